Background: an optimization exercise with open tools, aiming at small area and a short achievable clock period. Do not read the settings as production practice. At most, simulation tests tie the RTL to the original design; equivalence was not proved. The runs stand in the order in which they began. Some may have run side by side, so a run need not build on the results above it, and the first need not be the original design. Some runs may be left out. An edit can pass the tests and still lose a function that they never use. Function not checked in run 3: the RTL went through the layout flow alone. Power figures rest on the tool's default switching activity, not on a simulated workload.

==> design.v <==
package cpu_pkg;
   localparam int REG_ADDR_W = 5;
   localparam int DATA_W     = 32;
   localparam int NUM_REGS   = 2 ** REG_ADDR_W;
   typedef logic [REG_ADDR_W-1:0] reg_addr_t;
   typedef logic [DATA_W-1:0]     reg_data_t;
   localparam reg_addr_t REG_ZERO = 5'd0;
   localparam reg_addr_t REG_AT = 5'd1;
   localparam reg_addr_t REG_V0 = 5'd2;
   localparam reg_addr_t REG_GP = 5'd28;
   localparam reg_addr_t REG_SP = 5'd29;
   localparam reg_addr_t REG_FP = 5'd30;
   localparam reg_addr_t REG_RA = 5'd31;
endpackage
module register_file #(
   parameter int DATA_WIDTH   = cpu_pkg::DATA_W,
   parameter int ADDR_WIDTH   = cpu_pkg::REG_ADDR_W,
   parameter bit WRITE_BYPASS = 1'b1
) (
   input  logic                  clock,
   input  logic                  reset_n,
   input  logic                  we,
   input  logic [ADDR_WIDTH-1:0] rs,
   input  logic [ADDR_WIDTH-1:0] rt,
   input  logic [ADDR_WIDTH-1:0] rd,
   input  logic [DATA_WIDTH-1:0] input_data,
   output logic [DATA_WIDTH-1:0] output_data_A,
   output logic [DATA_WIDTH-1:0] output_data_B
);
   localparam int DEPTH = 2 ** ADDR_WIDTH;
   logic [DEPTH-1:0][DATA_WIDTH-1:0] regs;
   logic                  write_hit;
   assign write_hit = reset_n && we && (rd != '0);
   always_ff @(posedge clock) begin
      if (!reset_n) begin
         for (int i = 0; i < DEPTH; i++) begin
            regs[i] <= '0;
         end
      end else if (write_hit) begin
         regs[rd] <= input_data;
      end
   end
   function automatic logic [DATA_WIDTH-1:0] read_port(
      input logic [ADDR_WIDTH-1:0] addr,
      input logic                  hit,
      input logic [ADDR_WIDTH-1:0] waddr,
      input logic [DATA_WIDTH-1:0] wdata,
      input logic [DATA_WIDTH-1:0] stored
   );
      if (addr == '0) begin
         read_port = {DATA_WIDTH{1'b0}};
      end else if (WRITE_BYPASS && hit && (addr == waddr)) begin
         read_port = wdata;
      end else begin
         read_port = stored;
      end
   endfunction
   always_comb begin
      output_data_A = read_port(rs, write_hit, rd, input_data, regs[rs]);
   end
   always_comb begin
      output_data_B = read_port(rt, write_hit, rd, input_data, regs[rt]);
   end
endmodule
==> run.sh <==
#!/bin/bash
# synth_recipe.tcl (not shown) runs the flow's synth.tcl, then flattens the netlist and writes it again
# the make line also repeats each setting of config.mk as NAME=value (left out here)
make -C /OpenROAD-flow-scripts/flow DESIGN_CONFIG=/design/flow/config.mk WORK_HOME=/design/flow/orfs CLKGATE_MAP_FILE= SYNTH_SCRIPT=/design/flow/synth_recipe.tcl finish
==> config.mk <==
export PLATFORM = sky130hd
export DESIGN_NAME = register_file
export DESIGN_NICKNAME = register_file
export VERILOG_FILES = /design/flow/design.v
export SDC_FILE = /design/flow/constraint.sdc
export NUM_CORES = 4
export LEC_CHECK = 0
export CAP_MARGIN = 20
export CORE_MARGIN = 2
export CORE_UTILIZATION = 40
export SLEW_MARGIN = 20
==> constraint.sdc <==
create_clock -name core_clock -period 7.0 [get_ports {clock}]
set_input_delay 1.4000 -clock core_clock [delete_from_list [all_inputs] [get_ports {clock}]]
set_output_delay 1.4000 -clock core_clock [all_outputs]
set_load 0.01 [all_outputs]
==> results by group, run 1 <==
Yosys
  • Top cells by area, synth: dfxtp_1 37%, mux4_2 15%, mux2i_1 13%
  • Dominant synthesized flop cell: dfxtp_1
  • Syn Area/Cell: 10.0 um2
  • Register area share after synthesis: 0.367
  • Most common cell in the synthesized netlist: dfxtp_1
  • Post-Syn Area: 55900 um2
  • Top cells by count, synth: 1024 x dfxtp_1, 912 x nand2_1, 701 x mux2i_1, 519 x nor2b_1, 405 x clkbuf_1
  • Yosys warnings: 1
  • Async SR Flop Fraction: 0
  • Mapped Nets: 5632
  • Yosys cell types: 62
  • Leading area contributor after synthesis: dfxtp_1
  • Synth top area share: 0.367
  • EDFF count, synth: 0
  • Mapped Cells: 5580
  • Yosys reg bits: 1024

Job
  • Max-cap viol count: 0

Detailed routing
  • Vias post-DR: 46196
  • Detailed Route WL: 224000 um
  • DRT Pass-1 Iters: 7
  • Wire per inst: 30.5 um
  • Initial drt markers: 6294
  • Via-to-Cell Ratio: 6.29
  • Post-route DRC: 0
  • Routed Antenna Nets: 0

Global routing
  • First-pass GRT wire length: 316000 um
  • Initial antenna violation count: 5
  • M3 GR Usage: 0.0626
  • Most Crowded Layer GR: met2
  • All-Layer GR Usage: 0.306
  • Largest net degree at the start of global routing: 253
  • Met2 Usage GRT: 0.460
  • Number of global-route vias before repair: 43123
  • Met1 Use GR: 0.412
  • Total grt overflow: 0

Final layout
  • Synth-to-layout area growth: 12.0%
  • Biggest regs: regs: 1024 flops
  • # nets final: 5430
  • Number of flip-flops in the largest register: 1024
  • Layout cell share with drive strength beyond 1: 0.182
  • Fill cells: 13204
  • Top reg by flops: regs

Timing
  • RSZ-0062 raised after global routing: false
  • Least-Margin Pin Slew: 1.30 ns
  • Final hold violations: 0
  • Setup Viol. Count Final: 0
  • Worst slew margin: 0.136
  • Setup Skew: 0 ns
  • Tmin final: 6.72 ns
  • Fmax: 0.149 GHz
  • Slew Limit Fails: 0
  • Final hold slack: 0.463 ns
  • TNS Setup: 0 ns
  • Final period util: 0.960

Power
  • Total Power: 13.4 mW
  • Maximum VDD drop: 0.204 mV
  • Pwr/cell area: 214 nW/um2
  • Leakage power total: 19.6 nW

CTS
  • Clock Root Buffer: clkbuf_16
  • TritonCTS clock tree: built
  • Bufs on Longest Clock Path: 3
  • Clock Pin Slew Worst Setup and Hold Paths: 0.06 ns
  • Insertion delay to the later sink of the worst-skew pair: 0.73 ns
  • TritonCTS Buffers: 112
  • Post-CTS setup buffer count: 0
  • # clock sinks: 1024
  • CTS HTree Levels: 3
  • Post_cts resized: 0
  • CTS Hold Buffers Added: 0

Outcome
  • Status: no timing/DRC/antenna violations

Die
  • Overall die width: 378 um
  • Die Ht: 378 um
  • Boundary Pins: 114
  • Die area: 143000 um2
  • FP Rows: 137
  • Core area: 139000 um2
  • Effective utilization at floorplan: 0.402

Setup path
  • Crit start category: primary input
  • Crit-path max FO: 31
  • Worst Setup End Kind: output port
  • Crit path kind: primary input to output port
  • Worst Path Required: 5.60 ns
  • CP Data Arrival Time: 5.32 ns

Placed design
  • IO Port Bufs: 113
  • RD Place Congestion: 0.887
  • HPWL after DPL: 129000 um

Min path
  • HP Class: flip-flop to flip-flop
## per-stage QoR
step | cell area, um2 | util | std cells | worst slack (ns)
final | 62600 | 0.450 | 7349 | 0.278
after global routing | 62600 | 0.450 | 7340 | 0.241
after CTS | 62600 | 0.450 | 7339 | 0.423
after detailed placement | 58800 | 0.422 | 7139 | 0.444
after global placement | 58800 | 0.422 | 7139 | 0.165
after floorplan | 55900 | - | 5580 | 1.69
## metal layers
layer	wire length [um]	share of wire
met3	23400	0.10
met4	12200	0.055
met2	98800	0.44
met5	0	0
met1	89500	0.40
## path summary, 6_finish.rpt
check                         start                      to  slack, ns  depth (start not counted)
max                           rd[1]        output_data_B[3]       0.28                         13
min          regs[236]$_SDFFE_PN0P_  regs[236]$_SDFFE_PN0P_       0.46                          2
max reg2reg  regs[882]$_SDFFE_PN0P_  regs[882]$_SDFFE_PN0P_       6.24                          2
min reg2reg  regs[236]$_SDFFE_PN0P_  regs[236]$_SDFFE_PN0P_       0.46                          2
## cell families after synthesis
family / after synthesis / synth area share
buffers and inverters: 634 / 0.0500
adders and majority gates: 2 / 0.000448
xor gates and xnor gates: 15 / 0.00235
AOI/OAI and AO/OA: 978 / 0.126
DFF: 1024 / 0.367
and+or+nand+nor: 1719 / 0.151
muxes: 1208 / 0.304
## report_power, final
group	switching [mW]	internal, mW	leakage [nW]
combinational	0.854	0.458	9.51
clock	2.62	3.60	1.85
sequential	0.0193	5.85	8.25
total	3.49	9.91	19.6
## cell usage in the layout, fill, tap and decap left out, drive strengths merged, types with 54 or more instances in the layout
cell type      synthesis  layout
dfxtp               1024    1024
nand2                912     912
mux2i                701     701
nor2b                519     519
a21boi               479     479
mux4                 379     379
buf                  225     211
clkbuf               405     165
o22ai                141     141
mux2                 128     128
clkdlybuf4s50          0     103
a22oi                 89      89
nor2                  69      69
o21ai                 68      68
nand3                 54      54
## worst max-delay path: stages
cell             delay [ns]
clkdlybuf4s50_1        0.47
inv_1                  0.09
ha_1                   0.15
nor3b_1                0.23
ha_1                   0.35
and3b_1                0.24
nand2_2                0.11
buf_4                  0.45
o31a_2                 0.23
buf_12                 0.31
nand3_1                0.12
a21oi_1                0.49
clkdlybuf4s50_1        0.65
## final cells by class
type / instances / area (um2) / share of cell area
antenna: 9 / 22.5 / 0.000360
clock buffer: 165 / 3320 / 0.0529
clock inverter: 35 / 473 / 0.00755
inverter: 4 / 15.0 / 0.000240
multi-input combinational: 3922 / 32900 / 0.526
sequential: 1024 / 20500 / 0.327
tap: 1876 / 2350 / 0.0375
timing repair buffer: 314 / 3010 / 0.0480
==> inputs of run 2 (changes only) <==
==> design.v (replaced) <==
package cpu_pkg;
   localparam int REG_ADDR_W = 5;
   localparam int DATA_W     = 32;
   localparam int NUM_REGS   = 2 ** REG_ADDR_W;
   typedef logic [REG_ADDR_W-1:0] reg_addr_t;
   typedef logic [DATA_W-1:0]     reg_data_t;
   localparam reg_addr_t REG_ZERO = 5'd0;
   localparam reg_addr_t REG_AT = 5'd1;
   localparam reg_addr_t REG_V0 = 5'd2;
   localparam reg_addr_t REG_GP = 5'd28;
   localparam reg_addr_t REG_SP = 5'd29;
   localparam reg_addr_t REG_FP = 5'd30;
   localparam reg_addr_t REG_RA = 5'd31;
endpackage
module register_file #(
   parameter int DATA_WIDTH   = cpu_pkg::DATA_W,
   parameter int ADDR_WIDTH   = cpu_pkg::REG_ADDR_W,
   parameter bit WRITE_BYPASS = 1'b1
) (
   input  logic                  clock,
   input  logic                  reset_n,
   input  logic                  we,
   input  logic [ADDR_WIDTH-1:0] rs,
   input  logic [ADDR_WIDTH-1:0] rt,
   input  logic [ADDR_WIDTH-1:0] rd,
   input  logic [DATA_WIDTH-1:0] input_data,
   output logic [DATA_WIDTH-1:0] output_data_A,
   output logic [DATA_WIDTH-1:0] output_data_B
);
   localparam int DEPTH = 2 ** ADDR_WIDTH;    
   logic [DATA_WIDTH-1:0]            wdata;
   logic [DEPTH-1:1]                 hit;     
   logic [DEPTH-1:1]                 load;    
   logic [DEPTH-1:0]                 sel_a, sel_b;
   logic [DATA_WIDTH-1:0][DEPTH-1:0] col;     
   assign wdata = input_data & {DATA_WIDTH{reset_n}};
   always_comb begin
      for (int i = 1; i < DEPTH; i++) begin
         hit[i]   = reset_n && we && (rd == ADDR_WIDTH'(i));
         load[i]  = !reset_n || hit[i];
         sel_a[i] = (rs == ADDR_WIDTH'(i)) && !(WRITE_BYPASS && hit[i]);
         sel_b[i] = (rt == ADDR_WIDTH'(i)) && !(WRITE_BYPASS && hit[i]);
      end
      sel_a[0] = WRITE_BYPASS && reset_n && we && (rd != '0) && (rs == rd);
      sel_b[0] = WRITE_BYPASS && reset_n && we && (rd != '0) && (rt == rd);
   end
   genvar i, b;
   for (b = 0; b < DATA_WIDTH; b = b + 1) begin : g_bit
      assign col[b][0] = input_data[b];
      for (i = 1; i < DEPTH; i = i + 1) begin : g_reg
         always_ff @(posedge clock) begin
            if (load[i]) col[b][i] <= wdata[b];
         end
      end
      rf_read_bit u_a (.sel(sel_a), .ent_bit(col[b]), .out(output_data_A[b]));
      rf_read_bit u_b (.sel(sel_b), .ent_bit(col[b]), .out(output_data_B[b]));
   end
endmodule
module rf_read_bit (
   input  logic [31:0] sel,
   input  logic [31:0] ent_bit,
   output logic        out
);
   logic [10:0] g;    
   logic [2:0]  h;    
   genvar k;
   for (k = 0; k < 10; k = k + 1) begin : g_aoi
      assign g[k] = !((sel[3*k] & ent_bit[3*k]) | (sel[3*k+1] & ent_bit[3*k+1]) |
                      (sel[3*k+2] & ent_bit[3*k+2]));
   end
   assign g[10] = !((sel[30] & ent_bit[30]) | (sel[31] & ent_bit[31]));
   assign h[0]  = !(g[0] & g[1] & g[2] & g[3]);
   assign h[1]  = !(g[4] & g[5] & g[6] & g[7]);
   assign h[2]  = !(g[8] & g[9] & g[10]);
   assign out   = h[0] | h[1] | h[2];
endmodule
--- a/config.mk
+++ b/config.mk
@@ -9,3 +9,5 @@
 export CORE_MARGIN = 2
-export CORE_UTILIZATION = 40
+export CORE_UTILIZATION = 55
 export SLEW_MARGIN = 20
+export SYNTH_HIERARCHICAL = 1
+export SYNTH_MINIMUM_KEEP_SIZE = 0
==> results by group, run 2 <==
Timing
  • RSZ-0062 raised after global routing: false (unchanged)
  • Least-Margin Pin Slew: 1.20 ns (was 1.30 ns)
  • Slew Limit Fails: 0 (unchanged)
  • Setup Viol. Count Final: 0 (unchanged)
  • Final period util: 0.962 (was 0.960)
  • Tmin final: 6.73 ns (was 6.72 ns)
  • Final hold violations: 0 (unchanged)
  • TNS Setup: 0 ns (unchanged)
  • PnR worst setup slack: 0.267 ns (was 0.278 ns)
  • Fmax: 0.149 GHz (about the same)
  • Worst slew margin: 0.193 (was 0.136)

Yosys
  • Top cells by area, synth: edfxtp_1 72%, a22oi_1 17%, nand4_1 3.9% (was dfxtp_1 37%, mux4_2 15%, mux2i_1 13%)
  • Mapped Cells: 2583 (was 5580)
  • Yosys warnings: 38 (was 1)
  • Largest family of logic cells by synthesized area: compound AO/OA/AOI/OAI gates (was multiplexers)
  • Yosys cell types: 37 (was 62)
  • Top cells by count, synth: 992 x edfxtp_1, 960 x a22oi_1, 256 x nand4_1, 68 x nor3_1 (was 1024 x dfxtp_1, 912 x nand2_1, 701 x mux2i_1, 519 x nor2b_1, 405 x clkbuf_1)
  • Most common cell in the synthesized netlist: edfxtp_1 (was dfxtp_1)
  • Async SR Flop Fraction: 0 (unchanged)
  • Leading area contributor after synthesis: edfxtp_1 (was dfxtp_1)
  • Mapped Nets: 2633 (was 5632)
  • Post-Syn Area: 41500 um2 (was 55900 um2)
  • Yosys reg bits: 992 (was 1024)
  • Xor/xnor share of the synthesized area: 0.00211 (was 0.00235)
  • Dominant synthesized flop cell: edfxtp_1 (was dfxtp_1)
  • Adder-Cell Fraction of Synth Area: 0 (was 0.000448)
  • Synth top area share: 0.718 (was 0.367)
  • EDFF count, synth: 992 (was 0)
  • Syn Area/Cell: 16.1 um2 (was 10.0 um2)
  • Simple-gate portion of the synthesized area: 0.0804 (was 0.151)
  • Register area share after synthesis: 0.718 (was 0.367)
  • Post-synthesis compound-gate area fraction: 0.195 (was 0.126)
  • Mux contribution to synthesized area: 0 (was 0.304)

Placed design
  • DP Worst Slack: 0.410 ns (was 0.444 ns)
  • IO Port Bufs: 113 (unchanged)
  • Post-DP Area: 45600 um2 (was 58800 um2)
  • Placed insts: 3786 (was 7139)
  • HPWL after DPL: 98100 um (was 129000 um)
  • RD Place Congestion: 1.01 (was 0.887)

Global routing
  • Total grt overflow: 0 (unchanged)
  • First-pass GRT wire length: 230000 um (was 316000 um)
  • Initial antenna violation count: 12 (was 5)
  • Number of global-route vias before repair: 31090 (was 43123)
  • All-Layer GR Usage: 0.426 (was 0.306)
  • Largest net degree at the start of global routing: 36 (was 253)

Detailed routing
  • DRT Pass-1 Iters: 6 (was 7)
  • Detailed Route WL: 168000 um (was 224000 um)
  • Vias post-DR: 32081 (was 46196)
  • Post-route DRC: 0 (unchanged)
  • Routed Antenna Nets: 0 (unchanged)
  • Wire per inst: 42.1 um (was 30.5 um)
  • Via-to-Cell Ratio: 8.05 (was 6.29)
  • Initial drt markers: 6034 (was 6294)

Setup path
  • Worst Setup End Kind: output port (unchanged)
  • Crit path kind: primary input to output port (unchanged)
  • CP Data Arrival Time: 5.33 ns (was 5.32 ns)
  • Crit start category: primary input (unchanged)
  • Crit path from: we (was rd[1])
  • Worst Path Required: 5.60 ns (about the same)
  • Crit path to: output_data_B[19] (was output_data_B[3])
  • Crit-path max FO: 28 (was 31)

CTS
  • Clock Pin Slew Worst Setup and Hold Paths: 0.07 ns (was 0.06 ns)
  • # clock sinks: 992 (was 1024)
  • Bufs on Longest Clock Path: 3 (unchanged)
  • CTS Hold Buffers Added: 0 (unchanged)
  • CTS HTree Levels: 3 (unchanged)
  • Post-CTS setup buffer count: 0 (unchanged)
  • Clock Root Buffer: clkbuf_16 (unchanged)
  • TritonCTS Buffers: 101 (was 112)
  • TritonCTS clock tree: built (unchanged)
  • Post_cts resized: 0 (unchanged)

Power
  • Leakage power total: 15.3 nW (was 19.6 nW)
  • Pwr/cell area: 287 nW/um2 (was 214 nW/um2)
  • Maximum VDD drop: 0.280 mV (was 0.204 mV)

Job
  • Max-cap viol count: 0 (unchanged)

Die
  • Core area: 74600 um2 (was 139000 um2)
  • FP Rows: 100 (was 137)
  • Overall die width: 279 um (was 378 um)
  • Effective utilization at floorplan: 0.556 (was 0.402)
  • Boundary Pins: 114 (unchanged)
  • Die area: 77600 um2 (was 143000 um2)
  • Die Ht: 279 um (was 378 um)

Min path
  • HP Class: primary input to flip-flop (was flip-flop to flip-flop)

Final layout
  • Design area: 49100 um2 (was 62600 um2)
  • Commonest non-fill, non-tap cell in the layout: edfxtp_1 (was dfxtp_1)
  • Top reg by flops: col (was regs)
  • # nets final: 2971 (was 5430)
  • Biggest regs: col: 992 flops (was regs: 1024 flops)
  • Number of flip-flops in the largest register: 992 (was 1024)
  • Synth-to-layout area growth: 18.4% (was 12.0%)
  • Most frequent cells in the layout: 992 x edfxtp_1, 960 x a22oi_1, 256 x nand4_1 (was 1024 x dfxtp_1, 908 x nand2_1, 700 x mux2i_1)
  • Non-filler instance count after layout: 3984 (was 7349)
  • Layout cell share with drive strength beyond 1: 0.166 (was 0.182)

Outcome
  • Status: no timing/DRC/antenna violations (unchanged)
[run 2: cell count changes in the layout (fill, tap and decap cells not counted), sizes merged, moves of 62 or more]
cell and change:
o22ai -141, a21boi -479, nor2b -518, nand4 +252, a22oi +935, nor2 -62, mux4 -379, nand2 -903
mux2i -701, edfxtp +992, nor3 +63, mux2 -128, dfxtp -1024
[run 2: final cells by class]
class	instances	area, um2
Fill cell	5220	25500
Antenna cell	5	12.5
Sequential cell	992	29800
Tap cell	969	1210
Timing Repair Buffer	264	2630
Clock inverter	73	758
Clock buffer	119	2640
Multi-Input combinational cell	1562	12000
[run 2: per-stage QoR]
step                hold slack (ns)  power [mW]  utilization
finish                         1.54        14.1        0.658
global route                   1.53        14.4        0.658
CTS                            1.52        14.0        0.657
detailed placement             2.23        8.61        0.612
global placement               2.24        8.56        0.611
floorplan                      1.96        7.89            -
[run 2: routing by layer]
layer,routed length (um),GRT usage,vias up
met2,72400,0.620,3053
met3,27200,0.155,722
met5,34,0,-
met1,57400,0.554,15922
li1,-,-,12378
met4,10800,0.246,6
[run 2: modules after synthesis, one instance, submodules excluded]
| module | copies in the design | cell area, um2 | flops+latches |
|---|---|---|---|
| rf_read_bit | 64 | 158 | 0 |
| register_file | 1 | 31400 | 992 |
[run 2: worst min path at each step]
stage | startpoint | to | slack [ns] | depth (start not counted)
floorplan | input_data[28] | col[897]$_DFFE_PP_ | 1.96 | 1
global placement | reset_n | col[123]$_DFFE_PP_ | 2.24 | 3
detailed placement | reset_n | col[123]$_DFFE_PP_ | 2.23 | 3
CTS | reset_n | col[955]$_DFFE_PP_ | 1.52 | 3
global route | reset_n | col[678]$_DFFE_PP_ | 1.53 | 2
finish | reset_n | col[700]$_DFFE_PP_ | 1.54 | 2
[run 2: power breakdown]
| group | switching (mW) | total, mW | internal, mW |
|---|---|---|---|
| logic | 0.804 | 1.17 | 0.370 |
| registers | 0.265 | 7.37 | 7.11 |
| clock network | 2.34 | 5.52 | 3.19 |
[run 2: cell families after synthesis]
| logic type | Yosys count |
|---|---|
| AOI/OAI and AO/OA | 1033 |
| DFF | 992 |
| and+or+nand+nor | 519 |
| buffers and inverters | 29 |
| xor gates and xnor gates | 10 |
[run 2: critical path, stage by stage]
cell	delay, ns
clkdlybuf4s50_1	0.84
nand4_4	0.32
nor3_2	0.33
nor3_2	0.15
buf_12	0.20
a22oi_1	0.27
nand4_1	0.47
or4_1	0.76
clkdlybuf4s50_1	0.54
==> inputs of run 3 (changes only) <==
--- a/design.v
+++ b/design.v
@@ -67,4 +67,3 @@
    for (k = 0; k < 10; k = k + 1) begin : g_aoi
-      assign g[k] = !((sel[3*k] & ent_bit[3*k]) | (sel[3*k+1] & ent_bit[3*k+1]) |
-                      (sel[3*k+2] & ent_bit[3*k+2]));
+      rf_aoi3 u_aoi (.s(sel[3*k+2:3*k]), .d(ent_bit[3*k+2:3*k]), .y(g[k]));
    end
@@ -76 +75,8 @@
 endmodule
+module rf_aoi3 (
+   input  logic [2:0] s,
+   input  logic [2:0] d,
+   output logic       y
+);
+   assign y = !(|(s & d));
+endmodule
--- a/config.mk
+++ b/config.mk
@@ -10,2 +10,3 @@
 export CORE_UTILIZATION = 55
+export SETUP_SLACK_MARGIN = 2.5
 export SLEW_MARGIN = 20
==> results by group, run 3 <==
Yosys
  • Top cells by area, synth: edfxtp_1 74%, a222oi_1 16%, nand4_1 2.0% (was edfxtp_1 72%, a22oi_1 17%, nand4_1 3.9%)
  • Post-Syn Area: 40100 um2 (was 41500 um2)
  • Syn Area/Cell: 18.2 um2 (was 16.1 um2)
  • Top cells by count, synth: 992 x edfxtp_1, 640 x a222oi_1, 128 x nand4_1, 73 x nand2_1, 68 x nor3_1 (was 992 x edfxtp_1, 960 x a22oi_1, 256 x nand4_1, 68 x nor3_1)
  • Leading area contributor after synthesis: edfxtp_1 (unchanged)
  • EDFF count, synth: 992 (unchanged)
  • Yosys reg bits: 992 (unchanged)
  • Most common cell in the synthesized netlist: edfxtp_1 (unchanged)
  • Yosys warnings: 38 (unchanged)
  • Mapped Cells: 2199 (was 2583)
  • Synth top area share: 0.743 (was 0.718)
  • Register area share after synthesis: 0.743 (was 0.718)
  • Async SR Flop Fraction: 0 (unchanged)
  • Mapped Nets: 2249 (was 2633)
  • Yosys cell types: 37 (unchanged)
  • Dominant synthesized flop cell: edfxtp_1 (unchanged)

Detailed routing
  • Post-route DRC: 0 (unchanged)
  • Wire per inst: 42.8 um (was 42.1 um)
  • Routed Antenna Nets: 0 (unchanged)
  • Via-to-Cell Ratio: 8.28 (was 8.05)
  • DRT Pass-1 Iters: 14 (was 6)
  • Initial drt markers: 9080 (was 6034)
  • Vias post-DR: 31617 (was 32081)
  • Detailed Route WL: 163000 um (was 168000 um)

Die
  • FP Rows: 99 (was 100)
  • Die Ht: 274 um (was 279 um)
  • Die area: 75100 um2 (was 77600 um2)
  • Core area: 72600 um2 (was 74600 um2)
  • Boundary Pins: 114 (unchanged)
  • Overall die width: 274 um (was 279 um)
  • Effective utilization at floorplan: 0.552 (was 0.556)

Power
  • Pwr/cell area: 272 nW/um2 (was 287 nW/um2)
  • Leakage power total: 17.6 nW (was 15.3 nW)
  • Maximum VDD drop: 0.228 mV (was 0.280 mV)

Timing
  • TNS Setup: 0 ns (unchanged)
  • RSZ-0062 raised after global routing: true (was false)
  • Final hold violations: 0 (unchanged)
  • Tmin final: 5.60 ns (was 6.73 ns)
  • Fmax: 0.179 GHz (was 0.149 GHz)
  • Least-Margin Pin Slew: 1.20 ns (about the same)
  • Setup Viol. Count Final: 0 (unchanged)
  • Worst slew margin: 0.198 (was 0.193)
  • Final period util: 0.800 (was 0.962)
  • Slew Limit Fails: 0 (unchanged)

Setup path
  • Crit start category: primary input (unchanged)
  • Crit-path max FO: 7 (was 28)
  • CP Data Arrival Time: 4.20 ns (was 5.33 ns)
  • Worst Setup End Kind: output port (unchanged)
  • Crit path kind: primary input to output port (unchanged)
  • Worst Path Required: 5.60 ns (about the same)

Global routing
  • Number of global-route vias before repair: 29457 (was 31090)
  • Initial antenna violation count: 10 (was 12)
  • All-Layer GR Usage: 0.420 (was 0.426)
  • First-pass GRT wire length: 220000 um (was 230000 um)
  • Total grt overflow: 0 (unchanged)
  • Largest net degree at the start of global routing: 47 (was 36)

Final layout
  • Design area: 51600 um2 (was 49100 um2)
  • # nets final: 2825 (was 2971)
  • Layout cell share with drive strength beyond 1: 0.298 (was 0.166)
  • Top reg by flops: col (unchanged)
  • Number of flip-flops in the largest register: 992 (unchanged)
  • Synth-to-layout area growth: 28.8% (was 18.4%)
  • Fill cells: 4563 (was 5220)
  • Most frequent cells in the layout: 992 x edfxtp_1, 640 x a222oi_1, 197 x buf_4 (was 992 x edfxtp_1, 960 x a22oi_1, 256 x nand4_1)
  • Biggest regs: col: 992 flops (unchanged)
  • Commonest non-fill, non-tap cell in the layout: edfxtp_1 (unchanged)

Job
  • Max-cap viol count: 0 (unchanged)

CTS
  • CTS Hold Buffers Added: 0 (unchanged)
  • Bufs on Longest Clock Path: 3 (unchanged)
  • TritonCTS Buffers: 99 (was 101)
  • TritonCTS clock tree: built (unchanged)
  • CTS HTree Levels: 3 (unchanged)
  • Clock Pin Slew Worst Setup and Hold Paths: 0.06 ns (was 0.07 ns)
  • # clock sinks: 992 (unchanged)
  • Clock Root Buffer: clkbuf_16 (unchanged)

Placed design
  • Post-DP Area: 44400 um2 (was 45600 um2)
  • HPWL after DPL: 84700 um (was 98100 um)
  • IO Port Bufs: 113 (unchanged)
  • RD Place Congestion: 1.00 (was 1.01)

Outcome
  • Status: no timing/DRC/antenna violations (unchanged)

Min path
  • HP Class: primary input to flip-flop (unchanged)
-- run 3: kinds of logic after synthesis --
group	synth area share
flops	0.743
xor+xnor	0.00218
compound gates	0.175
buf+inv	0.00440
simple gates	0.0752
-- run 3: worst paths after layout --
kind              startpoint                 end  slack (ns)  cells past startpoint
setup / recovery       rd[1]    output_data_B[5]        1.40                     13
hold / removal       reset_n  col[848]$_DFFE_PP_        1.48                      2
-- run 3: Yosys stat by module (local to each module, per instance) --
module	cell area (um2)	cells inside	flops+latches
rf_aoi3	10.0	1	0
register_file	31400	1239	992
rf_read_bit	36.3	5	0
-- run 3: critical path, cell delays in order --
cell,delay [ns]
buf_12,0.12
nand3b_4,0.21
buf_6,0.17
nor3_4,0.22
buf_6,0.14
nor3_4,0.08
buf_12,0.18
buf_12,0.14
buf_4,0.15
a222oi_1,0.31
nand4_1,0.30
or4_4,0.60
buf_6,0.15
-- run 3: repair_timing --
action,CTS,global route
gates cloned,31,10
setup buffers,184,42
pin swaps,318,240
endpoints found under the setup margin,64,64
gates resized for setup,548,70
-- run 3: metrics by stage --
step	worst slack, ns	hold WS [ns]	utilization	instances	power [mW]
finish	1.40	1.48	0.711	3820	14.0
global placement	0.235	2.19	0.612	3364	8.59
global route	1.43	1.47	0.711	3814	14.3
detailed placement	0.220	2.19	0.612	3364	8.65
CTS	1.46	1.45	0.700	3760	13.9
floorplan	2.21	1.95	-	2199	7.96
-- run 3: routing by layer --
metal / part of all wire / GRT usage / vias up / wire (um)
met4: 0.067 / 0.243 / 6 / 10900
met3: 0.18 / 0.115 / 518 / 28800
met5: 0.00029 / 0 / - / 48
li1: - / - / 12109 / -
met2: 0.43 / 0.613 / 3479 / 70100
met1: 0.33 / 0.570 / 15505 / 53500
-- run 3: area by class of cell --
class                           count  area, um2  share of cell area
Multi-Input combinational cell   1181      11500               0.222
Timing Repair Buffer              501       5980               0.116
Clock buffer                      116       2560              0.0496
Antenna cell                        6       15.0            0.000291
Tap cell                          959       1200              0.0232
Sequential cell                   992      29800               0.577
Clock inverter                     65        641              0.0124
-- run 3: power breakdown --
part | total (mW) | switching (mW) | internal, mW
logic | 1.38 | 0.864 | 0.516
clock network | 5.28 | 2.29 | 2.99
registers | 7.36 | 0.252 | 7.11
total | 14.0 | 3.41 | 10.6
==> inputs of run 4 (changes only) <==
--- a/design.v
+++ b/design.v
@@ -31,3 +31,4 @@
    logic [DATA_WIDTH-1:0]            wdata;
-   logic [DEPTH-1:1]                 hit;     
+   logic [3:0]                       w_hi, na_hi, nb_hi;    
+   logic [7:0]                       w_lo, na_lo, nb_lo;    
    logic [DEPTH-1:1]                 load;    
@@ -37,7 +38,14 @@
    always_comb begin
+      for (int h = 0; h < 4; h++) begin
+         w_hi[h]  = reset_n && we && (rd[4:3] == 2'(h));
+         na_hi[h] = !(rs[4:3] == 2'(h));
+         nb_hi[h] = !(rt[4:3] == 2'(h));
+      end
+      for (int l = 0; l < 8; l++) begin
+         w_lo[l]  = (rd[2:0] == 3'(l));
+         na_lo[l] = !(rs[2:0] == 3'(l));
+         nb_lo[l] = !(rt[2:0] == 3'(l));
+      end
       for (int i = 1; i < DEPTH; i++) begin
-         hit[i]   = reset_n && we && (rd == ADDR_WIDTH'(i));
-         load[i]  = !reset_n || hit[i];
-         sel_a[i] = (rs == ADDR_WIDTH'(i)) && !(WRITE_BYPASS && hit[i]);
-         sel_b[i] = (rt == ADDR_WIDTH'(i)) && !(WRITE_BYPASS && hit[i]);
+         load[i] = !reset_n || (w_hi[i/8] && w_lo[i%8]);
       end
@@ -47,2 +55,8 @@
    genvar i, b;
+   for (i = 1; i < DEPTH; i = i + 1) begin : g_sel
+      rf_sel u_sa (.w_hi(WRITE_BYPASS && w_hi[i/8]), .w_lo(w_lo[i%8]),
+                   .n_hi(na_hi[i/8]), .n_lo(na_lo[i%8]), .sel(sel_a[i]));
+      rf_sel u_sb (.w_hi(WRITE_BYPASS && w_hi[i/8]), .w_lo(w_lo[i%8]),
+                   .n_hi(nb_hi[i/8]), .n_lo(nb_lo[i%8]), .sel(sel_b[i]));
+   end
    for (b = 0; b < DATA_WIDTH; b = b + 1) begin : g_bit
@@ -58,2 +72,11 @@
 endmodule
+module rf_sel (
+   input  logic w_hi,
+   input  logic w_lo,
+   input  logic n_hi,
+   input  logic n_lo,
+   output logic sel
+);
+   assign sel = !((w_hi & w_lo) | n_hi | n_lo);
+endmodule
 module rf_read_bit (
@@ -64,12 +87,12 @@
    logic [10:0] g;    
-   logic [2:0]  h;    
-   genvar k;
-   for (k = 0; k < 10; k = k + 1) begin : g_aoi
-      rf_aoi3 u_aoi (.s(sel[3*k+2:3*k]), .d(ent_bit[3*k+2:3*k]), .y(g[k]));
+   logic [2:0]  k;    
+   genvar j;
+   for (j = 0; j < 10; j = j + 1) begin : g_aoi
+      rf_aoi3 u_aoi (.s(sel[3*j+2:3*j]), .d(ent_bit[3*j+2:3*j]), .y(g[j]));
    end
-   assign g[10] = !((sel[30] & ent_bit[30]) | (sel[31] & ent_bit[31]));
-   assign h[0]  = !(g[0] & g[1] & g[2] & g[3]);
-   assign h[1]  = !(g[4] & g[5] & g[6] & g[7]);
-   assign h[2]  = !(g[8] & g[9] & g[10]);
-   assign out   = h[0] | h[1] | h[2];
+   rf_aoi2 u_aoi_last (.s(sel[31:30]), .d(ent_bit[31:30]), .y(g[10]));
+   rf_and4 u_k0 (.a(g[3:0]), .y(k[0]));
+   rf_and4 u_k1 (.a(g[7:4]), .y(k[1]));
+   rf_and3 u_k2 (.a(g[10:8]), .y(k[2]));
+   rf_nand3 u_o (.a(k), .y(out));
 endmodule
@@ -82 +105,26 @@
 endmodule
+module rf_aoi2 (
+   input  logic [1:0] s,
+   input  logic [1:0] d,
+   output logic       y
+);
+   assign y = !(|(s & d));
+endmodule
+module rf_and4 (
+   input  logic [3:0] a,
+   output logic       y
+);
+   assign y = &a;
+endmodule
+module rf_and3 (
+   input  logic [2:0] a,
+   output logic       y
+);
+   assign y = &a;
+endmodule
+module rf_nand3 (
+   input  logic [2:0] a,
+   output logic       y
+);
+   assign y = !(&a);
+endmodule
--- a/config.mk
+++ b/config.mk
@@ -10,3 +10,5 @@
 export CORE_UTILIZATION = 55
-export SETUP_SLACK_MARGIN = 2.5
+export CTS_CLUSTER_DIAMETER = 100
+export CTS_CLUSTER_SIZE = 30
+export SETUP_SLACK_MARGIN = 2.0
 export SLEW_MARGIN = 20
==> results by group, run 4 <==
Yosys
  • Adder-Cell Fraction of Synth Area: 0 (unchanged)
  • Yosys warnings: 38 (unchanged)
  • Async SR Flop Fraction: 0 (unchanged)
  • Leading area contributor after synthesis: edfxtp_1 (unchanged)
  • Mapped Cells: 2162 (was 2199)
  • Yosys cell types: 29 (was 37)
  • Mux contribution to synthesized area: 0 (unchanged)
  • Dominant synthesized flop cell: edfxtp_1 (unchanged)
  • Mapped Nets: 2212 (was 2249)
  • Synth top area share: 0.735 (was 0.743)
  • Post-Syn Area: 40500 um2 (was 40100 um2)
  • Most common cell in the synthesized netlist: edfxtp_1 (unchanged)
  • Post-synthesis compound-gate area fraction: 0.202 (was 0.175)
  • Register area share after synthesis: 0.735 (was 0.743)
  • Largest family of logic cells by synthesized area: compound AO/OA/AOI/OAI gates (unchanged)
  • Syn Area/Cell: 18.7 um2 (was 18.2 um2)
  • EDFF count, synth: 992 (unchanged)
  • Top cells by area, synth: edfxtp_1 74%, a222oi_1 16%, and4_1 2.8% (was edfxtp_1 74%, a222oi_1 16%, nand4_1 2.0%)
  • Simple-gate portion of the synthesized area: 0.0575 (was 0.0752)
  • Xor/xnor share of the synthesized area: 0.00216 (was 0.00218)
  • Yosys reg bits: 992 (unchanged)
  • Top cells by count, synth: 992 x edfxtp_1, 640 x a222oi_1, 128 x and4_1, 70 x nand3_1 (was 992 x edfxtp_1, 640 x a222oi_1, 128 x nand4_1, 73 x nand2_1, 68 x nor3_1)

Die
  • Overall die width: 275 um (was 274 um)
  • Die area: 75800 um2 (was 75100 um2)
  • Core area: 73000 um2 (was 72600 um2)
  • Die Ht: 275 um (was 274 um)
  • Effective utilization at floorplan: 0.555 (was 0.552)
  • FP Rows: 99 (unchanged)
  • Boundary Pins: 114 (unchanged)

Timing
  • Fmax: 0.187 GHz (was 0.179 GHz)
  • Final hold violations: 0 (unchanged)
  • Setup Viol. Count Final: 0 (unchanged)
  • RSZ-0062 raised after global routing: true (unchanged)
  • Slew Limit Fails: 0 (unchanged)
  • Least-Margin Pin Slew: 1.27 ns (was 1.20 ns)
  • Final period util: 0.764 (was 0.800)
  • Tmin final: 5.35 ns (was 5.60 ns)
  • TNS Setup: 0 ns (unchanged)
  • Worst slew margin: 0.152 (was 0.198)

CTS
  • Bufs on Longest Clock Path: 3 (unchanged)
  • Clock Root Buffer: clkbuf_16 (unchanged)
  • CTS HTree Levels: 2 (was 3)
  • TritonCTS clock tree: built (unchanged)
  • TritonCTS Buffers: 39 (was 99)
  • Clock Pin Slew Worst Setup and Hold Paths: 0.12 ns (was 0.06 ns)
  • # clock sinks: 992 (unchanged)

Detailed routing
  • Post-route DRC: 0 (unchanged)
  • Initial drt markers: 9779 (was 9080)
  • Vias post-DR: 32708 (was 31617)
  • Detailed Route WL: 184000 um (was 163000 um)
  • Wire per inst: 50.3 um (was 42.8 um)
  • Routed Antenna Nets: 0 (unchanged)
  • Via-to-Cell Ratio: 8.96 (was 8.28)
  • DRT Pass-1 Iters: 13 (was 14)

Setup path
  • Crit-path max FO: 6 (was 7)
  • Crit start category: primary input (unchanged)
  • CP Data Arrival Time: 3.95 ns (was 4.20 ns)
  • Worst Path Required: 5.60 ns (about the same)
  • Worst Setup End Kind: output port (unchanged)
  • Crit path kind: primary input to output port (unchanged)

Final layout
  • # nets final: 2731 (was 2825)
  • Commonest non-fill, non-tap cell in the layout: edfxtp_1 (unchanged)
  • Layout cell share with drive strength beyond 1: 0.296 (was 0.298)
  • Number of flip-flops in the largest register: 992 (unchanged)
  • Synth-to-layout area growth: 23.2% (was 28.8%)
  • Core Util, Final: 0.684 (was 0.711)
  • Top reg by flops: col (unchanged)
  • Biggest regs: col: 992 flops (unchanged)
  • Most frequent cells in the layout: 992 x edfxtp_1, 640 x a222oi_1, 194 x buf_4 (was 992 x edfxtp_1, 640 x a222oi_1, 197 x buf_4)

Global routing
  • All-Layer GR Usage: 0.461 (was 0.420)
  • First-pass GRT wire length: 237000 um (was 220000 um)
  • Initial antenna violation count: 8 (was 10)
  • Total grt overflow: 0 (unchanged)
  • Largest net degree at the start of global routing: 33 (was 47)
  • Number of global-route vias before repair: 30375 (was 29457)

Min path
  • Hold path depth: 3 (was 2)
  • Hold Startpoint: reset_n (unchanged)
  • Hold Path Sink: col[963]$_DFFE_PP_ (was col[848]$_DFFE_PP_)
  • HP Class: primary input to flip-flop (unchanged)

Outcome
  • Status: no timing/DRC/antenna violations (unchanged)

Placed design
  • RD Place Congestion: 0.914 (was 1.00)
  • IO Port Bufs: 113 (unchanged)
  • HPWL after DPL: 97100 um (was 84700 um)

Power
  • Leakage power total: 15.5 nW (was 17.6 nW)
  • Maximum VDD drop: 0.208 mV (was 0.228 mV)
  • Pwr/cell area: 233 nW/um2 (was 272 nW/um2)

Job
  • Max-cap viol count: 0 (unchanged)
-- run 4: changes by cell type after synthesis, sizes merged, moves of 12 or more --
| cell | change |
|---|---|
| a211oi | +62 |
| o21ai | +23 |
| buf | -12 |
| nand3 | +64 |
| a22o | -64 |
| nand2 | -68 |
| nor3 | -78 |
| or4 | -64 |
| and3 | +60 |
| a22oi | +64 |
| nand4 | -128 |
| nand2b | -28 |
| and4 | +127 |
| inv | +12 |
-- run 4: Yosys stat by module (local to each module, per instance), excerpt --
| module | cell area, um2 | copies in the design |
|---|---|---|
| rf_and4 | 8.76 | 128 |
| rf_aoi3 | 10.0 | 640 |
| rf_sel | 12.5 | 62 |
| rf_nand3 | 5.00 | 64 |
| rf_and3 | 6.26 | 64 |
| rf_aoi2 | 12.5 | 64 |
-- run 4: how the worst max path moves through the flow --
stage	slack (ns)	start	to
after floorplan	1.61	rd[4]	output_data_A[0]
after global placement	0.32	rt[0]	output_data_B[25]
after detailed placement	0.38	rd[1]	output_data_A[23]
after CTS	1.90	reset_n	output_data_A[2]
after global routing	1.70	we	output_data_B[6]
final	1.65	we	output_data_B[6]
-- run 4: layer usage --
metal  vias up  wire length [um]  global-route usage
li1      11763                 -                   -
met2      3757             75100               0.637
met3       870             35200               0.207
met1     16304             58700               0.596
met4        14             14300               0.284
met5         -               261             0.00815
-- run 4: critical path, cell delays in order --
cell	delay (ns)
buf_4	0.17
nand4b_1	0.22
inv_2	0.21
buf_6	0.12
buf_6	0.10
buf_4	0.12
a211oi_4	0.06
buf_12	0.16
a222oi_1	0.61
and4_4	0.47
nand3_4	0.12
buf_6	0.14
-- run 4: cell type report --
cell class,count,area [um2]
inverter,12,73.8
sequential,992,29800
clock inverter,2,60.1
tap,959,1200
timing repair buffer,496,5850
antenna,9,22.5
clock buffer,41,1030
multi-input combinational,1140,11900
fill,4686,23100
-- run 4: timing repair --
| item | CTS | global route |
|---|---|---|
| setup buffers | 139 | 48 |
| pin swaps | 193 | 167 |
| hold buffers | 0 | 0 |
| resized for setup | 621 | 134 |
| gates cloned | 14 | 12 |
| setup endpoints to repair | 64 | 64 |
-- run 4: where the power goes --
part | internal [mW] | total [mW] | switching [mW] | leakage, nW
registers | 7.09 | 7.35 | 0.260 | 9.58
logic | 0.477 | 1.38 | 0.905 | 5.39
clock network | 1.11 | 2.88 | 1.77 | 0.531
-- run 4: cell families after synthesis --
kind of cell              Yosys count
buffers and inverters              30
AOI/OAI and AO/OA                 798
DFF                               992
and+or+nand+nor                   332
xor gates and xnor gates           10
-- run 4: metrics by stage --
step	hold WS [ns]	worst slack [ns]	instances	total power [mW]	area, um2
global route	1.44	1.70	3643	11.8	49900
CTS	1.46	1.90	3579	11.4	48700
finish	1.45	1.65	3651	11.6	49900
global placement	2.20	0.315	3380	8.57	44900
floorplan	1.98	1.61	2162	7.90	40500
detailed placement	2.21	0.376	3383	8.62	45000
==> inputs of run 5 (changes only) <==
--- a/design.v
+++ b/design.v
@@ -34,2 +34,3 @@
    logic [DEPTH-1:1]                 load;    
+   logic [DEPTH-1:1]                 nhit;    
    logic [DEPTH-1:0]                 sel_a, sel_b;
@@ -49,2 +50,3 @@
       for (int i = 1; i < DEPTH; i++) begin
+         nhit[i] = !(WRITE_BYPASS && w_hi[i/8] && w_lo[i%8]);
          load[i] = !reset_n || (w_hi[i/8] && w_lo[i%8]);
@@ -56,6 +58,4 @@
    for (i = 1; i < DEPTH; i = i + 1) begin : g_sel
-      rf_sel u_sa (.w_hi(WRITE_BYPASS && w_hi[i/8]), .w_lo(w_lo[i%8]),
-                   .n_hi(na_hi[i/8]), .n_lo(na_lo[i%8]), .sel(sel_a[i]));
-      rf_sel u_sb (.w_hi(WRITE_BYPASS && w_hi[i/8]), .w_lo(w_lo[i%8]),
-                   .n_hi(nb_hi[i/8]), .n_lo(nb_lo[i%8]), .sel(sel_b[i]));
+      rf_sel u_sa (.nhit(nhit[i]), .n_hi(na_hi[i/8]), .n_lo(na_lo[i%8]), .sel(sel_a[i]));
+      rf_sel u_sb (.nhit(nhit[i]), .n_hi(nb_hi[i/8]), .n_lo(nb_lo[i%8]), .sel(sel_b[i]));
    end
@@ -73,4 +73,3 @@
 module rf_sel (
-   input  logic w_hi,
-   input  logic w_lo,
+   input  logic nhit,
    input  logic n_hi,
@@ -79,3 +78,3 @@
 );
-   assign sel = !((w_hi & w_lo) | n_hi | n_lo);
+   assign sel = nhit & !n_hi & !n_lo;
 endmodule
--- a/config.mk
+++ b/config.mk
@@ -12,2 +12,3 @@
 export CTS_CLUSTER_SIZE = 30
+export PLACE_DENSITY = 0.9
 export SETUP_SLACK_MARGIN = 2.0
==> results by group, run 5 <==
Outcome
  • Status: no timing/DRC/antenna violations (unchanged)

Placed design
  • HPWL after DPL: 79200 um (was 97100 um)
  • IO Port Bufs: 113 (unchanged)
  • DP Worst Slack: 0.473 ns (was 0.376 ns)
  • RD Place Congestion: 0.975 (was 0.914)

Yosys
  • Post-Syn Area: 40600 um2 (was 40500 um2)
  • EDFF count, synth: 992 (unchanged)
  • Register area share after synthesis: 0.734 (was 0.735)
  • Most common cell in the synthesized netlist: edfxtp_1 (unchanged)
  • Yosys cell types: 28 (was 29)
  • Synth top area share: 0.734 (was 0.735)
  • Async SR Flop Fraction: 0 (unchanged)
  • Mapped Nets: 2232 (was 2212)
  • Leading area contributor after synthesis: edfxtp_1 (unchanged)
  • Top cells by count, synth: 992 x edfxtp_1, 640 x a222oi_1, 129 x and4_1, 68 x nand3_1, 66 x nand2_1 (was 992 x edfxtp_1, 640 x a222oi_1, 128 x and4_1, 70 x nand3_1)
  • Dominant synthesized flop cell: edfxtp_1 (unchanged)
  • Mapped Cells: 2182 (was 2162)
  • Yosys warnings: 38 (unchanged)
  • Syn Area/Cell: 18.6 um2 (was 18.7 um2)
  • Top cells by area, synth: edfxtp_1 73%, a222oi_1 16%, and4_1 2.8% (was edfxtp_1 74%, a222oi_1 16%, and4_1 2.8%)
  • Yosys reg bits: 992 (unchanged)

Min path
  • HP Class: primary input to flip-flop (unchanged)
  • Hold path depth: 4 (was 3)
  • Hold Path Sink: col[911]$_DFFE_PP_ (was col[963]$_DFFE_PP_)
  • Hold Startpoint: reset_n (unchanged)

Die
  • FP Rows: 99 (unchanged)
  • Effective utilization at floorplan: 0.556 (was 0.555)
  • Boundary Pins: 114 (unchanged)
  • Core area: 73000 um2 (unchanged)
  • Die Ht: 276 um (was 275 um)
  • Die area: 75900 um2 (was 75800 um2)
  • Overall die width: 276 um (was 275 um)

CTS
  • Clock Root Buffer: clkbuf_16 (unchanged)
  • CTS Hold Buffers Added: 0 (unchanged)
  • CTS HTree Levels: 2 (unchanged)
  • TritonCTS clock tree: built (unchanged)
  • Bufs on Longest Clock Path: 3 (unchanged)
  • Clock Pin Slew Worst Setup and Hold Paths: 0.12 ns (about the same)
  • TritonCTS Buffers: 39 (unchanged)
  • # clock sinks: 992 (unchanged)

Setup path
  • Crit-path max FO: 16 (was 6)
  • Worst Setup End Kind: output port (unchanged)
  • Worst Path Required: 5.60 ns (about the same)
  • Crit path kind: primary input to output port (unchanged)
  • Crit start category: primary input (unchanged)
  • CP Data Arrival Time: 3.97 ns (was 3.95 ns)

Global routing
  • First-pass GRT wire length: 208000 um (was 237000 um)
  • Total grt overflow: 0 (unchanged)
  • All-Layer GR Usage: 0.380 (was 0.461)
  • Number of global-route vias before repair: 31116 (was 30375)
  • Largest net degree at the start of global routing: 52 (was 33)
  • Initial antenna violation count: 5 (was 8)

Detailed routing
  • Detailed Route WL: 167000 um (was 184000 um)
  • Initial drt markers: 12863 (was 9779)
  • DRT Pass-1 Iters: 30 (was 13)
  • Wire per inst: 48.4 um (was 50.3 um)
  • Post-route DRC: 0 (unchanged)
  • Via-to-Cell Ratio: 9.64 (was 8.96)
  • Routed Antenna Nets: 0 (unchanged)
  • Vias post-DR: 33368 (was 32708)

Final layout
  • Number of flip-flops in the largest register: 992 (unchanged)
  • Fill cells: 4207 (was 4686)
  • Layout cell share with drive strength beyond 1: 0.255 (was 0.296)
  • Synth-to-layout area growth: 17.5% (was 23.2%)
  • Biggest regs: col: 992 flops (unchanged)
  • Top reg by flops: col (unchanged)
  • Commonest non-fill, non-tap cell in the layout: edfxtp_1 (unchanged)
  • # nets final: 2548 (was 2731)
  • Most frequent cells in the layout: 992 x edfxtp_1, 640 x a222oi_1, 65 x nor3b_4 (was 992 x edfxtp_1, 640 x a222oi_1, 194 x buf_4)

Power
  • Pwr/cell area: 242 nW/um2 (was 233 nW/um2)
  • Maximum VDD drop: 0.173 mV (was 0.208 mV)
  • Leakage power total: 14.6 nW (was 15.5 nW)

Job
  • Max-cap viol count: 0 (unchanged)

Timing
  • Setup Viol. Count Final: 0 (unchanged)
  • TNS Setup: 0 ns (unchanged)
  • PnR worst setup slack: 1.63 ns (was 1.65 ns)
  • Least-Margin Pin Slew: 1.28 ns (was 1.27 ns)
  • Tmin final: 5.37 ns (was 5.35 ns)
  • Final hold violations: 0 (unchanged)
  • RSZ-0062 raised after global routing: true (unchanged)
  • Worst slew margin: 0.146 (was 0.152)
  • Slew Limit Fails: 0 (unchanged)
  • Final period util: 0.767 (was 0.764)
  • Fmax: 0.186 GHz (was 0.187 GHz)
==> run 5: critical path, stage by stage <==
cell and delay [ns]:
buf_12 0.12, nor3_4 0.37, a21o_1 0.31, buf_6 0.14, nor4_4 0.04, buf_12 0.17, buf_16 0.18, a222oi_1 0.55
and4_4 0.41, nand3_2 0.10, buf_4 0.16
==> run 5: repair_timing <==
action                                  4_1_cts  5_1_grt
setup buffers                                27       39
pin swaps                                   230      168
endpoints found under the setup margin       64       64
gates resized for setup                     582      205
cloned                                        5       22
==> run 5: metrics by stage <==
step / std cells / hold WS (ns) / util / instance area (um2) / power (mW)
after detailed placement: 3319 / 2.30 / 0.602 / 43900 / 8.54
after global routing: 3459 / 1.58 / 0.654 / 47700 / 11.7
after CTS: 3394 / 1.50 / 0.634 / 46300 / 11.2
final: 3460 / 1.62 / 0.654 / 47700 / 11.5
after global placement: 3318 / 2.30 / 0.602 / 43900 / 8.43
after floorplan: 2182 / 1.98 / - / 40700 / 7.88
==> run 5: report_power, final <==
part	switching, mW	total (mW)	leakage, nW	internal (mW)
registers	0.335	7.44	9.58	7.10
logic	0.868	1.28	4.55	0.416
clock network	1.79	2.82	0.506	1.03
==> run 5: cell type report <==
cell class / instances / area, um2 / area share
antenna: 1 / 2.50 / 0.0000525
clock inverter: 4 / 56.3 / 0.00118
clock buffer: 39 / 976 / 0.0205
sequential: 992 / 29800 / 0.625
timing repair buffer: 295 / 3720 / 0.0781
multi-input combinational: 1170 / 11900 / 0.250
tap: 959 / 1200 / 0.0252
==> run 5: worst max-delay path by stage <==
stage                     cells after the start  slack [ns]  start                end
after floorplan                               8        2.00  rd[4]  output_data_A[11]
after global placement                        8        0.53  rt[0]  output_data_B[12]
after detailed placement                      8        0.47  rt[0]  output_data_B[12]
after CTS                                    10        1.95  rd[3]  output_data_A[25]
after global routing                         10        1.69  rd[4]  output_data_B[17]
final                                        11        1.63  rd[0]  output_data_B[23]
==> run 5: cells by family (layout without fill, tap and decap cells) <==
| group | after synthesis | after routing | synth area share |
|---|---|---|---|
| flops | 992 | 992 | 0.734 |
| compound gates | 705 | 705 | 0.178 |
| simple gates | 455 | 455 | 0.0831 |
| buf+inv | 20 | 338 | 0.00259 |
| xor+xnor | 10 | 10 | 0.00216 |
| other cells | 0 | 1 | 0 |
==> run 5: layer usage <==
layer / track usage / wire [um] / up-vias
li1: - / - / 11378
met5: 0 / 149 / -
met3: 0.170 / 35900 / 1721
met2: 0.554 / 67800 / 5057
met1: 0.451 / 43700 / 15204
met4: 0.268 / 19800 / 8
==> run 5: Yosys stat by module (local to each module, per instance), excerpt <==
| module | cell area [um2] | cells | flip-flops and latches |
|---|---|---|---|
| register_file | 30700 | 1160 | 992 |
| rf_and3 | 6.26 | 1 | 0 |
| rf_and4 | 8.76 | 1 | 0 |
| rf_aoi2 | 12.5 | 1 | 0 |
| rf_aoi3 | 10.0 | 1 | 0 |
| rf_nand3 | 5.00 | 1 | 0 |
| rf_sel | 12.5 | 1 | 0 |
==> inputs of run 6 (changes only) <==
--- a/config.mk
+++ b/config.mk
@@ -10,5 +10,5 @@
 export CORE_UTILIZATION = 55
-export CTS_CLUSTER_DIAMETER = 100
-export CTS_CLUSTER_SIZE = 30
-export PLACE_DENSITY = 0.9
+export CTS_CLUSTER_DIAMETER = 80
+export CTS_CLUSTER_SIZE = 24
+export PLACE_DENSITY = 0.75
 export SETUP_SLACK_MARGIN = 2.0
==> results by group, run 6 <==
Yosys
  • EDFF count, synth: 992 (unchanged)
  • Mux contribution to synthesized area: 0 (unchanged)
  • Dominant synthesized flop cell: edfxtp_1 (unchanged)
  • Syn Area/Cell: 18.6 um2 (unchanged)
  • Yosys reg bits: 992 (unchanged)
  • Most common cell in the synthesized netlist: edfxtp_1 (unchanged)
  • Top cells by count, synth: 992 x edfxtp_1, 640 x a222oi_1, 129 x and4_1, 68 x nand3_1, 66 x nand2_1 (unchanged)
  • Async SR Flop Fraction: 0 (unchanged)
  • Simple-gate portion of the synthesized area: 0.0831 (unchanged)
  • Register area share after synthesis: 0.734 (unchanged)
  • Adder-Cell Fraction of Synth Area: 0 (unchanged)
  • Yosys warnings: 38 (unchanged)
  • Post-synthesis compound-gate area fraction: 0.178 (unchanged)
  • Leading area contributor after synthesis: edfxtp_1 (unchanged)
  • Mapped Cells: 2182 (unchanged)
  • Yosys cell types: 28 (unchanged)
  • Xor/xnor share of the synthesized area: 0.00216 (unchanged)
  • Mapped Nets: 2232 (unchanged)
  • Top cells by area, synth: edfxtp_1 73%, a222oi_1 16%, and4_1 2.8% (unchanged)
  • Largest family of logic cells by synthesized area: compound AO/OA/AOI/OAI gates (unchanged)
  • Synth top area share: 0.734 (unchanged)
  • Post-Syn Area: 40600 um2 (unchanged)

CTS
  • CTS Hold Buffers Added: 0 (unchanged)
  • # clock sinks: 992 (unchanged)
  • Bufs on Longest Clock Path: 3 (unchanged)
  • Clock Pin Slew Worst Setup and Hold Paths: 0.09 ns (was 0.12 ns)
  • Clock Root Buffer: clkbuf_16 (unchanged)
  • TritonCTS clock tree: built (unchanged)
  • CTS HTree Levels: 2 (unchanged)
  • TritonCTS Buffers: 48 (was 39)

Setup path
  • Top delay family on crit path: simple AND/OR/NAND/NOR gates (unchanged)
  • Max stage delay on crit path: 0.94 ns (was 0.55 ns)
  • Crit path kind: primary input to output port (unchanged)
  • Crit start category: primary input (unchanged)
  • Worst Setup End Kind: output port (unchanged)
  • Crit-path max FO: 7 (was 16)
  • CP Data Arrival Time: 3.96 ns (was 3.97 ns)
  • Worst Path Required: 5.60 ns (about the same)
  • Crit path buf inv count: 4 (was 5)
  • Worst path cell trace: buf_12 > and4b_4 > nand2_4 > nor3b_4 > buf_12 > buf_12 > a222oi_1 > and4_1 > nand3_1 > buf_2 (was buf_12 > nor3_4 > a21o_1 > buf_6 > nor4_4 > buf_12 > buf_16 > a222oi_1 > and4_4 > nand3_2 > buf_4)
  • CP most frequent cell: buf_12 (unchanged)
  • Slowest cell on the critical path: a222oi_1 (unchanged)

Detailed routing
  • Via-to-Cell Ratio: 9.01 (was 9.64)
  • Vias post-DR: 32007 (was 33368)
  • Post-route DRC: 0 (unchanged)
  • Detailed Route WL: 166000 um (was 167000 um)
  • Initial drt markers: 10068 (was 12863)
  • Wire per inst: 46.6 um (was 48.4 um)
  • DRT Pass-1 Iters: 27 (was 30)
  • Routed Antenna Nets: 0 (unchanged)

Power
  • Maximum VDD drop: 0.239 mV (was 0.173 mV)
  • Total Power: 11.8 mW (was 11.5 mW)
  • Clock share of power: 0.264 (was 0.244)
  • Pwr/cell area: 243 nW/um2 (was 242 nW/um2)
  • Leakage power total: 15.2 nW (was 14.6 nW)
  • Reg power frac: 0.624 (was 0.644)
  • P_sw: 2.99 mW (was 3.00 mW)
  • Comb power frac: 0.112 (was 0.111)
  • Switching share of power: 0.253 (was 0.259)
  • Int Power: 8.81 mW (was 8.55 mW)

Timing
  • Final period util: 0.766 (was 0.767)
  • Fmax: 0.186 GHz (about the same)
  • Worst slew margin: 0.164 (was 0.146)
  • RSZ-0062 raised after global routing: true (unchanged)
  • Final hold violations: 0 (unchanged)
  • Tmin final: 5.36 ns (was 5.37 ns)
  • Least-Margin Pin Slew: 1.25 ns (was 1.28 ns)
  • Setup Viol. Count Final: 0 (unchanged)
  • Slew Limit Fails: 0 (unchanged)
  • TNS Setup: 0 ns (unchanged)

Final layout
  • # nets final: 2627 (was 2548)
  • Top reg by flops: col (unchanged)
  • Biggest regs: col: 992 flops (unchanged)
  • Number of flip-flops in the largest register: 992 (unchanged)
  • Synth-to-layout area growth: 19.8% (was 17.5%)
  • Layout cell share with drive strength beyond 1: 0.290 (was 0.255)
  • Most frequent cells in the layout: 992 x edfxtp_1, 640 x a222oi_1, 120 x buf_4 (was 992 x edfxtp_1, 640 x a222oi_1, 65 x nor3b_4)
  • Commonest non-fill, non-tap cell in the layout: edfxtp_1 (unchanged)
  • Fill cells: 4583 (was 4207)

Die
  • FP Rows: 99 (unchanged)
  • Die area: 75900 um2 (unchanged)
  • Core area: 73000 um2 (unchanged)
  • Effective utilization at floorplan: 0.556 (unchanged)
  • Overall die width: 276 um (unchanged)
  • Boundary Pins: 114 (unchanged)
  • Die Ht: 276 um (unchanged)

Global routing
  • Largest net degree at the start of global routing: 33 (was 52)
  • Total grt overflow: 0 (unchanged)
  • All-Layer GR Usage: 0.415 (was 0.380)
  • Number of global-route vias before repair: 30577 (was 31116)
  • First-pass GRT wire length: 221000 um (was 208000 um)
  • Initial antenna violation count: 4 (was 5)

Placed design
  • HPWL after DPL: 86000 um (was 79200 um)
  • RD Place Congestion: 0.965 (was 0.975)
  • IO Port Bufs: 113 (unchanged)

Job
  • Max-cap viol count: 0 (unchanged)

Outcome
  • Status: no timing/DRC/antenna violations (unchanged)

Min path
  • HP Class: primary input to flip-flop (unchanged)
[run 6: cell counts after synthesis]
No cell type changed its count.
[run 6: metal layers]
layer / global-route usage / vias to the layer above / share of wire
li1: - / 11582 / -
met1: 0.509 / 15227 / 0.29
met2: 0.602 / 4049 / 0.41
met3: 0.178 / 1143 / 0.20
met4: 0.271 / 6 / 0.10
met5: 0.00188 / - / 0.00048
[run 6: layout make-up]
cell class,count,area (um2),area share
Sequential cell,992,29800,0.613
Multi-Input combinational cell,1170,12000,0.246
Timing Repair Buffer,365,4340,0.0894
Clock buffer,52,1240,0.0255
Tap cell,959,1200,0.0247
Clock inverter,9,67.6,0.00139
Antenna cell,6,15.0,0.000309
[run 6: worst min-delay path, stage by stage]
cell	delay (ns)
buf_12	0.12
nor3b_4	0.05
buf_4	0.15
nand2_1	0.13
nand2_2	0.26
[run 6: path summary, 6_finish.rpt]
path	endpoint	slack, ns	startpoint	depth (start not counted)
hold / removal	col[60]$_DFFE_PP_	1.71	rd[1]	5
setup / recovery	output_data_B[15]	1.64	rd[3]	10
[run 6: Yosys stat by module (local to each module, per instance), excerpt]
| module | copies in the design | cells inside |
|---|---|---|
| rf_aoi2 | 64 | 1 |
| rf_sel | 62 | 1 |
| rf_and3 | 64 | 1 |
| rf_aoi3 | 640 | 1 |
| rf_nand3 | 64 | 1 |
| register_file | 1 | 1160 |
| rf_and4 | 128 | 1 |
[run 6: power by group through the flow]
| stage | registers (mW) | logic (mW) | clock network, mW |
|---|---|---|---|
| floorplan | 7.40 | 0.483 | 0 |
| global placement | 7.43 | 1.08 | 0 |
| detailed placement | 7.49 | 1.10 | 0 |
| CTS | 7.35 | 1.15 | 3.06 |
| global route | 7.41 | 1.31 | 3.26 |
| finish | 7.37 | 1.32 | 3.11 |
[run 6: what timing repair did]
item | CTS | global route
endpoints found under the setup margin | 64 | 64
pin swaps | 212 | 171
setup buffers | 64 | 35
gates cloned | 9 | 10
gates resized for setup | 518 | 197
[run 6: cell families after synthesis]
group / Yosys count
flops: 992
simple gates: 455
buf+inv: 20
xor+xnor: 10
compound gates: 705
[run 6: through the flow]
stage	worst slack [ns]	cells	cell area, um2	util	hold slack [ns]
2_1_floorplan	2.00	2182	40700	-	1.98
3_3_place_gp	0.568	3362	44700	0.613	2.40
3_5_place_dp	0.516	3363	44700	0.613	2.41
4_1_cts	1.85	3497	47600	0.652	1.69
5_1_grt	1.75	3547	48600	0.666	1.71
6_report	1.64	3553	48600	0.666	1.71
==> inputs of run 7 (changes only) <==
--- a/design.v
+++ b/design.v
@@ -85,17 +85,12 @@
 );
-   logic [10:0] g;    
-   logic [2:0]  k;    
+   logic [3:0]  k;    
    genvar j;
-   for (j = 0; j < 10; j = j + 1) begin : g_aoi
-      rf_aoi3 u_aoi (.s(sel[3*j+2:3*j]), .d(ent_bit[3*j+2:3*j]), .y(g[j]));
+   for (j = 0; j < 4; j = j + 1) begin : g_grp
+      rf_grp8 u_k (.s(sel[8*j+7:8*j]), .d(ent_bit[8*j+7:8*j]), .y(k[j]));
    end
-   rf_aoi2 u_aoi_last (.s(sel[31:30]), .d(ent_bit[31:30]), .y(g[10]));
-   rf_and4 u_k0 (.a(g[3:0]), .y(k[0]));
-   rf_and4 u_k1 (.a(g[7:4]), .y(k[1]));
-   rf_and3 u_k2 (.a(g[10:8]), .y(k[2]));
-   rf_nand3 u_o (.a(k), .y(out));
+   rf_nand4 u_o (.a(k), .y(out));
 endmodule
-module rf_aoi3 (
-   input  logic [2:0] s,
-   input  logic [2:0] d,
+module rf_grp8 (
+   input  logic [7:0] s,
+   input  logic [7:0] d,
    output logic       y
@@ -104,23 +99,4 @@
 endmodule
-module rf_aoi2 (
-   input  logic [1:0] s,
-   input  logic [1:0] d,
-   output logic       y
-);
-   assign y = !(|(s & d));
-endmodule
-module rf_and4 (
+module rf_nand4 (
    input  logic [3:0] a,
-   output logic       y
-);
-   assign y = &a;
-endmodule
-module rf_and3 (
-   input  logic [2:0] a,
-   output logic       y
-);
-   assign y = &a;
-endmodule
-module rf_nand3 (
-   input  logic [2:0] a,
    output logic       y
==> results by group, run 7 <==
Final layout
  • Synth-to-layout area growth: 16.9% (was 19.8%)
  • Number of flip-flops in the largest register: 992 (unchanged)
  • Top reg by flops: col (unchanged)
  • Non-filler instance count after layout: 3965 (was 3553)
  • Commonest non-fill, non-tap cell in the layout: edfxtp_1 (unchanged)
  • Most frequent cells in the layout: 992 x edfxtp_1, 971 x a22oi_1, 211 x and4_1 (was 992 x edfxtp_1, 640 x a222oi_1, 120 x buf_4)
  • # nets final: 3020 (was 2627)
  • Layout cell share with drive strength beyond 1: 0.203 (was 0.290)
  • Fill cells: 5089 (was 4583)
  • Area of the multi-input gates: 12900 um2 (was 12000 um2)
  • Register area: 29800 um2 (unchanged)
  • Biggest regs: col: 992 flops (unchanged)

Power
  • Maximum VDD drop: 0.223 mV (was 0.239 mV)
  • Int Power: 8.70 mW (was 8.81 mW)
  • Pwr/cell area: 236 nW/um2 (was 243 nW/um2)
  • Switching share of power: 0.247 (was 0.253)
  • Total Power: 11.6 mW (was 11.8 mW)
  • P_sw: 2.86 mW (was 2.99 mW)
  • Reg power frac: 0.637 (was 0.624)
  • Comb power frac: 0.098 (was 0.112)
  • Leakage power total: 14.4 nW (was 15.2 nW)
  • Clock share of power: 0.264 (about the same)

Setup path
  • Crit path kind: primary input to output port (unchanged)
  • Worst Path Required: 5.60 ns (about the same)
  • Slowest cell on the critical path: and4b_4 (was a222oi_1)
  • Top delay family on crit path: simple AND/OR/NAND/NOR gates (unchanged)
  • CP most frequent cell: buf_2 (was buf_12)
  • Crit-path max FO: 19 (was 7)
  • Worst path cell trace: buf_2 > and4b_4 > nand2_2 > nor3b_4 > buf_4 > buf_8 > a22oi_1 > and4_1 > nand4_1 > buf_2 (was buf_12 > and4b_4 > nand2_4 > nor3b_4 > buf_12 > buf_12 > a222oi_1 > and4_1 > nand3_1 > buf_2)
  • Crit start category: primary input (unchanged)
  • Crit path from: rd[3] (unchanged)
  • Max stage delay on crit path: 0.46 ns (was 0.94 ns)
  • CP Data Arrival Time: 3.65 ns (was 3.96 ns)
  • Worst Setup End Kind: output port (unchanged)
  • Crit path buf inv count: 4 (unchanged)

Timing
  • Setup Viol. Count Final: 0 (unchanged)
  • Least-Margin Pin Slew: 1.18 ns (was 1.25 ns)
  • Final period util: 0.722 (was 0.766)
  • Fmax: 0.198 GHz (was 0.186 GHz)
  • RSZ-0062 raised after global routing: true (unchanged)
  • TNS Setup: 0 ns (unchanged)
  • Final hold violations: 0 (unchanged)
  • Slew Limit Fails: 0 (unchanged)
  • Worst slew margin: 0.214 (was 0.164)
  • Tmin final: 5.05 ns (was 5.36 ns)

Outcome
  • Status: no timing/DRC/antenna violations (unchanged)

Detailed routing
  • Via-to-Cell Ratio: 8.33 (was 9.01)
  • Post-route DRC: 0 (unchanged)
  • Initial drt markers: 6980 (was 10068)
  • Routed Antenna Nets: 0 (unchanged)
  • Vias post-DR: 33047 (was 32007)
  • Wire per inst: 43.4 um (was 46.6 um)
  • Detailed Route WL: 172000 um (was 166000 um)
  • DRT Pass-1 Iters: 10 (was 27)

Yosys
  • Synth top area share: 0.712 (was 0.734)
  • Mapped Cells: 2566 (was 2182)
  • Yosys reg bits: 992 (unchanged)
  • Dominant synthesized flop cell: edfxtp_1 (unchanged)
  • Most common cell in the synthesized netlist: a22oi_1 (was edfxtp_1)
  • Yosys warnings: 38 (unchanged)
  • Async SR Flop Fraction: 0 (unchanged)
  • Top cells by count, synth: 1024 x a22oi_1, 992 x edfxtp_1, 257 x and4_1, 66 x nand2_1, 65 x nor3b_2 (was 992 x edfxtp_1, 640 x a222oi_1, 129 x and4_1, 68 x nand3_1, 66 x nand2_1)
  • EDFF count, synth: 992 (unchanged)
  • Yosys cell types: 28 (unchanged)
  • Post-Syn Area: 41900 um2 (was 40600 um2)
  • Top cells by area, synth: edfxtp_1 71%, a22oi_1 18%, and4_1 5.4% (was edfxtp_1 73%, a222oi_1 16%, and4_1 2.8%)
  • Mapped Nets: 2616 (was 2232)
  • Register area share after synthesis: 0.712 (was 0.734)
  • Syn Area/Cell: 16.3 um2 (was 18.6 um2)
  • Leading area contributor after synthesis: edfxtp_1 (unchanged)

Global routing
  • Largest net degree at the start of global routing: 47 (was 33)
  • Number of global-route vias before repair: 32312 (was 30577)
  • All-Layer GR Usage: 0.431 (was 0.415)
  • Initial antenna violation count: 13 (was 4)
  • First-pass GRT wire length: 234000 um (was 221000 um)
  • Total grt overflow: 0 (unchanged)

Die
  • Die Ht: 280 um (was 276 um)
  • Boundary Pins: 114 (unchanged)
  • Overall die width: 280 um (was 276 um)
  • Die area: 78300 um2 (was 75900 um2)
  • Effective utilization at floorplan: 0.553 (was 0.556)
  • FP Rows: 101 (was 99)
  • Core area: 75700 um2 (was 73000 um2)

Placed design
  • IO Port Bufs: 113 (unchanged)
  • HPWL after DPL: 105000 um (was 86000 um)
  • Placed insts: 3772 (was 3363)
  • RD Place Congestion: 1.07 (was 0.965)

CTS
  • # clock sinks: 992 (unchanged)
  • Clock Root Buffer: clkbuf_16 (unchanged)
  • Bufs on Longest Clock Path: 3 (unchanged)
  • CTS HTree Levels: 2 (unchanged)
  • CTS Hold Buffers Added: 0 (unchanged)
  • TritonCTS Buffers: 47 (was 48)
  • TritonCTS clock tree: built (unchanged)
  • Clock Pin Slew Worst Setup and Hold Paths: 0.10 ns (was 0.09 ns)

Min path
  • HP Class: primary input to flip-flop (unchanged)
  • Hold Startpoint: reset_n (was rd[1])

Job
  • Max-cap viol count: 0 (unchanged)
[run 7: cell types whose count changed in the layout (fill, tap and decap cells not counted), sizes merged, moves of 7 or more]
cell	previous run	this run
a222oi	640	0
a22oi	64	1024
and3	65	1
and4	129	257
buf	299	290
clkbuf	80	73
clkdlybuf4s15	3	21
diode	6	13
dlygate4sd2	0	7
nand3	68	4
nand4	0	64
[run 7: kinds of logic (layout without fill, tap and decap cells)]
| logic type | after synthesis | after routing | synth area share |
|---|---|---|---|
| AOI/OAI and AO/OA | 1025 | 1025 | 0.184 |
| DFF | 992 | 992 | 0.712 |
| and+or+nand+nor | 519 | 519 | 0.0997 |
| buffers and inverters | 20 | 428 | 0.00251 |
| xor gates and xnor gates | 10 | 10 | 0.00209 |
| other | 0 | 13 | 0 |
[run 7: timing repair]
item                       4_1_cts  5_1_grt
pin swaps                       68       57
cloned                           3        2
gates resized for setup        406      167
setup endpoints to repair       64       64
setup buffers                  105       14
[run 7: metrics by stage]
stage          setup slack, ns   util  hold WS (ns)  instance area [um2]
2_1_floorplan             2.02      -          1.98                41900
3_3_place_gp             0.272  0.602          2.06                45600
3_5_place_dp             0.231  0.602          2.07                45600
4_1_cts                   1.99  0.639          1.39                48400
5_1_grt                   1.91  0.646          1.43                48900
6_report                  1.95  0.647          1.44                48900
[run 7: path summary, 6_finish.rpt]
kind,endpoint,slack (ns),cells after the start
setup / recovery,output_data_B[0],1.95,10
hold / removal,col[487]$_DFFE_PP_,1.44,3
[run 7: per-module statistics from Yosys, one instance, submodules excluded, a selection]
module         flops+latches  cell area [um2]  times used
rf_sel                     0             12.5          62
rf_nand4                   0             6.26          64
register_file            992            30700           1
rf_grp8                    0             38.8         256
[run 7: final cells by class]
class | instances | share of cell area
clock inverters | 3 | 0.000409
well taps | 978 | 0.0250
clock buffers | 50 | 0.0251
diodes | 13 | 0.000665
flip-flops and latches | 992 | 0.609
repair buffers | 375 | 0.0756
multi-input cells | 1554 | 0.265
[run 7: per-layer routing]
| layer | vias up | track usage | routed length, um |
|---|---|---|---|
| met5 | - | 0 | 57 |
| met4 | 8 | 0.307 | 16000 |
| met3 | 972 | 0.185 | 30500 |
| met2 | 3712 | 0.619 | 72600 |
| met1 | 16017 | 0.523 | 52900 |
| li1 | 12338 | - | - |
[run 7: tightest hold or removal path, cell delays in order]
cell,delay [ns]
buf_4,0.16
buf_4,0.25
nand2_2,0.13
[run 7: power by group through the flow]
stage	clock network (mW)	logic, mW	registers [mW]
2_1_floorplan	0	0.466	7.40
6_report	3.05	1.14	7.36
3_3_place_gp	0	1.06	7.43
5_1_grt	3.20	1.14	7.41
3_5_place_dp	0	1.07	7.48
4_1_cts	3.01	1.07	7.34
==> inputs of run 8 (changes only) <==
==> flow/run.sh (new file) <==
#!/bin/bash
# Own layout flow: the standard flow, with two changes after the standard
# synthesis (which runs unchanged):
#  - the port buffers that the flow puts on every input and output are
#    sky130_fd_sc_hd__buf_4 instead of the library's slow delay buffers;
#  - the delay cells (clkdlybuf4s*, dlygate*, dlymetal*) are marked don't-use
#    for placement, CTS and timing repair, on top of the platform's list.
# Each step's full output goes to a log file in the work folder; ORFS also
# keeps its own per-step logs under orfs/logs.
set -euo pipefail

PLATFORM_DONT_USE="sky130_fd_sc_hd__probe_p_8 sky130_fd_sc_hd__probec_p_8 sky130_fd_sc_hd__lpflow_bleeder_1 sky130_fd_sc_hd__lpflow_clkbufkapwr_1 sky130_fd_sc_hd__lpflow_clkbufkapwr_16 sky130_fd_sc_hd__lpflow_clkbufkapwr_2 sky130_fd_sc_hd__lpflow_clkbufkapwr_4 sky130_fd_sc_hd__lpflow_clkbufkapwr_8 sky130_fd_sc_hd__lpflow_clkinvkapwr_1 sky130_fd_sc_hd__lpflow_clkinvkapwr_16 sky130_fd_sc_hd__lpflow_clkinvkapwr_2 sky130_fd_sc_hd__lpflow_clkinvkapwr_4 sky130_fd_sc_hd__lpflow_clkinvkapwr_8 sky130_fd_sc_hd__lpflow_decapkapwr_12 sky130_fd_sc_hd__lpflow_decapkapwr_3 sky130_fd_sc_hd__lpflow_decapkapwr_4 sky130_fd_sc_hd__lpflow_decapkapwr_6 sky130_fd_sc_hd__lpflow_decapkapwr_8 sky130_fd_sc_hd__lpflow_inputiso0n_1 sky130_fd_sc_hd__lpflow_inputiso0p_1 sky130_fd_sc_hd__lpflow_inputiso1n_1 sky130_fd_sc_hd__lpflow_inputiso1p_1 sky130_fd_sc_hd__lpflow_inputisolatch_1 sky130_fd_sc_hd__lpflow_isobufsrc_1 sky130_fd_sc_hd__lpflow_isobufsrc_16 sky130_fd_sc_hd__lpflow_isobufsrc_2 sky130_fd_sc_hd__lpflow_isobufsrc_4 sky130_fd_sc_hd__lpflow_isobufsrc_8 sky130_fd_sc_hd__lpflow_isobufsrckapwr_16 sky130_fd_sc_hd__lpflow_lsbuf_lh_hl_isowell_tap_1 sky130_fd_sc_hd__lpflow_lsbuf_lh_hl_isowell_tap_2 sky130_fd_sc_hd__lpflow_lsbuf_lh_hl_isowell_tap_4 sky130_fd_sc_hd__lpflow_lsbuf_lh_isowell_4 sky130_fd_sc_hd__lpflow_lsbuf_lh_isowell_tap_1 sky130_fd_sc_hd__lpflow_lsbuf_lh_isowell_tap_2 sky130_fd_sc_hd__lpflow_lsbuf_lh_isowell_tap_4"
DELAY_CELLS="sky130_fd_sc_hd__clkdlybuf4s15_1 sky130_fd_sc_hd__clkdlybuf4s15_2 sky130_fd_sc_hd__clkdlybuf4s18_1 sky130_fd_sc_hd__clkdlybuf4s18_2 sky130_fd_sc_hd__clkdlybuf4s25_1 sky130_fd_sc_hd__clkdlybuf4s25_2 sky130_fd_sc_hd__clkdlybuf4s50_1 sky130_fd_sc_hd__clkdlybuf4s50_2 sky130_fd_sc_hd__dlygate4sd1_1 sky130_fd_sc_hd__dlygate4sd2_1 sky130_fd_sc_hd__dlygate4sd3_1 sky130_fd_sc_hd__dlymetal6s2s_1 sky130_fd_sc_hd__dlymetal6s4s_1 sky130_fd_sc_hd__dlymetal6s6s_1"

bash standard.sh synth > synth.log 2>&1
bash standard.sh \
   "BUFFER_PORTS_ARGS=-buffer_cell sky130_fd_sc_hd__buf_4" \
   "DONT_USE_CELLS=$PLATFORM_DONT_USE $DELAY_CELLS" \
   finish > layout.log 2>&1
test -s out/final.def
==> standard.sh (new file) <==
#!/bin/bash
# synth_recipe.tcl (not shown) runs the flow's synth.tcl, then flattens the netlist and writes it again
# the make line also repeats each setting of config.mk as NAME=value (left out here)
make -C /OpenROAD-flow-scripts/flow DESIGN_CONFIG=/design/flow/config.mk WORK_HOME=/design/flow/orfs CLKGATE_MAP_FILE= SYNTH_SCRIPT=/design/flow/synth_recipe.tcl "${@:-finish}"
removed: run.sh
==> results by group, run 8 <==
Die
  • Die Ht: 280 um (unchanged)
  • Overall die width: 280 um (unchanged)
  • Die area: 78300 um2 (unchanged)
  • Boundary Pins: 114 (unchanged)
  • FP Rows: 101 (unchanged)
  • Core area: 75700 um2 (unchanged)
  • Effective utilization at floorplan: 0.553 (unchanged)

Detailed routing
  • Initial drt markers: 6071 (was 6980)
  • Routed Antenna Nets: 0 (unchanged)
  • Detailed Route WL: 167000 um (was 172000 um)
  • Wire per inst: 42.0 um (was 43.4 um)
  • Post-route DRC: 0 (unchanged)
  • Via-to-Cell Ratio: 8.12 (was 8.33)
  • DRT Pass-1 Iters: 7 (was 10)
  • Vias post-DR: 32228 (was 33047)

Final layout
  • Non-filler instance count after layout: 3967 (was 3965)
  • Commonest non-fill, non-tap cell in the layout: a22oi_1 (was edfxtp_1)
  • Layout cell share with drive strength beyond 1: 0.200 (was 0.203)
  • Synth-to-layout area growth: 15.6% (was 16.9%)
  • # nets final: 3023 (was 3020)
  • Top reg by flops: col (unchanged)
  • Most frequent cells in the layout: 995 x a22oi_1, 992 x edfxtp_1, 230 x and4_1 (was 992 x edfxtp_1, 971 x a22oi_1, 211 x and4_1)
  • Core Util, Final: 0.639 (was 0.647)
  • Number of flip-flops in the largest register: 992 (unchanged)
  • Design area: 48400 um2 (was 48900 um2)
  • Biggest regs: col: 992 flops (unchanged)

Setup path
  • Worst path cell trace: buf_4 > and4b_4 > nand2_1 > nor3b_4 > buf_4 > a22oi_1 > and4_1 > nand4_1 > buf_4 (was buf_2 > and4b_4 > nand2_2 > nor3b_4 > buf_4 > buf_8 > a22oi_1 > and4_1 > nand4_1 > buf_2)
  • Max stage delay on crit path: 0.44 ns (was 0.46 ns)
  • CP most frequent cell: buf_4 (was buf_2)
  • Crit start category: primary input (unchanged)
  • Crit path buf inv count: 3 (was 4)
  • Worst Path Required: 5.60 ns (about the same)
  • Top delay family on crit path: simple AND/OR/NAND/NOR gates (unchanged)
  • Crit-path max FO: 20 (was 19)
  • CP Data Arrival Time: 3.67 ns (was 3.65 ns)
  • Slowest cell on the critical path: and4b_4 (unchanged)
  • Crit path kind: primary input to output port (unchanged)
  • Worst Setup End Kind: output port (unchanged)

CTS
  • Clock Pin Slew Worst Setup and Hold Paths: 0.09 ns (was 0.10 ns)
  • CTS HTree Levels: 2 (unchanged)
  • TritonCTS Buffers: 49 (was 47)
  • # clock sinks: 992 (unchanged)
  • TritonCTS clock tree: built (unchanged)
  • Clock Root Buffer: clkbuf_16 (unchanged)
  • Bufs on Longest Clock Path: 3 (unchanged)

Yosys
  • Top cells by count, synth: 1024 x a22oi_1, 992 x edfxtp_1, 257 x and4_1, 66 x nand2_1, 65 x nor3b_2 (unchanged)
  • Most common cell in the synthesized netlist: a22oi_1 (unchanged)
  • Async SR Flop Fraction: 0 (unchanged)
  • Simple-gate portion of the synthesized area: 0.0997 (unchanged)
  • Mux contribution to synthesized area: 0 (unchanged)
  • Yosys reg bits: 992 (unchanged)
  • Yosys cell types: 28 (unchanged)
  • Largest family of logic cells by synthesized area: compound AO/OA/AOI/OAI gates (unchanged)
  • Top cells by area, synth: edfxtp_1 71%, a22oi_1 18%, and4_1 5.4% (unchanged)
  • Leading area contributor after synthesis: edfxtp_1 (unchanged)
  • Syn Area/Cell: 16.3 um2 (unchanged)
  • Dominant synthesized flop cell: edfxtp_1 (unchanged)
  • Yosys warnings: 38 (unchanged)
  • Synth top area share: 0.712 (unchanged)
  • EDFF count, synth: 992 (unchanged)
  • Post-synthesis compound-gate area fraction: 0.184 (unchanged)
  • Register area share after synthesis: 0.712 (unchanged)
  • Mapped Cells: 2566 (unchanged)
  • Post-Syn Area: 41900 um2 (unchanged)
  • Xor/xnor share of the synthesized area: 0.00209 (unchanged)
  • Mapped Nets: 2616 (unchanged)
  • Adder-Cell Fraction of Synth Area: 0 (unchanged)

Power
  • Reg power frac: 0.627 (was 0.637)
  • Comb power frac: 0.098 (about the same)
  • Pwr/cell area: 243 nW/um2 (was 236 nW/um2)
  • Total Power: 11.7 mW (was 11.6 mW)
  • P_sw: 2.89 mW (was 2.86 mW)
  • Maximum VDD drop: 0.267 mV (was 0.223 mV)
  • Clock share of power: 0.276 (was 0.264)
  • Leakage power total: 14.2 nW (was 14.4 nW)
  • Int Power: 8.85 mW (was 8.70 mW)
  • Switching share of power: 0.246 (was 0.247)

Timing
  • Slew Limit Fails: 0 (unchanged)
  • Setup Viol. Count Final: 0 (unchanged)
  • Final hold slack: 1.44 ns (about the same)
  • Final period util: 0.724 (was 0.722)
  • Tmin final: 5.07 ns (was 5.05 ns)
  • TNS Setup: 0 ns (unchanged)
  • RSZ-0062 raised after global routing: true (unchanged)
  • Least-Margin Pin Slew: 1.25 ns (was 1.18 ns)
  • PnR worst setup slack: 1.93 ns (was 1.95 ns)
  • Fmax: 0.197 GHz (was 0.198 GHz)
  • Worst slew margin: 0.165 (was 0.214)
  • Final hold violations: 0 (unchanged)

Global routing
  • Most Crowded Layer GR: met2 (unchanged)
  • Initial antenna violation count: 16 (was 13)
  • All-Layer GR Usage: 0.419 (was 0.431)
  • Met1 Use GR: 0.526 (was 0.523)
  • M3 GR Usage: 0.156 (was 0.185)
  • Total grt overflow: 0 (unchanged)
  • Largest net degree at the start of global routing: 38 (was 47)
  • Met2 Usage GRT: 0.619 (about the same)
  • First-pass GRT wire length: 229000 um (was 234000 um)
  • Number of global-route vias before repair: 31586 (was 32312)

Placed design
  • Post-DP Area: 45400 um2 (was 45600 um2)
  • RD Place Congestion: 0.976 (was 1.07)
  • Placed insts: 3791 (was 3772)
  • IO Port Bufs: 113 (unchanged)
  • HPWL after DPL: 104000 um (was 105000 um)
  • DP Worst Slack: 1.05 ns (was 0.231 ns)

Outcome
  • Status: no timing/DRC/antenna violations (unchanged)

Job
  • Max-cap viol count: 0 (unchanged)

Min path
  • HP Class: primary input to flip-flop (unchanged)
==> run 8: cell counts after synthesis <==
Identical to the previous run, type by type.
==> run 8: layer usage <==
metal / up-vias / part of all wire
li1: 12344 / -
met1: 15725 / 0.33
met2: 3288 / 0.43
met3: 855 / 0.16
met4: 16 / 0.078
met5: - / 0.00069
==> run 8: cell families (layout without fill, tap and decap cells) <==
kind of cell,after synthesis,count (layout)
other,0,5
flip-flops,992,992
AND/OR/NAND/NOR,519,519
XOR/XNOR,10,10
AO/OA/AOI/OAI,1025,1025
buffers and inverters,20,438
==> run 8: final timing paths <==
kind                        from                  to  slack, ns  cells past startpoint
hold / removal    input_data[18]  col[605]$_DFFE_PP_       1.44                      2
setup / recovery           rd[3]   output_data_A[29]       1.93                      9
==> run 8: timing repair <==
action | 4_1_cts | 5_1_grt
endpoints found under the setup margin | 64 | 58
pin swaps | 35 | 34
setup buffers | 94 | 9
hold buffers | 0 | 0
gates cloned | 1 | 1
gates resized for setup | 122 | 116
==> run 8: cell type report <==
type	count	area, um2
Antenna cell	5	12.5
Clock buffer	53	1280
Clock inverter	9	138
Fill cell	5344	27300
Multi-Input combinational cell	1554	12800
Sequential cell	992	29800
Tap cell	978	1220
Timing Repair Buffer	376	3130
==> run 8: modules after synthesis, one instance, submodules excluded, a selection <==
module         flip-flops and latches  cells inside  copies in the design  area (um2)
register_file                     992          1160                     1       30700
rf_nand4                            0             1                    64        6.26
rf_sel                              0             1                    62        12.5
rf_grp8                             0             5                   256        38.8
==> run 8: power groups by stage <==
stage	clock network, mW	logic (mW)	registers, mW
2_1_floorplan	0	0.466	7.40
3_3_place_gp	0	1.02	7.44
3_5_place_dp	0	1.04	7.48
4_1_cts	3.23	1.08	7.34
5_1_grt	3.43	1.16	7.41
6_report	3.24	1.15	7.36
==> inputs of run 9 (changes only) <==
--- a/config.mk
+++ b/config.mk
@@ -12,3 +12,3 @@
 export CTS_CLUSTER_SIZE = 24
-export PLACE_DENSITY = 0.75
+export PLACE_DENSITY = 0.9
 export SETUP_SLACK_MARGIN = 2.0
==> results by group, run 9 <==
CTS
  • Clock Pin Slew Worst Setup and Hold Paths: 0.09 ns (about the same)
  • TritonCTS Buffers: 48 (was 49)
  • Bufs on Longest Clock Path: 3 (unchanged)
  • TritonCTS clock tree: built (unchanged)
  • # clock sinks: 992 (unchanged)
  • Clock Root Buffer: clkbuf_16 (unchanged)
  • CTS Hold Buffers Added: 0 (unchanged)
  • CTS HTree Levels: 2 (unchanged)

Die
  • Die Ht: 280 um (unchanged)
  • Effective utilization at floorplan: 0.553 (unchanged)
  • Core area: 75700 um2 (unchanged)
  • Boundary Pins: 114 (unchanged)
  • Overall die width: 280 um (unchanged)
  • FP Rows: 101 (unchanged)
  • Die area: 78300 um2 (unchanged)

Detailed routing
  • Routed Antenna Nets: 0 (unchanged)
  • Wire per inst: 41.3 um (was 42.0 um)
  • Post-route DRC: 0 (unchanged)
  • Initial drt markers: 6679 (was 6071)
  • Via-to-Cell Ratio: 8.40 (was 8.12)
  • DRT Pass-1 Iters: 9 (was 7)
  • Vias post-DR: 32922 (was 32228)
  • Detailed Route WL: 162000 um (was 167000 um)

Setup path
  • Crit path kind: primary input to output port (unchanged)
  • Crit-path max FO: 11 (was 20)
  • Worst Setup End Kind: output port (unchanged)
  • Max stage delay on crit path: 0.42 ns (was 0.44 ns)
  • CP Data Arrival Time: 3.70 ns (was 3.67 ns)
  • CP most frequent cell: buf_4 (unchanged)
  • Crit start category: primary input (unchanged)
  • Slowest cell on the critical path: and4b_4 (unchanged)
  • Worst Path Required: 5.60 ns (about the same)
  • Worst path cell trace: buf_4 > and4b_4 > buf_2 > nand2_2 > nor3b_4 > buf_4 > buf_12 > a22oi_2 > and4_4 > nand4_1 > buf_4 (was buf_4 > and4b_4 > nand2_1 > nor3b_4 > buf_4 > a22oi_1 > and4_1 > nand4_1 > buf_4)

Yosys
  • Mapped Nets: 2616 (unchanged)
  • EDFF count, synth: 992 (unchanged)
  • Syn Area/Cell: 16.3 um2 (unchanged)
  • Synth top area share: 0.712 (unchanged)
  • Dominant synthesized flop cell: edfxtp_1 (unchanged)
  • Yosys warnings: 38 (unchanged)
  • Leading area contributor after synthesis: edfxtp_1 (unchanged)
  • Async SR Flop Fraction: 0 (unchanged)
  • Top cells by area, synth: edfxtp_1 71%, a22oi_1 18%, and4_1 5.4% (unchanged)
  • Register area share after synthesis: 0.712 (unchanged)
  • Top cells by count, synth: 1024 x a22oi_1, 992 x edfxtp_1, 257 x and4_1, 66 x nand2_1, 65 x nor3b_2 (unchanged)
  • Yosys cell types: 28 (unchanged)
  • Post-Syn Area: 41900 um2 (unchanged)
  • Mapped Cells: 2566 (unchanged)
  • Most common cell in the synthesized netlist: a22oi_1 (unchanged)
  • Yosys reg bits: 992 (unchanged)

Timing
  • Setup Viol. Count Final: 0 (unchanged)
  • Worst slew margin: 0.154 (was 0.165)
  • Tmin final: 5.10 ns (was 5.07 ns)
  • TNS Setup: 0 ns (unchanged)
  • Final hold violations: 0 (unchanged)
  • Slew Limit Fails: 0 (unchanged)
  • Least-Margin Pin Slew: 1.26 ns (was 1.25 ns)
  • Fmax: 0.196 GHz (was 0.197 GHz)
  • RSZ-0062 raised after global routing: true (unchanged)
  • Final period util: 0.728 (was 0.724)

Final layout
  • Most frequent cells in the layout: 1012 x a22oi_1, 992 x edfxtp_1, 227 x and4_1 (was 995 x a22oi_1, 992 x edfxtp_1, 230 x and4_1)
  • Biggest regs: col: 992 flops (unchanged)
  • Commonest non-fill, non-tap cell in the layout: a22oi_1 (unchanged)
  • Number of flip-flops in the largest register: 992 (unchanged)
  • Design area: 47900 um2 (was 48400 um2)
  • Layout cell share with drive strength beyond 1: 0.182 (was 0.200)
  • Synth-to-layout area growth: 14.4% (was 15.6%)
  • # nets final: 2977 (was 3023)
  • Top reg by flops: col (unchanged)

Global routing
  • Largest net degree at the start of global routing: 33 (was 38)
  • First-pass GRT wire length: 226000 um (was 229000 um)
  • Initial antenna violation count: 11 (was 16)
  • All-Layer GR Usage: 0.406 (was 0.419)
  • Total grt overflow: 0 (unchanged)
  • Number of global-route vias before repair: 32214 (was 31586)

Min path
  • HP Class: primary input to flip-flop (unchanged)
  • Hold path depth: 2 (unchanged)

Power
  • Leakage power total: 13.9 nW (was 14.2 nW)
  • Maximum VDD drop: 0.210 mV (was 0.267 mV)
  • Pwr/cell area: 242 nW/um2 (was 243 nW/um2)

Placed design
  • HPWL after DPL: 101000 um (was 104000 um)
  • RD Place Congestion: 1.03 (was 0.976)
  • IO Port Bufs: 113 (unchanged)
  • Post-DP Area: 45400 um2 (about the same)

Job
  • Max-cap viol count: 0 (unchanged)

Outcome
  • Status: no timing/DRC/antenna violations (unchanged)
-- run 9: cell counts after synthesis --
Identical to the previous run, type by type.
-- run 9: cell families (layout without fill, tap and decap cells) --
group           Yosys count  in the layout  share of synthesized area
other cells               0             10                          0
simple gates            519            519                     0.0997
flops                   992            992                      0.712
xor+xnor                 10             10                    0.00209
buf+inv                  20            387                    0.00251
compound gates         1025           1025                      0.184
-- run 9: through the flow --
stage	hold slack, ns	cells	setup WS [ns]	utilization	power [mW]
final	1.48	3921	1.90	0.632	11.6
after global routing	1.50	3916	1.92	0.632	11.8
after CTS	1.62	3892	1.96	0.625	11.5
after detailed placement	2.13	3786	1.04	0.599	8.51
after global placement	2.12	3759	0.813	0.594	8.41
after floorplan	1.98	2566	2.02	-	7.86
-- run 9: critical path: cells and delay by family --
family          cells  cell delay [ns]
simple gates        5             1.18
buf+inv             5             0.88
compound gates      1             0.22
-- run 9: path summary, 6_finish.rpt --
path / startpoint / slack, ns / to
worst min-delay path: input_data[24] / 1.48 / col[795]$_DFFE_PP_
worst max-delay path: rd[3] / 1.90 / output_data_A[22]
-- run 9: routing by layer --
| metal | wire length (um) | vias to the layer above | global-route usage |
|---|---|---|---|
| met1 | 47000 | 15569 | 0.479 |
| li1 | - | 12251 | - |
| met4 | 16100 | 8 | 0.305 |
| met2 | 67900 | 4021 | 0.590 |
| met3 | 30800 | 1073 | 0.176 |
| met5 | 59 | - | 0.00313 |
-- run 9: Yosys stat by module (local to each module, per instance), a selection --
| module | cells | times used | cell area, um2 |
|---|---|---|---|
| rf_sel | 1 | 62 | 12.5 |
| rf_grp8 | 5 | 256 | 38.8 |
| rf_nand4 | 1 | 64 | 6.26 |
| register_file | 1160 | 1 | 30700 |
-- run 9: final cells by class --
class                           count  area [um2]
Clock buffer                       52        1260
Sequential cell                   992       29800
Tap cell                          978        1220
Clock inverter                      4        58.8
Timing Repair Buffer              331        2810
Fill cell                        4999       27800
Antenna cell                       10        25.0
Multi-Input combinational cell   1554       12700
-- run 9: timing repair --
item,4_1_cts,5_1_grt
pin swaps,16,21
gates cloned,1,1
setup buffers,49,15
setup endpoints to repair,64,64
gates resized for setup,74,117
-- run 9: report_power, final --
part | switching (mW) | total (mW) | leakage [nW] | internal, mW
sequential | 0.276 | 7.37 | 9.58 | 7.10
clock | 1.79 | 3.09 | 0.647 | 1.30
combinational | 0.778 | 1.13 | 3.69 | 0.347
total | 2.85 | 11.6 | 13.9 | 8.74
==> inputs of run 10 (changes only) <==
--- a/config.mk
+++ b/config.mk
@@ -9,3 +9,3 @@
 export CORE_MARGIN = 2
-export CORE_UTILIZATION = 55
+export CORE_UTILIZATION = 65
 export CTS_CLUSTER_DIAMETER = 80
==> results by group, run 10 <==
Outcome
  • Status: no timing/DRC/antenna violations (unchanged)

Timing
  • RSZ-0062 raised after global routing: true (unchanged)
  • Worst slew margin: 0.186 (was 0.154)
  • Slew Limit Fails: 0 (unchanged)
  • Final period util: 0.732 (was 0.728)
  • Final hold violations: 0 (unchanged)
  • Least-Margin Pin Slew: 1.22 ns (was 1.26 ns)
  • Setup Viol. Count Final: 0 (unchanged)
  • PnR worst setup slack: 1.88 ns (was 1.90 ns)
  • Fmax: 0.195 GHz (was 0.196 GHz)
  • Tmin final: 5.12 ns (was 5.10 ns)
  • TNS Setup: 0 ns (unchanged)

Global routing
  • Total grt overflow: 0 (unchanged)
  • First-pass GRT wire length: 219000 um (was 226000 um)
  • All-Layer GR Usage: 0.462 (was 0.406)
  • Initial antenna violation count: 13 (was 11)
  • Number of global-route vias before repair: 32040 (was 32214)
  • Largest net degree at the start of global routing: 33 (unchanged)

Die
  • Boundary Pins: 114 (unchanged)
  • Overall die width: 258 um (was 280 um)
  • Effective utilization at floorplan: 0.654 (was 0.553)
  • Die area: 66400 um2 (was 78300 um2)
  • Core area: 64000 um2 (was 75700 um2)
  • FP Rows: 93 (was 101)
  • Die Ht: 258 um (was 280 um)

Yosys
  • Register area share after synthesis: 0.712 (unchanged)
  • Syn Area/Cell: 16.3 um2 (unchanged)
  • Simple-gate portion of the synthesized area: 0.0997 (unchanged)
  • Largest family of logic cells by synthesized area: compound AO/OA/AOI/OAI gates (unchanged)
  • Adder-Cell Fraction of Synth Area: 0 (unchanged)
  • Yosys reg bits: 992 (unchanged)
  • Leading area contributor after synthesis: edfxtp_1 (unchanged)
  • Top cells by count, synth: 1024 x a22oi_1, 992 x edfxtp_1, 257 x and4_1, 66 x nand2_1, 65 x nor3b_2 (unchanged)
  • Mux contribution to synthesized area: 0 (unchanged)
  • Synth top area share: 0.712 (unchanged)
  • Mapped Nets: 2616 (unchanged)
  • Dominant synthesized flop cell: edfxtp_1 (unchanged)
  • Most common cell in the synthesized netlist: a22oi_1 (unchanged)
  • Yosys cell types: 28 (unchanged)
  • Xor/xnor share of the synthesized area: 0.00209 (unchanged)
  • Async SR Flop Fraction: 0 (unchanged)
  • EDFF count, synth: 992 (unchanged)
  • Mapped Cells: 2566 (unchanged)
  • Post-Syn Area: 41900 um2 (unchanged)
  • Post-synthesis compound-gate area fraction: 0.184 (unchanged)
  • Top cells by area, synth: edfxtp_1 71%, a22oi_1 18%, and4_1 5.4% (unchanged)
  • Yosys warnings: 38 (unchanged)

Placed design
  • Placed insts: 3651 (was 3786)
  • HPWL after DPL: 95800 um (was 101000 um)
  • DP Worst Slack: 1.09 ns (was 1.04 ns)
  • IO Port Bufs: 113 (unchanged)
  • Post-DP Area: 45000 um2 (was 45400 um2)
  • RD Place Congestion: 0.992 (was 1.03)

CTS
  • Clock Root Buffer: clkbuf_16 (unchanged)
  • CTS HTree Levels: 2 (unchanged)
  • TritonCTS Buffers: 49 (was 48)
  • Bufs on Longest Clock Path: 3 (unchanged)
  • Clock Pin Slew Worst Setup and Hold Paths: 0.09 ns (about the same)
  • TritonCTS clock tree: built (unchanged)
  • # clock sinks: 992 (unchanged)

Detailed routing
  • Vias post-DR: 33065 (was 32922)
  • Detailed Route WL: 158000 um (was 162000 um)
  • Wire per inst: 41.4 um (was 41.3 um)
  • Initial drt markers: 7106 (was 6679)
  • DRT Pass-1 Iters: 13 (was 9)
  • Routed Antenna Nets: 0 (unchanged)
  • Post-route DRC: 0 (unchanged)
  • Via-to-Cell Ratio: 8.69 (was 8.40)

Power
  • Leakage power total: 13.9 nW (about the same)
  • Pwr/cell area: 244 nW/um2 (was 242 nW/um2)
  • Maximum VDD drop: 0.288 mV (was 0.210 mV)

Final layout
  • Number of flip-flops in the largest register: 992 (unchanged)
  • Layout cell share with drive strength beyond 1: 0.173 (was 0.182)
  • # nets final: 2982 (was 2977)
  • Non-filler instance count after layout: 3805 (was 3921)
  • Most frequent cells in the layout: 1022 x a22oi_1, 992 x edfxtp_1, 238 x and4_1 (was 1012 x a22oi_1, 992 x edfxtp_1, 227 x and4_1)
  • Top reg by flops: col (unchanged)
  • Core Util, Final: 0.742 (was 0.632)
  • Synth-to-layout area growth: 13.4% (was 14.4%)
  • Biggest regs: col: 992 flops (unchanged)
  • Commonest non-fill, non-tap cell in the layout: a22oi_1 (unchanged)
  • Design area: 47500 um2 (was 47900 um2)

Setup path
  • CP Data Arrival Time: 3.72 ns (was 3.70 ns)
  • Worst Setup End Kind: output port (unchanged)
  • Crit-path max FO: 32 (was 11)
  • Crit start category: primary input (unchanged)
  • Worst Path Required: 5.60 ns (about the same)
  • Crit path kind: primary input to output port (unchanged)

Min path
  • HP Class: primary input to flip-flop (unchanged)

Job
  • Max-cap viol count: 0 (unchanged)
run 10: stage by stage:
step / hold slack, ns / power [mW]
floorplan: 1.98 / 7.86
global placement: 2.12 / 8.39
detailed placement: 2.14 / 8.48
CTS: 1.62 / 11.5
global route: 1.37 / 11.8
finish: 1.37 / 11.6
run 10: Yosys stat by module, one instance, submodules excluded, excerpt:
| module | flops+latches | cell area [um2] | cells inside |
|---|---|---|---|
| register_file | 992 | 30700 | 1160 |
| rf_grp8 | 0 | 38.8 | 5 |
| rf_nand4 | 0 | 6.26 | 1 |
| rf_sel | 0 | 12.5 | 1 |
run 10: final cells by class:
class	instances	area [um2]
clock inverters	11	100
multi-input cells	1554	12600
well taps	855	1070
flip-flops and latches	992	29800
clock buffers	50	1250
fillers	3703	16500
diodes	8	20.0
repair buffers	335	2620
run 10: worst paths after layout:
check / slack (ns) / end / start / cells past startpoint
min: 1.37 / col[295]$_DFFE_PP_ / input_data[9] / 2
max: 1.88 / output_data_A[8] / rd[4] / 9
run 10: layer usage:
layer,global-route usage,part of all wire
met5,0.0135,0.0015
met4,0.311,0.091
met3,0.211,0.19
met2,0.674,0.42
met1,0.552,0.29
run 10: report_power, final:
part | leakage, nW | switching [mW] | internal [mW]
Clock | 0.663 | 1.82 | 1.30
Sequential | 9.58 | 0.281 | 7.10
Combinational | 3.64 | 0.762 | 0.339
Total | 13.9 | 2.86 | 8.74
run 10: critical path, stage by stage:
cell and delay [ns]:
buf_4 0.16, and4bb_4 0.42, nand2_1 0.14, nor3b_4 0.19
buf_6 0.26, a22oi_1 0.35, and4_2 0.37, nand4_1 0.19
buf_4 0.20
run 10: timing repair:
item | in CTS | in global routing
pin swaps | 18 | 12
gates cloned | 1 | 1
hold buffers | 0 | 0
gates resized for setup | 64 | 83
endpoints found under the setup margin | 64 | 63
setup buffers | 63 | 14
hold endpoints to repair | 0 | 0
run 10: logic make-up after synthesis:
group | after synthesis
buf+inv | 20
compound gates | 1025
flops | 992
xor+xnor | 10
simple gates | 519
==> inputs of run 11 (changes only) <==
--- a/config.mk
+++ b/config.mk
@@ -10,4 +10,4 @@
 export CORE_UTILIZATION = 65
-export CTS_CLUSTER_DIAMETER = 80
-export CTS_CLUSTER_SIZE = 24
+export CTS_CLUSTER_DIAMETER = 90
+export CTS_CLUSTER_SIZE = 28
 export PLACE_DENSITY = 0.9
==> results by group, run 11 <==
Detailed routing
  • Vias post-DR: 32740 (was 33065)
  • Via-to-Cell Ratio: 8.63 (was 8.69)
  • Initial drt markers: 7144 (was 7106)
  • Routed Antenna Nets: 0 (unchanged)
  • Met1 Wirelength: 45100 um (was 45600 um)
  • Detailed Route WL: 157000 um (was 158000 um)
  • Uppermost layer routed: met5 (unchanged)
  • Wire per inst: 41.3 um (was 41.4 um)
  • Met2 wire len: 66400 um (was 67000 um)
  • DRT Pass-1 Iters: 12 (was 13)
  • Met3 WL: 30200 um (was 30500 um)
  • Post-route DRC: 0 (unchanged)

Setup path
  • CP Data Arrival Time: 3.70 ns (was 3.72 ns)
  • Max stage delay on crit path: 0.46 ns (was 0.42 ns)
  • Crit path buf inv count: 3 (unchanged)
  • Crit start category: primary input (unchanged)
  • Worst Setup End Kind: output port (unchanged)
  • CP most frequent cell: buf_4 (unchanged)
  • Top delay family on crit path: simple AND/OR/NAND/NOR gates (unchanged)
  • Crit path kind: primary input to output port (unchanged)
  • Slowest cell on the critical path: nor3b_4 (was and4bb_4)
  • Worst path cell trace: buf_4 > and3_1 > nand2_1 > nor3b_4 > buf_2 > a22oi_1 > and4_1 > nand4_1 > buf_4 (was buf_4 > and4bb_4 > nand2_1 > nor3b_4 > buf_6 > a22oi_1 > and4_2 > nand4_1 > buf_4)
  • Crit-path max FO: 10 (was 32)
  • Worst Path Required: 5.60 ns (about the same)

Yosys
  • Post-Syn Area: 41900 um2 (unchanged)
  • EDFF count, synth: 992 (unchanged)
  • Synth top area share: 0.712 (unchanged)
  • Mapped Cells: 2566 (unchanged)
  • Dominant synthesized flop cell: edfxtp_1 (unchanged)
  • Yosys warnings: 38 (unchanged)
  • Async SR Flop Fraction: 0 (unchanged)
  • Most common cell in the synthesized netlist: a22oi_1 (unchanged)
  • Yosys reg bits: 992 (unchanged)
  • Syn Area/Cell: 16.3 um2 (unchanged)
  • Leading area contributor after synthesis: edfxtp_1 (unchanged)
  • Mapped Nets: 2616 (unchanged)
  • Yosys cell types: 28 (unchanged)
  • Top cells by area, synth: edfxtp_1 71%, a22oi_1 18%, and4_1 5.4% (unchanged)
  • Register area share after synthesis: 0.712 (unchanged)
  • Top cells by count, synth: 1024 x a22oi_1, 992 x edfxtp_1, 257 x and4_1, 66 x nand2_1, 65 x nor3b_2 (unchanged)

CTS
  • Clock Root Buffer: clkbuf_16 (unchanged)
  • TritonCTS Buffers: 42 (was 49)
  • Clock Pin Slew Worst Setup and Hold Paths: 0.11 ns (was 0.09 ns)
  • CTS Hold Buffers Added: 0 (unchanged)
  • TritonCTS clock tree: built (unchanged)
  • # clock sinks: 992 (unchanged)
  • Bufs on Longest Clock Path: 3 (unchanged)
  • CTS HTree Levels: 2 (unchanged)

Final layout
  • Number of flip-flops in the largest register: 992 (unchanged)
  • # nets final: 2974 (was 2982)
  • Fill cells: 3738 (was 3703)
  • Most frequent cells in the layout: 1022 x a22oi_1, 992 x edfxtp_1, 238 x and4_1 (unchanged)
  • Biggest regs: col: 992 flops (unchanged)
  • Commonest non-fill, non-tap cell in the layout: a22oi_1 (unchanged)
  • Synth-to-layout area growth: 12.9% (was 13.4%)
  • Top reg by flops: col (unchanged)
  • Layout cell share with drive strength beyond 1: 0.171 (was 0.173)

Min path
  • Hold Path Sink: col[292]$_DFFE_PP_ (was col[295]$_DFFE_PP_)
  • Hold Startpoint: input_data[9] (unchanged)
  • HP Class: primary input to flip-flop (unchanged)
  • Hold path depth: 2 (unchanged)

Global routing
  • Largest net degree at the start of global routing: 33 (unchanged)
  • Number of global-route vias before repair: 31981 (was 32040)
  • Initial antenna violation count: 16 (was 13)
  • Total grt overflow: 0 (unchanged)
  • All-Layer GR Usage: 0.459 (was 0.462)
  • First-pass GRT wire length: 217000 um (was 219000 um)

Timing
  • Worst slew margin: 0.166 (was 0.186)
  • TNS Setup: 0 ns (unchanged)
  • Final period util: 0.728 (was 0.732)
  • RSZ-0062 raised after global routing: true (unchanged)
  • Tmin final: 5.10 ns (was 5.12 ns)
  • Least-Margin Pin Slew: 1.25 ns (was 1.22 ns)
  • Final hold violations: 0 (unchanged)
  • Setup Viol. Count Final: 0 (unchanged)
  • Slew Limit Fails: 0 (unchanged)
  • Final hold slack: 1.37 ns (about the same)
  • Fmax: 0.196 GHz (was 0.195 GHz)

Power
  • Pwr/cell area: 241 nW/um2 (was 244 nW/um2)
  • Maximum VDD drop: 0.291 mV (was 0.288 mV)
  • Total Power: 11.4 mW (was 11.6 mW)
  • Leakage power total: 13.8 nW (was 13.9 nW)

Job
  • Max-cap viol count: 0 (unchanged)

Die
  • Die area: 66400 um2 (unchanged)
  • Die Ht: 258 um (unchanged)
  • Effective utilization at floorplan: 0.654 (unchanged)
  • Core area: 64000 um2 (unchanged)
  • Boundary Pins: 114 (unchanged)
  • FP Rows: 93 (unchanged)
  • Overall die width: 258 um (unchanged)

Placed design
  • IO Port Bufs: 113 (unchanged)
  • RD Place Congestion: 0.992 (unchanged)
  • HPWL after DPL: 95800 um (unchanged)

Outcome
  • Status: no timing/DRC/antenna violations (unchanged)
-- run 11: cell counts after synthesis --
Identical to the previous run, type by type.
-- run 11: worst max path at each step --
stage          cells after the start                 to    start  slack [ns]
2_1_floorplan                      6   output_data_B[0]    rt[1]        2.02
3_3_place_gp                       9  output_data_A[19]  reset_n        0.97
3_5_place_dp                       9  output_data_B[31]  reset_n        1.09
4_1_cts                            9   output_data_A[3]    rd[1]        2.00
5_1_grt                           10  output_data_B[26]    rd[4]        1.92
6_report                           9   output_data_B[2]    rd[2]        1.90
-- run 11: logic make-up after synthesis --
| family | count (synthesis) | synth area share |
|---|---|---|
| buffers and inverters | 20 | 0.00251 |
| DFF | 992 | 0.712 |
| AOI/OAI and AO/OA | 1025 | 0.184 |
| and+or+nand+nor | 519 | 0.0997 |
| xor gates and xnor gates | 10 | 0.00209 |
-- run 11: per-module statistics from Yosys (local to each module, per instance), a selection --
module	flip-flops and latches	cell area (um2)	cells inside
register_file	992	30700	1160
rf_grp8	0	38.8	5
rf_sel	0	12.5	1
rf_nand4	0	6.26	1
-- run 11: where the power goes --
group          switching, mW  total (mW)  internal, mW
clock network           1.76        2.89          1.13
logic                  0.761        1.10         0.339
registers              0.280        7.38          7.10
-- run 11: area by class of cell --
cell class / instances / area (um2) / area share
Clock buffer: 43 / 1080 / 0.0228
Multi-Input combinational cell: 1554 / 12600 / 0.267
Antenna cell: 8 / 20.0 / 0.000424
Sequential cell: 992 / 29800 / 0.631
Timing Repair Buffer: 334 / 2590 / 0.0549
Clock inverter: 7 / 65.1 / 0.00138
Tap cell: 855 / 1070 / 0.0226
-- run 11: routing by layer --
metal,GRT usage,vias up
met3,0.212,1148
met2,0.673,3967
met5,0.00427,-
met4,0.315,20
met1,0.542,15354
li1,-,12251
-- run 11: repair_timing --
item / in CTS / in global routing
pin swaps: 18 / 6
setup buffers: 63 / 13
resized for setup: 63 / 74
cloned: 1 / 1
endpoints found under the setup margin: 64 / 63
-- run 11: stage by stage --
step           setup slack, ns  cell area (um2)  cells   util
5_1_grt                   1.92            47200   3791  0.738
3_3_place_gp             0.972            44800   3639  0.700
6_report                  1.90            47200   3793  0.738
3_5_place_dp              1.09            45000   3651  0.703
4_1_cts                   2.00            46700   3765  0.730
2_1_floorplan             2.02            41900   2566      -

port drivers added, routing unchanged:
Ports are ideal in the flow. The routed layouts listed here were re-timed in OpenROAD.
Step 1: set_driving_cell puts a clkbuf_16 on clock and a buf_2 on each other input, an assumption about the parent block.
Step 2 times the ports against the registers' clock, not the clock port: input delays grow and output delays shrink by t, the midpoint of the rising clock arrivals with the driver on.
Three values: ideal ports, drivers, drivers and shift; two values: the first two.
| run | t (ns) | slack for setup (ns) | latest minus earliest clock arrival (ns) | slew at the worst register clock pin (ns) | worst slew at a driven data input, ns |
|---|---|---|---|---|---|
| run 1 | 0.799 | 0.278 / 0.249 / 0.249 | 0.040 / 0.039 | 0.07 / 0.07 | 0.11 |
| run 2 | 0.728 | 0.267 / 0.233 / 0.233 | 0.041 / 0.041 | 0.07 / 0.07 | 0.08 |
| run 3 | 0.722 | 1.401 / 1.294 / 1.294 | 0.046 / 0.045 | 0.07 / 0.07 | 0.15 |
| run 4 | 0.692 | 1.654 / 1.559 / 1.559 | 0.041 / 0.041 | 0.12 / 0.12 | 0.16 |
| run 5 | 0.714 | 1.629 / 1.546 / 1.546 | 0.053 / 0.053 | 0.12 / 0.12 | 0.12 |
| run 6 | 0.714 | 1.636 / 1.589 / 1.589 | 0.045 / 0.045 | 0.10 / 0.10 | 0.07 |
| run 7 | 0.714 | 1.949 / 1.819 / 1.819 | 0.033 / 0.033 | 0.10 / 0.10 | 0.26 |
| run 8 | 0.696 | 1.935 / 1.840 / 1.840 | 0.040 / 0.040 | 0.10 / 0.10 | 0.15 |
| run 9 | 0.707 | 1.902 / 1.768 / 1.768 | 0.038 / 0.038 | 0.10 / 0.10 | 0.23 |
| run 10 | 0.701 | 1.879 / 1.686 / 1.686 | 0.046 / 0.047 | 0.10 / 0.10 | 0.31 |
| run 11 | 0.685 | 1.901 / 1.668 / 1.668 | 0.043 / 0.043 | 0.11 / 0.11 | 0.32 |
After both steps every run listed still meets setup and hold. The setup slack of run 11, which loses most, moves by -0.233 ns with the drivers and by -0.233 ns with both steps.
